This is an optimization exercise on Yosys and OpenROAD, whose aim is a short achievable clock period and few clock cycles per item, not a production implementation.
Only simulation tests tie the RTL to the original design; equivalence was not proved.
The runs stand in the order in which they began. Some may have run side by side, so a run need not build on the results above it, and the first need not be the original design.
Not every run is shown, and edits may drop behaviour that the tests do not exercise.
Power is estimated from default activity; no workload was simulated.

## design.v

```verilog
`default_nettype none
module icache_lookup (
    input  wire        clk,
    input  wire        rst,
    input  wire [3:0]  lk_index,
    input  wire [25:0] lk_tag,
    input  wire        lk_fill,
    input  wire [31:0] lk_fill_data,
    input  wire        lk_inval,
    output logic       lk_hit,
    output logic [31:0] lk_rdata
);
    localparam int NUM_LINES = 16;
    logic [NUM_LINES-1:0] valid_q;
    logic [25:0]          tag_q  [NUM_LINES];
    logic [31:0]          data_q [NUM_LINES];
    always_ff @(posedge clk)
    begin
        if (rst || lk_inval)
        begin
            valid_q <= '0;
        end
        else if (lk_fill)
        begin
            valid_q[lk_index] <= 1'b1;
        end
    end
    always_ff @(posedge clk)
    begin
        if (lk_fill)
        begin
            tag_q[lk_index]  <= lk_tag;
            data_q[lk_index] <= lk_fill_data;
        end
    end
    always_comb
    begin
        lk_hit   = valid_q[lk_index] && (tag_q[lk_index] == lk_tag);
        lk_rdata = data_q[lk_index];
    end
endmodule
`default_nettype wire
`default_nettype none
module icache_ctrl (
    input  wire        clk,
    input  wire        rst,
    input  wire        cpu_req_valid,
    input  wire [31:0] cpu_req_addr,
    output logic       cpu_req_ready,
    input  wire        flush,
    output logic       cpu_resp_valid,
    output logic [31:0] cpu_resp_data,
    output logic       cpu_resp_err,
    output logic [3:0]  lk_index,
    output logic [25:0] lk_tag,
    output logic        lk_fill,
    output logic [31:0] lk_fill_data,
    output logic        lk_inval,
    input  wire         lk_hit,
    input  wire  [31:0] lk_rdata,
    output logic        rf_req,
    output logic [31:0] rf_addr,
    input  wire         rf_done,
    input  wire  [31:0] rf_data,
    input  wire         rf_err
);
    localparam logic [2:0] ST_IDLE    = 3'd0;
    localparam logic [2:0] ST_COMPARE = 3'd1;
    localparam logic [2:0] ST_REFILL  = 3'd2;
    localparam logic [2:0] ST_RESPOND = 3'd3;
    localparam logic [2:0] ST_FLUSH   = 3'd4;
    logic [2:0]  state_q;
    logic [2:0]  state_d;
    logic [31:0] addr_q;
    assign cpu_req_ready = (state_q == ST_IDLE) && !flush;
    always_comb
    begin
        state_d = state_q;
        case (state_q)
            ST_IDLE:
            begin
                if (flush)
                    state_d = ST_FLUSH;
                else if (cpu_req_valid)
                    state_d = ST_COMPARE;
            end
            ST_COMPARE: state_d = lk_hit ? ST_RESPOND : ST_REFILL;
            ST_REFILL:  state_d = rf_done ? ST_RESPOND : ST_REFILL;
            ST_RESPOND: state_d = ST_IDLE;
            ST_FLUSH:   state_d = ST_IDLE;
            default:    state_d = ST_IDLE;
        endcase
    end
    always_ff @(posedge clk)
    begin
        if (rst)
            state_q <= ST_IDLE;
        else
            state_q <= state_d;
    end
    always_ff @(posedge clk)
    begin
        if (cpu_req_valid && cpu_req_ready)
            addr_q <= cpu_req_addr;
    end
    assign lk_index     = addr_q[5:2];
    assign lk_tag       = addr_q[31:6];
    assign lk_inval     = (state_q == ST_FLUSH);
    assign lk_fill      = (state_q == ST_REFILL) && rf_done && !rf_err;
    assign lk_fill_data = rf_data;
    assign rf_req  = (state_q == ST_REFILL);
    assign rf_addr = addr_q;
    always_ff @(posedge clk)
    begin
        if (rst)
            cpu_resp_valid <= 1'b0;
        else
            cpu_resp_valid <= (state_q == ST_COMPARE && lk_hit) ||
                              (state_q == ST_REFILL && rf_done);
    end
    always_ff @(posedge clk)
    begin
        if (state_q == ST_COMPARE && lk_hit)
        begin
            cpu_resp_data <= lk_rdata;
            cpu_resp_err  <= 1'b0;
        end
        else if (state_q == ST_REFILL && rf_done)
        begin
            cpu_resp_data <= rf_data;
            cpu_resp_err  <= rf_err;
        end
    end
endmodule
`default_nettype wire
`default_nettype none
module apb_refill_master (
    input  wire        clk,
    input  wire        rst,
    input  wire        rf_req,
    input  wire [31:0] rf_addr,
    output logic       rf_done,
    output logic [31:0] rf_data,
    output logic       rf_err,
    output logic [31:0] paddr,
    output logic       psel,
    output logic       penable,
    output logic       pwrite,
    input  wire [31:0] prdata,
    input  wire        pready,
    input  wire        pslverr
);
    localparam logic [1:0] PH_IDLE   = 2'd0;
    localparam logic [1:0] PH_SETUP  = 2'd1;
    localparam logic [1:0] PH_ACCESS = 2'd2;
    logic [1:0]  phase_q;
    logic        done_q;
    logic [31:0] data_q;
    logic        err_q;
    always_ff @(posedge clk)
    begin
        if (rst)
        begin
            phase_q <= PH_IDLE;
            done_q  <= 1'b0;
        end
        else
        begin
            done_q <= 1'b0;
            case (phase_q)
                PH_IDLE:   if (rf_req && !done_q) phase_q <= PH_SETUP;
                PH_SETUP:  phase_q <= PH_ACCESS;
                PH_ACCESS:
                begin
                    if (pready)
                    begin
                        phase_q <= PH_IDLE;
                        done_q  <= 1'b1;
                    end
                end
                default:   phase_q <= PH_IDLE;
            endcase
        end
    end
    always_ff @(posedge clk)
    begin
        if (phase_q == PH_IDLE && rf_req)
            paddr <= rf_addr;
        if (phase_q == PH_ACCESS && pready)
        begin
            data_q <= prdata;
            err_q  <= pslverr;
        end
    end
    assign psel    = (phase_q != PH_IDLE);
    assign penable = (phase_q == PH_ACCESS);
    assign pwrite  = 1'b0;
    assign rf_done = done_q;
    assign rf_data = data_q;
    assign rf_err  = err_q;
endmodule
`default_nettype wire
`default_nettype none
module icache_subsys (
    input  wire        clk,
    input  wire        rst,
    input  wire        cpu_req_valid,
    input  wire [31:0] cpu_req_addr,
    output logic       cpu_req_ready,
    input  wire        flush,
    output logic       cpu_resp_valid,
    output logic [31:0] cpu_resp_data,
    output logic       cpu_resp_err,
    output logic [31:0] paddr,
    output logic       psel,
    output logic       penable,
    output logic       pwrite,
    input  wire [31:0] prdata,
    input  wire        pready,
    input  wire        pslverr
);
    logic [3:0]  lk_index;
    logic [25:0] lk_tag;
    logic        lk_hit;
    logic [31:0] lk_rdata;
    logic        lk_fill;
    logic [31:0] lk_fill_data;
    logic        lk_inval;
    logic        rf_req;
    logic [31:0] rf_addr;
    logic        rf_done;
    logic [31:0] rf_data;
    logic        rf_err;
    icache_lookup u_lookup (
        .clk          (clk),
        .rst          (rst),
        .lk_index     (lk_index),
        .lk_tag       (lk_tag),
        .lk_fill      (lk_fill),
        .lk_fill_data (lk_fill_data),
        .lk_inval     (lk_inval),
        .lk_hit       (lk_hit),
        .lk_rdata     (lk_rdata)
    );
    icache_ctrl u_ctrl (
        .clk            (clk),
        .rst            (rst),
        .cpu_req_valid  (cpu_req_valid),
        .cpu_req_addr   (cpu_req_addr),
        .cpu_req_ready  (cpu_req_ready),
        .flush          (flush),
        .cpu_resp_valid (cpu_resp_valid),
        .cpu_resp_data  (cpu_resp_data),
        .cpu_resp_err   (cpu_resp_err),
        .lk_index       (lk_index),
        .lk_tag         (lk_tag),
        .lk_fill        (lk_fill),
        .lk_fill_data   (lk_fill_data),
        .lk_inval       (lk_inval),
        .lk_hit         (lk_hit),
        .lk_rdata       (lk_rdata),
        .rf_req         (rf_req),
        .rf_addr        (rf_addr),
        .rf_done        (rf_done),
        .rf_data        (rf_data),
        .rf_err         (rf_err)
    );
    apb_refill_master u_apb (
        .clk     (clk),
        .rst     (rst),
        .rf_req  (rf_req),
        .rf_addr (rf_addr),
        .rf_done (rf_done),
        .rf_data (rf_data),
        .rf_err  (rf_err),
        .paddr   (paddr),
        .psel    (psel),
        .penable (penable),
        .pwrite  (pwrite),
        .prdata  (prdata),
        .pready  (pready),
        .pslverr (pslverr)
    );
endmodule
`default_nettype wire
```

## run.sh

```bash
#!/bin/bash
# synth_recipe.tcl (not shown) runs the flow's synth.tcl, then flattens the netlist and writes it again
# the make line also repeats each setting of config.mk as NAME=value (left out here)
make -C /OpenROAD-flow-scripts/flow DESIGN_CONFIG=/design/flow/config.mk WORK_HOME=/design/flow/orfs CLKGATE_MAP_FILE= SYNTH_SCRIPT=/design/flow/synth_recipe.tcl finish
```

## config.mk

```make
export PLATFORM = sky130hd
export DESIGN_NAME = icache_subsys
export DESIGN_NICKNAME = icache_subsys
export VERILOG_FILES = /design/flow/design.v
export SDC_FILE = /design/flow/constraint.sdc
export NUM_CORES = 4
export LEC_CHECK = 0
export CAP_MARGIN = 20
export CORE_MARGIN = 2
export CORE_UTILIZATION = 40
export SLEW_MARGIN = 20
```

## constraint.sdc

```tcl
create_clock -name core_clock -period 5.0 [get_ports {clk}]
set_input_delay 1.0000 -clock core_clock [delete_from_list [all_inputs] [get_ports {clk}]]
set_output_delay 1.0000 -clock core_clock [all_outputs]
set_load 0.01 [all_outputs]
```

==> notes.md, run 1 <==
- Mapped Area: 41100 µm²
- IO Pins: 140
- Clk latency of the worst-skew pair: 0.69 ns
- NumNets Final: 2080
- Area grow syn2layout: 17.3%
- Max-slew violations: 0
- Critical path endpoint category: register
- Flops & latches, synth: 1085
- Post-synthesis cell count: 1774
- Post-cts sizing count: 0
- DR iter-0 viols: 1442
- Final hold violations: 0
- Number of global-route vias before repair: 20200
- Post-layout min period: 4.21 ns
- Post-Route Utilization: 0.474
- Crit path kind: register to register
- Via-per-instance ratio: 5.47
- Initial antenna violation count: 1
- Worst reg-to-reg setup slack: 0.79 ns
- Gpl congestion: 0.746
- Max cap viols: 0
- Outcome: timing/DRC/antenna clean
- Synth async-reset ratio: 0
- Data required, critical path: 5.35 ns
- Antenna diodes: 0
- Period utilisation layout: 0.842
- Pwr dens: 401 nW/µm²
- Final WS setup: 0.791 ns
- Worst-margin pin slew: 1.10 ns
- EDFF count, synth: 1057
- Die height: 325 µm
- Setup bufs post-CTS: 0
- Die area: 105000 µm²
- Largest area contributor in the netlist: edfxtp_1
- Dpl hpwl: 49500 µm
- Post-Syn Area per Cell: 23.2 µm²
- Seq/Total Area, Yosys: 0.785
- Total vias in the final route: 19000
- Finish-stage setup viols: 0
- CP arrival: 4.56 ns
- Routed WL: 94200 µm
- Leak: 15.2 nW
- DRC violations left: 0
- Bufs on Longest Clock Path: 3
- Fin Hold WS: 0.416 ns
- Layout cell share with drive strength beyond 1: 0.266
- RSZ-0062 raised after global routing: no
- Hold Buf Count CTS: 0
- Netlist cell types: 58
- DP Worst Slack: 0.688 ns
- Fmax achieved: 238 MHz
- Synth Warn #: 3
- Gr ovfl total: 0
- Final Skew: 0.0241 ns
- Worst slew margin: 0.258
- Ys flop type: edfxtp_1
- Std cell rows: 117
- HP Class: register to register
- PortBufs: 138
- Reg2reg end: u_ctrl.cpu_resp_data[9]
- Crit-path max FO: 58
- Yosys top cell area share: 0.771
- Tot Pwr: 0.0193 W
- First-pass GRT wire length: 138000 µm
- Core region area: 102000 µm²
- Reg2Reg Depth: 11
- Die Width: 325 µm
- Synth area leaders: edfxtp_1 77%, mux4_2 14%, dfxtp_1 1.4%
- CTS tree: done
- Avg WL per Cell: 27.2 µm
- Starting Density: 0.404
- Clock transition at the registers of the reported paths: 0.06 ns
- VDD IR max: 0.000290 V
- Routed Antenna Nets: 0
- Root buffer cell: clkbuf_16
- CTS Buf Count: 110
- Overall Global Routing Usage: 0.178
- H-tree Lvls: 3
- Startpoint type of the worst setup path: register
- DR pass1 iterations: 5
- Largest net degree at the start of global routing: 59
- CTS sink count: 1085
- Crit path capture: u_ctrl.cpu_resp_data[9]
-- registers in the layout, summed over array words and instances, names as in the netlist, 3 cells and up, named ones only --
signal	count
u_ctrl.cpu_resp_data	32
u_apb.paddr	32
u_lookup.tag_q	416
u_apb.data_q	32
u_ctrl.addr_q	32
u_lookup.valid_q	16
u_lookup.data_q	512
u_ctrl.state_q	3
-- cells in the mapped netlist, types with 10 or more instances --
cell,number
nand2_1,30
xor2_1,11
dfxtp_1,28
a21oi_1,19
nor3_1,10
nor2b_1,13
buf_2,35
xnor2_1,21
mux2i_1,53
edfxtp_1,1057
clkbuf_1,32
mux4_2,254
mux2_4,26
nor2_1,46
mux2_2,11
-- layer usage --
metal | vias up | GRT usage | share of wire
met5 | - | 0 | 0
met4 | 0 | 0.0509 | 0.025
met3 | 145 | 0.0291 | 0.054
met2 | 606 | 0.298 | 0.50
met1 | 10300 | 0.243 | 0.42
li1 | 7958 | - | -
-- cells by family after synthesis --
logic type,after synthesis,synth area share
fa+ha+maj,5,0.00152
compound gates,77,0.0132
mux,344,0.164
buf+inv,92,0.0117
other cells,1,0.0000911
simple gates,138,0.0172
flops,1085,0.785
xor+xnor,32,0.00681
-- power breakdown --
| group | internal [W] | total [W] | switching, W | leakage [nW] |
|---|---|---|---|---|
| registers | 0.00994 | 0.0101 | 0.000112 | 9.74 |
| logic | 0.000588 | 0.00112 | 0.000534 | 3.67 |
| clock network | 0.00472 | 0.00816 | 0.00344 | 1.78 |
-- worst min path at each step --
stage	end	cells after the start	start
finish	u_apb.paddr[0]	0	u_ctrl.addr_q[0]
global route	u_apb.paddr[0]	0	u_ctrl.addr_q[0]
CTS	u_apb.paddr[0]	0	u_ctrl.addr_q[0]
detailed placement	u_apb.paddr[0]	0	u_ctrl.addr_q[0]
global placement	u_apb.paddr[0]	0	u_ctrl.addr_q[0]
floorplan	u_apb.phase_q[0]	1	u_apb.done_q
-- area by class of cell --
| cell class | instances | area (µm²) |
|---|---|---|
| Multi-Input combinational cell | 597 | 8500 |
| Sequential cell | 1085 | 32300 |
| Tap cell | 1368 | 1710 |
| Fill cell | 8367 | 53600 |
| Clock inverter | 70 | 667 |
| Inverter | 7 | 27.5 |
| Timing Repair Buffer | 204 | 2080 |
| Clock buffer | 137 | 2960 |
-- layout by cell type, fill, tap and decap left out, drive strengths merged, types with 28 or more instances in the layout --
cell type	n
mux2i	53
clkbuf	137
nand2	30
mux2	37
buf	66
clkinv	49
clkdlybuf4s50	138
dfxtp	28
nor2	47
edfxtp	1057
mux4	254
-- per-stage QoR --
stage               instance area (µm²)  instances  TNS (ns)
floorplan                         41200       1774    -42.32
global placement                  44600       3261         0
detailed placement                44600       3261         0
CTS                               48300       3468         0
global route                      48300       3468         0
finish                            48300       3468         0
-- worst max-delay path, cell delays in order, from the launching register on --
cell and delay [ns]:
dfxtp_4 0.92, buf_12 0.42, mux4_2 0.38, mux2i_1 0.15
mux2i_1 0.13, xnor2_1 0.22, nand4_1 0.15, nor4_2 0.43
nand4_4 0.33, buf_4 0.30, nand2_2 0.09, buf_12 0.27
Testbench counts, summed over its fixed seeds: cycles 56,250, items 12,000.
==> run 2: changes to the inputs <==
==> design.v (replaced) <==
`default_nettype none
module icache_subsys #(
    parameter int RBW = 5                
) (
    input  wire        clk,
    input  wire        rst,
    input  wire        cpu_req_valid,
    input  wire [31:0] cpu_req_addr,
    output logic       cpu_req_ready,
    input  wire        flush,
    output logic       cpu_resp_valid,
    output logic [31:0] cpu_resp_data,
    output logic       cpu_resp_err,
    output logic [31:0] paddr,
    output logic       psel,
    output logic       penable,
    output logic       pwrite,
    input  wire [31:0] prdata,
    input  wire        pready,
    input  wire        pslverr
);
    localparam int ROB_DEPTH = 1 << RBW;
    logic [15:0]    valid_q;
    logic [25:0]    tag_q   [16];
    logic [31:0]    data_q  [16];
    logic [15:0]    pend_q;              
    logic [25:0]    ptag_q  [16];        
    logic [RBW-1:0] pslot_q [16];        
    logic [29:0]          rob_addr [ROB_DEPTH];    
    logic [31:0]          rob_data [ROB_DEPTH];
    logic [RBW-1:0]       rob_par  [ROB_DEPTH];    
    logic [ROB_DEPTH-1:0] rob_err;
    logic [ROB_DEPTH-1:0] rob_done;
    logic [ROB_DEPTH-1:0] rob_wait;
    logic [RBW:0]         head_q, lptr_q, tail_q;
    logic [RBW-1:0]       head_s, lptr_s, tail_s;
    assign head_s = head_q[RBW-1:0];
    assign lptr_s = lptr_q[RBW-1:0];
    assign tail_s = tail_q[RBW-1:0];
    logic ready_q, acc, full;
    assign full          = (tail_q - head_q) == ROB_DEPTH[RBW:0];
    assign cpu_req_ready = ready_q && !flush;
    assign acc           = cpu_req_valid && ready_q && !flush;
    logic           l_valid;
    logic [29:0]    l_addr;
    logic [RBW:0]   l_slot;
    logic [3:0]     l_idx;
    logic [25:0]    l_tag;
    logic           l_pend, l_ptag_eq, l_arr_hit;
    logic           l_stall, l_adv, l_take, l_hit, l_link, l_miss;
    assign l_idx = l_addr[3:0];
    assign l_tag = l_addr[29:4];
    logic [29:0]    mq_addr [ROB_DEPTH];
    logic [RBW:0]   mq_slot [ROB_DEPTH];
    logic [RBW-1:0] mq_head, mq_tail;
    logic           mq_empty;
    logic           psel_q, penable_q;
    logic [29:0]    paddr_q;
    logic [RBW:0]   fl_slot_q;
    logic           apb_end, apb_free, issue;
    logic           done_q, err_q, rollback;
    logic [31:0]    rdata_q;
    logic [29:0]    c_addr_q;
    logic [RBW:0]   c_slot_q;
    logic [3:0]     c_idx;
    logic [RBW-1:0] c_s;
    assign c_idx    = c_addr_q[3:0];
    assign c_s      = c_slot_q[RBW-1:0];
    assign rollback = done_q && err_q;
    assign l_pend    = pend_q[l_idx];
    assign l_ptag_eq = (ptag_q[l_idx] == l_tag);
    assign l_arr_hit = valid_q[l_idx] && (tag_q[l_idx] == l_tag);
    assign l_stall   = done_q && (c_idx == l_idx);
    assign l_adv     = l_valid && !l_stall && !rollback;
    assign l_take    = !l_valid || l_adv;
    assign l_hit     = !l_pend && l_arr_hit;
    assign l_link    = l_pend && l_ptag_eq;
    assign l_miss    = l_adv && !l_hit && !l_link;
    always_ff @(posedge clk)
    begin
        if (!full)
            rob_addr[tail_s] <= cpu_req_addr[31:2];
        if (l_take)
        begin
            if (lptr_q != tail_q)
            begin
                l_addr <= rob_addr[lptr_s];
                l_slot <= lptr_q;
            end
            else
            begin
                l_addr <= cpu_req_addr[31:2];
                l_slot <= tail_q;
            end
        end
    end
    logic [RBW:0] tail_d, head_d;
    logic         pop;
    assign pop    = (head_q != tail_q) && rob_done[head_s];
    assign tail_d = tail_q + {{RBW{1'b0}}, acc};
    assign head_d = head_q + {{RBW{1'b0}}, pop};
    always_ff @(posedge clk)
    begin
        if (rst)
        begin
            head_q  <= '0;
            lptr_q  <= '0;
            tail_q  <= '0;
            l_valid <= 1'b0;
            ready_q <= 1'b0;
        end
        else
        begin
            tail_q  <= tail_d;
            head_q  <= head_d;
            ready_q <= (tail_d - head_d) != ROB_DEPTH[RBW:0];
            if (rollback)
            begin
                lptr_q  <= c_slot_q + 1'b1;
                l_valid <= 1'b0;
            end
            else if (l_take)
            begin
                if (lptr_q != tail_q || acc)
                    lptr_q <= lptr_q + 1'b1;
                l_valid <= (lptr_q != tail_q) || acc;
            end
        end
    end
    logic [ROB_DEPTH-1:0] keep;
    always_comb
    begin
        for (int i = 0; i < ROB_DEPTH; i++)
            keep[i] = (RBW'(i) - head_s) <= (c_s - head_s);
    end
    always_ff @(posedge clk)
    begin
        if (l_valid)
            rob_data[l_slot[RBW-1:0]] <= data_q[l_idx];
        if (l_adv)
            rob_par[l_slot[RBW-1:0]] <= l_link ? pslot_q[l_idx] : l_slot[RBW-1:0];
        for (int i = 0; i < ROB_DEPTH; i++)
            if (done_q && !err_q && rob_wait[i] && rob_par[i] == c_s)
                rob_data[i] <= rdata_q;
    end
    always_ff @(posedge clk)
    begin
        if (rst)
        begin
            rob_done <= '0;
            rob_wait <= '0;
            rob_err  <= '0;
        end
        else
        begin
            if (rollback)
            begin
                rob_done <= rob_done & keep;
                rob_wait <= rob_wait & keep;
                rob_done[c_s] <= 1'b1;
                rob_wait[c_s] <= 1'b0;
                rob_err[c_s]  <= 1'b1;
            end
            else
            begin
                if (done_q)
                    for (int i = 0; i < ROB_DEPTH; i++)
                        if (rob_wait[i] && rob_par[i] == c_s)
                        begin
                            rob_done[i] <= 1'b1;
                            rob_wait[i] <= 1'b0;
                        end
                if (l_adv)
                begin
                    rob_done[l_slot[RBW-1:0]] <= l_hit;
                    rob_wait[l_slot[RBW-1:0]] <= !l_hit;
                    rob_err[l_slot[RBW-1:0]]  <= 1'b0;
                end
            end
            if (pop)
                rob_done[head_s] <= 1'b0;
        end
    end
    logic resp_valid_q, resp_err_q;
    logic [31:0] resp_data_q;
    always_ff @(posedge clk)
    begin
        if (rst)
            resp_valid_q <= 1'b0;
        else
            resp_valid_q <= pop;
        resp_data_q <= rob_data[head_s];
        resp_err_q  <= rob_err[head_s];
    end
    assign cpu_resp_valid = resp_valid_q;
    assign cpu_resp_data  = resp_data_q;
    assign cpu_resp_err   = resp_err_q;
    assign mq_empty = (mq_head == mq_tail);
    assign apb_end  = penable_q && pready;
    assign apb_free = !psel_q || (apb_end && !pslverr);
    assign issue    = apb_free && !rollback && (!mq_empty || l_miss);
    always_ff @(posedge clk)
    begin
        mq_addr[mq_tail] <= l_addr;
        mq_slot[mq_tail] <= l_slot;
        if (!psel_q || apb_end)
        begin
            if (!mq_empty)
            begin
                paddr_q   <= mq_addr[mq_head];
                fl_slot_q <= mq_slot[mq_head];
            end
            else
            begin
                paddr_q   <= l_addr;
                fl_slot_q <= l_slot;
            end
        end
        if (penable_q)
        begin
            c_addr_q <= paddr_q;
            c_slot_q <= fl_slot_q;
        end
        rdata_q <= prdata;
        err_q   <= pslverr;
    end
    always_ff @(posedge clk)
    begin
        if (rst)
        begin
            mq_head   <= '0;
            mq_tail   <= '0;
            psel_q    <= 1'b0;
            penable_q <= 1'b0;
            done_q    <= 1'b0;
        end
        else
        begin
            if (rollback)
                mq_head <= mq_tail;
            else
            begin
                if (l_miss)
                    mq_tail <= mq_tail + 1'b1;
                if (issue)
                    mq_head <= mq_head + 1'b1;
            end
            if (!psel_q || apb_end)
            begin
                psel_q    <= issue;
                penable_q <= 1'b0;
            end
            else
                penable_q <= 1'b1;
            done_q <= apb_end;
        end
    end
    assign psel    = psel_q;
    assign penable = penable_q;
    assign pwrite  = 1'b0;
    assign paddr   = {paddr_q, 2'b00};
    always_ff @(posedge clk)
    begin
        if (rst || flush)
            valid_q <= '0;
        else if (done_q && !err_q)
            valid_q[c_idx] <= 1'b1;
    end
    always_ff @(posedge clk)
    begin
        if (done_q && !err_q)
        begin
            tag_q[c_idx]  <= c_addr_q[29:4];
            data_q[c_idx] <= rdata_q;
        end
        if (l_miss)
        begin
            ptag_q[l_idx]  <= l_tag;
            pslot_q[l_idx] <= l_slot[RBW-1:0];
        end
    end
    always_ff @(posedge clk)
    begin
        if (rst || rollback)
            pend_q <= '0;
        else
        begin
            if (done_q && pslot_q[c_idx] == c_s)
                pend_q[c_idx] <= 1'b0;
            if (l_miss)
                pend_q[l_idx] <= 1'b1;
        end
    end
endmodule
`default_nettype wire
==> run 2 against run 1 <==
Against the previous run:
- sequential power rose to 5.5 times the previous value
- critical path depth rose by 2
- worst hold slack got worse by 0.046 ns
- clock power rose to 4.9 times the previous value
==> notes.md, run 2 <==
- Final Skew: 0.116 ns (+0.0914 ns)
- Die area: 533000 µm² (+410%)
- Clock transition at the registers of the reported paths: 0.06 ns (about the same)
- TNS Setup: 0 ns (unchanged)
- Simple-gate share of the synthesized area: 0.0435 (+0.0263)
- Max incr delay on CP: 0.62 ns (-0.30 ns)
- Gpl congestion: 0.858 (+15%)
- Tot Pwr: 0.129 W (+570%)
- Largest net degree at the start of global routing: 129 (+120%)
- Netlist cell types: 83 (+43%)
- Dpl hpwl: 339000 µm (+580%)
- Synth area leaders: edfxtp_1 69%, mux4_2 15%, o21ai_0 2.8%
- Cell Area, Placed: 224000 µm² (+400%)
- Total vias in the final route: 115000 (+510%)
- Buffers plus inverters on the worst setup path: 4 (+1)
- H-tree Lvls: 6 (+3)
- Flop pwr share: 0.432 (-0.088)
- Synth async-reset ratio: 0 (unchanged)
- Largest family of logic cells by synthesized area: multiplexers
- Critical path endpoint category: register
- Fmax achieved: 209 MHz (-12%)
- IO Pins: 140 (unchanged)
- CTS tree: done
- Crit-path max FO: 43 (-26%)
- CTS sink count: 5069 (+370%)
- PortBufs: 134 (-2.9%)
- DR iter-0 viols: 13800 (+860%)
- Crit-path cells: buf_4 > mux4_2 > mux4_2 > nor4b_1 > nand4_1 > nor4_4 > buf_4 > a21oi_2 > and2_4 > nand2_1 > buf_4 > nor2_4 > buf_4
- Seq/Total Area, Yosys: 0.711 (-0.0740)
- Worst-margin pin slew: 1.21 ns (+0.106 ns)
- Period utilisation layout: 0.956 (+0.114)
- Post-synthesis adder-cell area fraction: 0.00704 (+0.00552)
- Flops & latches, synth: 5069 (+370%)
- Most frequent cells in the layout: 4828 x edfxtp_1, 1489 x nand2_1, 1368 x mux4_2
- Worst reg-to-reg setup slack: 0.22 ns (-0.57 ns)
- Slowest stage cell, crit path: mux4_2
- Overall Global Routing Usage: 0.219 (+0.0406)
- Area grow syn2layout: 14.7%
- DR pass1 iterations: 6 (+1)
- Sequential cell area: 150000 µm² (+360%)
- Clock power frac: 0.309 (-0.113)
- Outcome: timing/DRC/antenna clean
- Comb pwr share: 0.259 (+0.201)
- Area occupied by multi-input gates: 58400 µm² (+590%)
- Cell mode on critical path: buf_4
- Core region area: 525000 µm² (+420%)
- Max-slew violations: 0 (unchanged)
- VDD IR max: 0.000420 V (+45%)
- Most common cell in the netlist: edfxtp_1
- DRC violations left: 0 (unchanged)
- Std cell rows: 266 (+130%)
- Post-synthesis mux area share: 0.159 (-0.00554)
- Finish-stage setup viols: 0 (unchanged)
- Commonest non-fill, non-tap cell in the layout: edfxtp_1
- Yosys top cell area share: 0.688 (-0.0833)
- Starting Density: 0.401 (-0.00240)
- Biggest register: rob_data
- Sw frac: 0.305 (+0.0940)
- Filler Cell Count: 44000 (+430%)
- Net Sw Power: 0.0393 W (+860%)
- NumNets Final: 12600 (+500%)
- Startpoint type of the worst setup path: register
- Worst slew margin: 0.196 (-0.0611)
- Synth Warn #: 1 (-2)
- Mapped Area: 211000 µm² (+410%)
- Layout cell share with drive strength beyond 1: 0.231 (-0.0347)
- Bufs on Longest Clock Path: 4 (+1)
- First-pass GRT wire length: 844000 µm (+510%)
- Avg WL per Cell: 29.9 µm (+10%)
- HP Class: primary input to register
- Compound-gate portion of the synthesized area: 0.0476 (+0.0344)
- CTS Buf Count: 542 (+390%)
- Leak: 74.4 nW (+390%)
- Die Width: 730 µm (+120%)
- Post-cts sizing count: 0 (unchanged)
- Ys flop type: edfxtp_1
- RSZ-0062 raised after global routing: no
- Post-layout min period: 4.78 ns (+0.569 ns)
- Setup bufs post-CTS: 0 (unchanged)
- Internal: 0.0894 W (+490%)
- Largest area contributor in the netlist: edfxtp_1
- Post-Syn Area per Cell: 17.4 µm² (-25%)
- Root buffer cell: clkbuf_16
- Via-per-instance ratio: 5.81 (+6.1%)
- Fin Hold WS: 0.370 ns (-0.0458 ns)
- Max cap viols: 0 (unchanged)
- Crit path kind: register to register
- Xor and xnor area share after synthesis: 0.0123 (+0.00553)
- Hold Buf Count CTS: 0 (unchanged)
- Routed WL: 594000 µm (+530%)
- CP top delay family: simple AND/OR/NAND/NOR gates
- Number of global-route vias before repair: 114000 (+470%)
- Die height: 730 µm (+120%)
- Post-synth top cells: 4828 x edfxtp_1, 1491 x nand2_1, 1368 x mux4_2
- Data required, critical path: 5.72 ns (+0.37 ns)
- Final hold violations: 0 (unchanged)
- Final Cell Area: 242000 µm² (+400%)
- Initial antenna violation count: 18 (+17)
- Pwr dens: 533 nW/µm² (+33%)
- Top Registers: rob_data (1024), mq_addr (960), rob_addr (960)
- Post-synthesis cell count: 12100 (+580%)
- Clk latency of the worst-skew pair: 1.10 ns (+0.41 ns)
- Gr ovfl total: 0 (unchanged)
- EDFF count, synth: 4828 (+360%)
- Post-Route Utilization: 0.461 (-0.0130)
- Routed Antenna Nets: 0 (unchanged)
- CP arrival: 5.50 ns (+0.94 ns)
- Max reg flops: 1024 (+100%)
## run 2: cell types whose count changed in the layout (fill, tap and decap cells not counted), moves of 385 or more
| cell | change |
|---|---|
| edfxtp_1 | +3771 |
| nand2_1 | +1460 |
| buf_4 | +385 |
| clkbuf_16 | +451 |
| o21ai_0 | +1136 |
| mux4_2 | +1114 |
## run 2: kinds of logic (layout without fill, tap and decap cells)
family	Yosys count	count (layout)
flip-flops	5069	5069
AND/OR/NAND/NOR	2212	2212
AO/OA/AOI/OAI	1794	1794
multiplexers	1594	1594
buffers and inverters	1020	1749
XOR/XNOR	297	297
adder cells (fa/ha/maj)	118	118
other	1	20
## run 2: routing by layer
metal / track usage / share of wire / vias to the layer above
met5: 0.000635 / 0.00017 / -
met4: 0.0657 / 0.032 / 10
met3: 0.0354 / 0.077 / 1009
met2: 0.365 / 0.49 / 5046
met1: 0.297 / 0.40 / 60500
li1: - / - / 48600
## run 2: power groups by stage
stage               sequential (W)  combinational, W  clock [W]
detailed placement          0.0566            0.0335          0
floorplan                   0.0559            0.0210          0
finish                      0.0556            0.0334     0.0398
global route                0.0557            0.0360     0.0419
CTS                         0.0557            0.0336     0.0403
global placement            0.0565            0.0330          0
## run 2: cell type report
cell class	count	area share
clock inverters	291	0.0115
well taps	6968	0.0361
repair buffers	687	0.0289
inverters	72	0.00119
multi-input cells	6018	0.241
diodes	17	0.000176
clock buffers	699	0.0608
flip-flops and latches	5069	0.620
## run 2: per-stage QoR
step | setup WS, ns | std cells
after floorplan | 0.0156 | 12100
after global placement | 0.160 | 18800
after detailed placement | 0.135 | 18800
after CTS | 0.114 | 19800
after global routing | 0.123 | 19800
final | 0.222 | 19800
## run 2: final timing paths
path,startpoint,end,cells past startpoint
setup / recovery,l_addr[0],ptag_q[10][0],13
hold / removal,prdata[11],rdata_q[11],1
setup reg to reg,l_addr[0],ptag_q[10][0],13
hold reg to reg,fl_slot_q[1],c_slot_q[1],0
## run 2: worst register-to-register path: cells and delay by family, from the launching register on
kind / cells / cell delay (ns)
multiplexers: 2 / 1.02
flip-flops: 1 / 0.52
AO/OA/AOI/OAI: 1 / 0.18
AND/OR/NAND/NOR: 6 / 1.55
buffers and inverters: 4 / 1.13
Testbench counts for the RTL of run 2, summed over its fixed seeds: cycles 16,349, items 12,000.
==> run 3: changes to the inputs <==
--- a/design.v
+++ b/design.v
@@ -1,6 +1,6 @@
 `default_nettype none
 module icache_subsys #(
-    parameter int RBW = 5                
+    parameter int RBW = 6                
 ) (
     input  wire        clk,
     input  wire        rst,
==> run 3 against run 2 <==
Against the previous run:
- final area increased by 72%
- sequential share of layout area decreased by 0.58 points
- first-iteration DRC count increased by 100%
- combinational power increased by 72%
- global-route usage increased by 1.4 points
- fmax decreased by 1.8%
- via count increased by 77%
- critical path type unchanged
- still clean on timing, DRC and antenna
==> notes.md, run 3 <==
- Synth Warn #: 1 (unchanged)
- DP Worst Slack: 0.0347 ns (-0.100 ns)
- Clock transition at the registers of the reported paths: 0.06 ns (about the same)
- Top Registers: rob_data (2048), mq_addr (1920), rob_addr (1920)
- Starting Density: 0.401 (-0.000495)
- Worst slew margin: 0.195 (-0.00118)
- TNS Setup: 0 ns (unchanged)
- Die Width: 955 µm (+31%)
- PortBufs: 134 (unchanged)
- Post-synth top cells: 8271 x edfxtp_1, 2480 x mux4_2, 2448 x nand2_1
- H-tree Lvls: 6 (unchanged)
- Post-layout min period: 4.87 ns (+0.0884 ns)
- Post-synthesis cell count: 21000 (+74%)
- Startpoint type of the worst setup path: register
- CP arrival: 5.84 ns (+0.34 ns)
- CTS Buf Count: 876 (+62%)
- Crit path kind: register to register
- Clk latency of the worst-skew pair: 1.27 ns (+0.17 ns)
- Final Cell Area: 416000 µm² (+72%)
- Total vias in the final route: 204000 (+77%)
- Area grow syn2layout: 14.9%
- Max-slew violations: 0 (unchanged)
- Crit-path cells: buf_12 > buf_12 > mux4_2 > mux4_2 > mux4_2 > o31ai_4 > inv_1 > ha_2 > ha_1 > inv_1 > ha_1 > nor2b_1 > o21ai_1 > nand2b_1 > and2_4 > o21ai_1 > buf_4 > nand2b_1 > nor3_2 > a31oi_1 > nor3_2 > nor2_1
- Worst Hold Path Cells: 1 (unchanged)
- Slowest stage cell, crit path: mux4_2
- VDD IR max: 0.000524 V (+25%)
- Max cap viols: 0 (unchanged)
- Overall Global Routing Usage: 0.233 (+0.0141)
- CTS sink count: 8614 (+70%)
- Initial antenna violation count: 73 (+55)
- Std cell rows: 349 (+31%)
- Clock power frac: 0.302 (-0.007)
- Final hold violations: 0 (unchanged)
- Reg2Reg Depth: 22 (+9)
- EDFF count, synth: 8271 (+71%)
- Final Skew: 0.159 ns (+0.0439 ns)
- Biggest register: rob_data
- IO Pins: 140 (unchanged)
- Root buffer cell: clkbuf_16
- Cell mode on critical path: mux4_2
- Layout cell share with drive strength beyond 1: 0.241 (+0.00996)
- Comb pwr share: 0.267 (+0.008)
- First-pass GRT wire length: 1530000 µm (+81%)
- Outcome: timing/DRC/antenna clean
- Fmax achieved: 205 MHz (-1.8%)
- Largest net degree at the start of global routing: 166 (+29%)
- Worst-margin pin slew: 1.21 ns (+0.00177 ns)
- Pwr dens: 517 nW/µm² (-2.9%)
- Finished Layout Cells: 34200 (+72%)
- Bufs on Longest Clock Path: 4 (unchanged)
- Core region area: 903000 µm² (+72%)
- Routed Antenna Nets: 0 (unchanged)
- Netlist cell types: 90 (+8.4%)
- Most frequent cells in the layout: 8271 x edfxtp_1, 2480 x mux4_2, 2445 x nand2_1
- Period utilisation layout: 0.973 (+0.0177)
- DRC violations left: 0 (unchanged)
- Largest area contributor in the netlist: edfxtp_1
- Crit-path max FO: 5 (-88%)
- NumNets Final: 21700 (+72%)
- Die height: 955 µm (+31%)
- Gr ovfl total: 0 (unchanged)
- Flops & latches, synth: 8614 (+70%)
- Synth async-reset ratio: 0 (unchanged)
- Via-per-instance ratio: 5.97 (+2.7%)
- Most common cell in the netlist: edfxtp_1
- Yosys top cell area share: 0.686 (-0.00178)
- Leak: 125 nW (+68%)
- Die area: 912000 µm² (+71%)
- Number of global-route vias before repair: 199000 (+74%)
- Critical path endpoint category: register
- Final WS setup: 0.134 ns (-0.0884 ns)
- Synth area leaders: edfxtp_1 69%, mux4_2 15%, o21ai_0 3.1%
- Ys flop type: edfxtp_1
- Internal: 0.149 W (+66%)
- Net Sw Power: 0.0665 W (+69%)
- Cell Area, Placed: 387000 µm² (+73%)
- Filler Cell Count: 75700 (+72%)
- Routed WL: 1090000 µm (+84%)
- Sw frac: 0.309 (+0.00347)
- Max reg flops: 2048 (+100%)
- Commonest non-fill, non-tap cell in the layout: edfxtp_1
- Seq/Total Area, Yosys: 0.705 (-0.00571)
- Finish-stage setup viols: 0 (unchanged)
- Placed insts: 32500 (+73%)
- DR pass1 iterations: 9 (+3)
- Data required, critical path: 5.97 ns (+0.25 ns)
- HP Class: primary input to register
- Tot Pwr: 0.215 W (+67%)
- Avg WL per Cell: 32.0 µm (+6.8%)
- DR iter-0 viols: 27600 (+100%)
- Gpl congestion: 0.931 (+8.6%)
- Post-Syn Area per Cell: 17.2 µm² (-1.1%)
- CTS tree: done
- Max incr delay on CP: 0.61 ns (about the same)
- Flop pwr share: 0.431 (about the same)
- Mapped Area: 362000 µm² (+72%)
- Dpl hpwl: 654000 µm (+93%)
run 3: cells by family (layout without fill, tap and decap cells):
kind of cell             after synthesis  after routing  synth area share
AO/OA/AOI/OAI                       3233           3233            0.0488
flip-flops                          8614           8614             0.705
other                                  1             38         0.0000104
adder cells (fa/ha/maj)              189            189           0.00658
XOR/XNOR                             556            556            0.0135
AND/OR/NAND/NOR                     3856           3856            0.0446
buffers and inverters               1871           3019            0.0202
multiplexers                        2711           2711             0.161
run 3: worst max-delay path, delay by kind of cell (launching register included):
| kind | cells | cell delay, ns |
|---|---|---|
| multiplexers | 3 | 1.70 |
| buffers and inverters | 5 | 0.50 |
| flip-flops | 1 | 0.35 |
| adder cells (fa/ha/maj) | 3 | 0.75 |
| AO/OA/AOI/OAI | 4 | 0.47 |
| AND/OR/NAND/NOR | 7 | 0.95 |
run 3: per-stage QoR:
step | hold WS [ns] | util
after global routing | 0.142 | 0.461
after detailed placement | 0.407 | 0.429
after global placement | 0.403 | 0.429
after CTS | 0.0761 | 0.460
after floorplan | 0.400 | -
final | 0.185 | 0.461
run 3: timing repair:
item	CTS	global route
setup buffers	0	9
pin swaps	0	3
hold buffers	0	0
resized for setup	1	13
endpoints found under the setup margin	1	90
run 3: path summary, 6_finish.rpt:
kind                   start               to  slack, ns
max                head_q[0]          ready_q       0.13
min          cpu_req_addr[2]  rob_addr[20][0]       0.18
max reg2reg        head_q[0]          ready_q       0.13
min reg2reg     fl_slot_q[5]      c_slot_q[5]       0.42
run 3: layout make-up:
class	count	area [µm²]	share of cell area
flip-flops and latches	8614	255000	0.614
multi-input cells	10500	102000	0.246
clock buffers	1161	23400	0.0564
well taps	11900	14900	0.0359
repair buffers	1244	14000	0.0337
clock inverters	465	4870	0.0117
inverters	149	579	0.00139
diodes	35	87.6	0.000211
run 3: power by group through the flow:
| stage | Sequential (W) | Clock (W) | Combinational (W) |
|---|---|---|---|
| 6_report | 0.0928 | 0.0649 | 0.0574 |
| 5_1_grt | 0.0930 | 0.0685 | 0.0613 |
| 4_1_cts | 0.0928 | 0.0658 | 0.0573 |
| 3_5_place_dp | 0.0944 | 0 | 0.0572 |
| 3_3_place_gp | 0.0943 | 0 | 0.0559 |
| 2_1_floorplan | 0.0944 | 0 | 0.0335 |
run 3: metal layers:
layer  vias to the layer above  global-route usage  share of wire
li1                      84100                   -              -
met1                    108000               0.329           0.40
met2                     10200               0.375           0.47
met3                      1777              0.0370          0.087
met4                        26              0.0733          0.035
met5                         -                   0        0.00016
Testbench counts for the RTL of run 3, summed over its fixed seeds: cycles 15,107, items 12,000.
==> run 4: changes to the inputs <==
==> design.v (replaced) <==
`default_nettype none
module icache_subsys #(
    parameter int RBW = 5                
) (
    input  wire        clk,
    input  wire        rst,
    input  wire        cpu_req_valid,
    input  wire [31:0] cpu_req_addr,
    output logic       cpu_req_ready,
    input  wire        flush,
    output logic       cpu_resp_valid,
    output logic [31:0] cpu_resp_data,
    output logic       cpu_resp_err,
    output logic [31:0] paddr,
    output logic       psel,
    output logic       penable,
    output logic       pwrite,
    input  wire [31:0] prdata,
    input  wire        pready,
    input  wire        pslverr
);
    localparam int ROB_DEPTH = 1 << RBW;
    logic [15:0]    valid_q;
    logic [25:0]    tag_q   [16];
    logic [31:0]    data_q  [16];
    logic [15:0]    pend_q;              
    logic [25:0]    ptag_q  [16];        
    logic [RBW-1:0] pslot_q [16];        
    logic [29:0]          rob_addr [ROB_DEPTH];    
    logic [31:0]          rob_data [ROB_DEPTH];
    logic [RBW-1:0]       rob_par  [ROB_DEPTH];    
    logic [ROB_DEPTH-1:0] rob_err;
    logic [ROB_DEPTH-1:0] rob_done;
    logic [ROB_DEPTH-1:0] rob_wait;
    logic [RBW:0]         head_q, lptr_q, dptr_q, tail_q;
    logic [ROB_DEPTH-1:0] head_oh, lptr_oh, tail_oh;
    logic [RBW-1:0]       tail_s;
    assign tail_s = tail_q[RBW-1:0];
    logic ready_q, acc;
    logic [RBW:0] used;
    assign used = tail_q - head_q;
    assign cpu_req_ready = ready_q && !flush;
    assign acc           = cpu_req_valid && ready_q && !flush;
    logic           done_q, err_q, fill, rollback, clr_now;
    logic [31:0]    rdata_q;
    logic [29:0]    c_addr_q;
    logic [RBW:0]   c_slot_q;
    logic [15:0]    c_oh;
    logic [3:0]     c_idx;
    logic [25:0]    c_tag;
    logic [RBW-1:0] c_s;
    assign c_idx    = c_addr_q[3:0];
    assign c_tag    = c_addr_q[29:4];
    assign c_s      = c_slot_q[RBW-1:0];
    assign fill     = done_q && !err_q;
    assign rollback = done_q && err_q;
    logic clr_q;
    assign clr_now  = done_q && clr_q;
    always_comb
        for (int i = 0; i < 16; i++)
            c_oh[i] = (c_idx == 4'(i));
    logic           p_valid, l_valid;
    logic [29:0]    p_addr, l_addr;
    logic [RBW:0]   p_slot, l_slot;
    logic [15:0]    p_oh;
    logic [3:0]     p_idx, l_idx;
    logic [25:0]    p_tag, l_tag;
    logic           l_th;                
    logic [31:0]    l_data;              
    logic           l_pm;                
    logic           l_pend;              
    logic           l_stall, l_go, l_take, p_load;
    logic           l_hit, l_link, l_miss;
    assign p_idx = p_addr[3:0];
    assign p_tag = p_addr[29:4];
    assign l_idx = l_addr[3:0];
    assign l_tag = l_addr[29:4];
    logic stall_q;
    assign l_stall = (done_q && stall_q) || mq_afull_q;
    assign l_go    = l_valid && !l_stall;
    assign l_take  = !l_valid || !l_stall;
    assign p_load  = !p_valid || l_take;
    assign l_hit  = !l_pend && l_th;
    assign l_link = l_pend && l_pm;
    assign l_miss = l_go && !l_hit && !l_link;
    logic [15:0] p_tm, p_pm, p_pd;
    logic        p_cf, p_lf, l_cf, p_same;
    logic        p_th_d, p_pm_d, p_pend_d;
    logic [31:0] p_data_d;
    always_comb
    begin
        p_cf   = (c_tag == p_tag);
        p_lf   = (l_tag == p_tag);
        l_cf   = (c_tag == l_tag);
        p_same = l_valid && (l_idx == p_idx);
        for (int i = 0; i < 16; i++)
        begin
            p_tm[i] = (fill && c_oh[i]) ? p_cf : (valid_q[i] && (tag_q[i] == p_tag));
            p_pm[i] = (ptag_q[i] == p_tag);
            p_pd[i] = pend_q[i] && !(clr_now && c_oh[i]);
        end
        p_th_d   = |(p_oh & p_tm);
        p_data_d = '0;
        for (int i = 0; i < 16; i++)
            p_data_d = p_data_d | (data_q[i] & {32{p_oh[i]}});
        if (fill && c_idx == p_idx)
            p_data_d = rdata_q;
        p_pm_d   = p_same ? p_lf : |(p_oh & p_pm);
        p_pend_d = p_same ? !l_hit : |(p_oh & p_pd);
    end
    logic [29:0] rob_addr_l;
    always_comb
    begin
        rob_addr_l = '0;
        for (int i = 0; i < ROB_DEPTH; i++)
            rob_addr_l = rob_addr_l | (rob_addr[i] & {30{lptr_oh[i]}});
    end
    always_ff @(posedge clk)
    begin
        if (p_load)
        begin
            p_addr <= rob_addr_l;
            p_slot <= lptr_q;
            for (int i = 0; i < 16; i++)
                p_oh[i] <= (rob_addr_l[3:0] == 4'(i));
        end
        if (l_take)
        begin
            l_addr <= p_addr;
            l_slot <= p_slot;
            l_th   <= p_th_d;
            l_pm   <= p_pm_d;
            l_pend <= p_pend_d;
            l_data <= p_data_d;
        end
        else
        begin
            if (fill && stall_q)
            begin
                l_th   <= l_cf;
                l_data <= rdata_q;
            end
            if (clr_now && stall_q)
                l_pend <= 1'b0;
        end
    end
    always_ff @(posedge clk)
    begin
        if (rst || rollback)
        begin
            p_valid <= 1'b0;
            l_valid <= 1'b0;
        end
        else
        begin
            if (p_load)
                p_valid <= (lptr_q != tail_q);
            if (l_take)
                l_valid <= p_valid;
        end
    end
    logic pop;
    logic [RBW:0] c_next;
    logic [ROB_DEPTH-1:0] c_next_oh;
    assign c_next = c_slot_q + 1'b1;
    always_comb
        for (int i = 0; i < ROB_DEPTH; i++)
            c_next_oh[i] = (c_next[RBW-1:0] == RBW'(i));
    assign pop = (head_q != dptr_q) && |(head_oh & rob_done);
    always_ff @(posedge clk)
    begin
        if (rst)
        begin
            head_q  <= '0;
            lptr_q  <= '0;
            dptr_q  <= '0;
            tail_q  <= '0;
            head_oh <= ROB_DEPTH'(1);
            lptr_oh <= ROB_DEPTH'(1);
            tail_oh <= ROB_DEPTH'(1);
            ready_q <= 1'b0;
        end
        else
        begin
            if (acc)
            begin
                tail_q  <= tail_q + 1'b1;
                tail_oh <= {tail_oh[ROB_DEPTH-2:0], tail_oh[ROB_DEPTH-1]};
            end
            if (pop)
            begin
                head_q  <= head_q + 1'b1;
                head_oh <= {head_oh[ROB_DEPTH-2:0], head_oh[ROB_DEPTH-1]};
            end
            ready_q <= (used < ROB_DEPTH - 1);
            if (rollback)
            begin
                lptr_q  <= c_next;
                lptr_oh <= c_next_oh;
                dptr_q  <= c_next;
            end
            else
            begin
                if (p_load && lptr_q != tail_q)
                begin
                    lptr_q  <= lptr_q + 1'b1;
                    lptr_oh <= {lptr_oh[ROB_DEPTH-2:0], lptr_oh[ROB_DEPTH-1]};
                end
                if (l_go)
                    dptr_q <= dptr_q + 1'b1;
            end
        end
    end
    always_ff @(posedge clk)
    begin
        for (int i = 0; i < ROB_DEPTH; i++)
        begin
            if (ready_q && tail_oh[i])
                rob_addr[i] <= cpu_req_addr[31:2];
            if (fill && rob_wait[i] && rob_par[i] == c_s)
                rob_data[i] <= rdata_q;
            else if (l_valid && l_slot[RBW-1:0] == RBW'(i))
                rob_data[i] <= l_data;
        end
        if (l_valid)
            rob_par[l_slot[RBW-1:0]] <= l_link ? pslot_q[l_idx] : l_slot[RBW-1:0];
    end
    always_ff @(posedge clk)
    begin
        if (rst)
        begin
            rob_done <= '0;
            rob_wait <= '0;
            rob_err  <= '0;
        end
        else
        begin
            if (fill)
                for (int i = 0; i < ROB_DEPTH; i++)
                    if (rob_wait[i] && rob_par[i] == c_s)
                    begin
                        rob_done[i] <= 1'b1;
                        rob_wait[i] <= 1'b0;
                    end
            if (l_go)
            begin
                rob_done[l_slot[RBW-1:0]] <= l_hit;
                rob_wait[l_slot[RBW-1:0]] <= !l_hit;
                rob_err[l_slot[RBW-1:0]]  <= 1'b0;
            end
            if (rollback)
            begin
                rob_done[c_s] <= 1'b1;
                rob_wait[c_s] <= 1'b0;
                rob_err[c_s]  <= 1'b1;
            end
        end
    end
    logic resp_valid_q, resp_err_q;
    logic [31:0] resp_data_q, h_data;
    always_comb
    begin
        h_data = '0;
        for (int i = 0; i < ROB_DEPTH; i++)
            h_data = h_data | (rob_data[i] & {32{head_oh[i]}});
    end
    always_ff @(posedge clk)
    begin
        if (rst)
            resp_valid_q <= 1'b0;
        else
            resp_valid_q <= pop;
        resp_data_q <= h_data;
        resp_err_q  <= |(head_oh & rob_err);
    end
    assign cpu_resp_valid = resp_valid_q;
    assign cpu_resp_data  = resp_data_q;
    assign cpu_resp_err   = resp_err_q;
    localparam int MQW = 4;
    logic [29:0]    mq_addr [1 << MQW];
    logic [RBW:0]   mq_slot [1 << MQW];
    logic [MQW:0]   mq_head, mq_tail;
    logic           mq_empty, mq_full, mq_afull_q;
    logic [MQW:0]   mq_used;
    assign mq_used = mq_tail - mq_head;
    assign mq_full = mq_used[MQW];
    logic           psel_q, penable_q;
    logic [29:0]    paddr_q;
    logic [29:0]    paddr_o;             
    logic [29:0]    paddr_n;
    logic [RBW:0]   fl_slot_q;
    logic           apb_end, apb_free, direct;
    assign mq_empty = (mq_head == mq_tail);
    assign apb_end  = penable_q && pready;
    assign apb_free = (!psel_q || (apb_end && !pslverr)) && !rollback;
    assign direct   = mq_empty && apb_free;
    assign paddr_n = mq_empty ? l_addr : mq_addr[mq_head[MQW-1:0]];
    always_ff @(posedge clk)
    begin
        if (!mq_full)
        begin
            mq_addr[mq_tail[MQW-1:0]] <= l_addr;
            mq_slot[mq_tail[MQW-1:0]] <= l_slot;
        end
        if (!psel_q || apb_end)
        begin
            paddr_q   <= paddr_n;
            fl_slot_q <= mq_empty ? l_slot : mq_slot[mq_head[MQW-1:0]];
        end
        paddr_o <= (!psel_q || apb_end) ? paddr_n : paddr_q;
        if (penable_q)
        begin
            c_addr_q <= paddr_q;
            c_slot_q <= fl_slot_q;
        end
        rdata_q <= prdata;
        err_q   <= pslverr;
        clr_q   <= (pslot_q[paddr_q[3:0]] == fl_slot_q[RBW-1:0]) &&
                   !(l_miss && l_idx == paddr_q[3:0]);
        stall_q <= (paddr_q[3:0] == (l_take ? p_idx : l_idx));
        mq_afull_q <= (mq_used >= (1 << MQW) - 1);
    end
    always_ff @(posedge clk)
    begin
        if (rst)
        begin
            mq_head   <= '0;
            mq_tail   <= '0;
            psel_q    <= 1'b0;
            penable_q <= 1'b0;
            done_q    <= 1'b0;
        end
        else
        begin
            if (rollback)
                mq_head <= mq_tail;
            else
            begin
                if (l_miss && !direct)
                    mq_tail <= mq_tail + 1'b1;
                if (apb_free && !mq_empty)
                    mq_head <= mq_head + 1'b1;
            end
            psel_q    <= (psel_q && !apb_end) || (apb_free && (!mq_empty || l_miss));
            penable_q <= psel_q && !apb_end;
            done_q <= apb_end;
        end
    end
    assign psel    = psel_q;
    assign penable = penable_q;
    assign pwrite  = 1'b0;
    assign paddr   = {paddr_o, 2'b00};
    always_ff @(posedge clk)
    begin
        if (rst || flush)
            valid_q <= '0;
        else if (fill)
            valid_q[c_idx] <= 1'b1;
    end
    always_ff @(posedge clk)
    begin
        if (fill)
        begin
            tag_q[c_idx]  <= c_tag;
            data_q[c_idx] <= rdata_q;
        end
        if (l_go)
            ptag_q[l_idx] <= l_tag;
        if (l_miss)
            pslot_q[l_idx] <= l_slot[RBW-1:0];
    end
    always_ff @(posedge clk)
    begin
        if (rst || rollback)
            pend_q <= '0;
        else
        begin
            if (clr_now)
                pend_q[c_idx] <= 1'b0;
            if (l_miss)
                pend_q[l_idx] <= 1'b1;
        end
    end
endmodule
`default_nettype wire
--- a/config.mk
+++ b/config.mk
@@ -8,4 +8,6 @@
 export CAP_MARGIN = 20
 export CORE_MARGIN = 2
 export CORE_UTILIZATION = 40
+export SETUP_SLACK_MARGIN = 2.5
 export SLEW_MARGIN = 20
+export TNS_END_PERCENT = 0
==> run 4 against run 3 <==
Against the previous run:
- still clean
- via count fell by 40%
- core utilization up 0.30 points
- clock power fell by 46%
- sequential cell count decreased by 3937
- combinational power fell by 64%
- first-iteration DRC count decreased by 27%
- synthesized area is 47% lower
- sequential share of layout area is 0.89 points higher
- clock skew fell by 0.0044 ns
- count of clock-buffer cells in the layout shrank 572
- register-to-register slack gained 1.9 ns
- die area fell by 47%
- critical path type unchanged
==> notes.md, run 4 <==
- Root buffer cell: clkbuf_16
- Worst slew margin: 0.173 (-0.0222)
- Data required, critical path: 5.87 ns (-0.10 ns)
- Most common cell in the netlist: edfxtp_1
- Core region area: 475000 µm² (-47%)
- Flop pwr share: 0.469 (+0.038)
- Largest net degree at the start of global routing: 136 (-18%)
- EDFF count, synth: 4339 (-48%)
- Netlist cell types: 72 (-20%)
- CTS tree: done
- Routed Antenna Nets: 0 (unchanged)
- IO Pins: 140 (unchanged)
- Clock power frac: 0.336 (+0.034)
- Crit-path max FO: 34 (+29)
- Reg2Reg Depth: 6 (-73%)
- Yosys top cell area share: 0.683 (-0.00338)
- Synth area leaders: edfxtp_1 68%, a22oi_1 3.8%, mux2_2 3.6%
- Post-synthesis cell count: 12500 (-41%)
- Clock transition at the registers of the reported paths: 0.06 ns (about the same)
- Initial antenna violation count: 43 (-41%)
- PortBufs: 134 (unchanged)
- Internal: 0.0737 W (-50%)
- Max cap viols: 0 (unchanged)
- Final Cell Area: 220000 µm² (-47%)
- RR Startpoint: head_oh[13]
- Outcome: timing/DRC/antenna clean
- Worst-margin pin slew: 1.24 ns (+0.0332 ns)
- Hold_sp: prdata[2]
- Dpl hpwl: 360000 µm (-45%)
- Post-layout min period: 2.94 ns (-1.93 ns)
- NumNets Final: 12900 (-40%)
- Finish-stage setup viols: 0 (unchanged)
- Die Width: 695 µm (-27%)
- Bufs on Longest Clock Path: 4 (unchanged)
- TNS Setup: 0 ns (unchanged)
- Pwr dens: 476 nW/µm² (-8.0%)
- DRC violations left: 0 (unchanged)
- Leak: 70.8 nW (-44%)
- Cell Area, Placed: 201000 µm² (-48%)
- Ys flop type: edfxtp_1
- Routed WL: 681000 µm (-38%)
- Synth Warn #: 3 (+2)
- DR pass1 iterations: 9 (unchanged)
- Fmax achieved: 341 MHz (+66%)
- Reg2reg end: head_oh[19]
- Startpoint type of the worst setup path: register
- Sequential cell area: 137000 µm² (-46%)
- Starting Density: 0.402 (+0.000860)
- Area grow syn2layout: 15.4%
- Synth async-reset ratio: 0 (unchanged)
- Max-slew violations: 0 (unchanged)
- VDD IR max: 0.000346 V (-34%)
- Largest area contributor in the netlist: edfxtp_1
- Mapped Area: 191000 µm² (-47%)
- Most frequent cells in the layout: 4339 x edfxtp_1, 1628 x nand2_1, 965 x a22oi_1
- Avg WL per Cell: 34.9 µm (+9.1%)
- Clk latency of the worst-skew pair: 1.13 ns (-0.14 ns)
- Flops & latches, synth: 4677 (-46%)
- CTS Buf Count: 472 (-46%)
- RSZ-0062 raised after global routing: yes
- Max reg flops: 1024 (-50%)
- Via-per-instance ratio: 6.24 (+4.5%)
- CP arrival: 3.81 ns (-2.03 ns)
- Comb pwr share: 0.195 (-0.072)
- Filler Cell Count: 40900 (-46%)
- Overall Global Routing Usage: 0.273 (+0.0401)
- Sw frac: 0.296 (-0.0127)
- Net Sw Power: 0.0310 W (-53%)
- Crit path kind: register to register
- Area occupied by multi-input gates: 50900 µm² (-50%)
- CTS sink count: 4677 (-46%)
- Top Registers: rob_data (1024), rob_addr (960), data_q (512)
- Final Skew: 0.155 ns (-0.00438 ns)
- Post-synth top cells: 4339 x edfxtp_1, 1666 x nand2_1, 965 x a22oi_1
- First-pass GRT wire length: 926000 µm (-39%)
- Worst Hold Path Cells: 1 (unchanged)
- Layout cell share with drive strength beyond 1: 0.198 (-0.0438)
- Die height: 695 µm (-27%)
- Seq/Total Area, Yosys: 0.718 (+0.0131)
- Number of global-route vias before repair: 114000 (-43%)
- Critical path endpoint category: register
- Hold Buf Count CTS: 0 (unchanged)
- Commonest non-fill, non-tap cell in the layout: edfxtp_1
- DR iter-0 viols: 20100 (-27%)
- Post-Syn Area per Cell: 15.3 µm² (-11%)
- Total vias in the final route: 122000 (-40%)
- Std cell rows: 253 (-28%)
- Hold endpoint: rdata_q[2]
- Biggest register: rob_data
- Die area: 483000 µm² (-47%)
- Gr ovfl total: 0 (unchanged)
- Worst reg-to-reg setup slack: 2.06 ns (+1.93 ns)
- HP Class: primary input to register
- Period utilisation layout: 0.587 (-0.386)
- Gpl congestion: 0.887 (-4.7%)
- H-tree Lvls: 5 (-1)
- Final hold violations: 0 (unchanged)
==> run 4: cell types whose count changed after synthesis, moves of 224 or more <==
cell	previous run	this run
a22oi_1	53	965
nor2_1	702	298
mux2_2	85	617
mux4_2	2480	231
clkbuf_1	1370	552
a21oi_1	386	144
nand2_1	2448	1666
xor2_1	226	624
nand4_1	105	329
edfxtp_1	8271	4339
o21ai_0	2257	105
==> run 4: worst max-delay path, stage by stage (launching register included) <==
cell and delay (ns):
dfxtp_2 1.16, a22oi_1 0.33, nand4_1 0.20, o31a_2 0.39, buf_12 0.34, mux2i_1 0.23, nor2_1 0.06
==> run 4: power groups by stage <==
stage | Clock (W) | Sequential, W | Combinational, W
2_1_floorplan | 0 | 0.0481 | 0.0124
3_3_place_gp | 0 | 0.0504 | 0.0183
3_5_place_dp | 0 | 0.0503 | 0.0186
4_1_cts | 0.0354 | 0.0493 | 0.0196
5_1_grt | 0.0368 | 0.0492 | 0.0215
6_report | 0.0352 | 0.0491 | 0.0204
==> run 4: kinds of logic after synthesis <==
| group | Yosys count | share of synthesized area |
|---|---|---|
| AO/OA/AOI/OAI | 1764 | 0.0686 |
| XOR/XNOR | 1137 | 0.0522 |
| adder cells (fa/ha/maj) | 41 | 0.00277 |
| buffers and inverters | 1009 | 0.0224 |
| flip-flops | 4677 | 0.718 |
| multiplexers | 883 | 0.0655 |
| other | 1 | 0.0000197 |
| AND/OR/NAND/NOR | 2956 | 0.0701 |
==> run 4: how the worst max path moves through the flow <==
stage,start,end,slack [ns],depth (start not counted)
finish,head_oh[13],head_oh[19],2.06,6
floorplan,c_addr_q[2],data_q[2][0],1.98,3
global placement,c_slot_q[4],rob_data[27][2],1.12,8
detailed placement,c_slot_q[4],rob_data[17][12],1.09,9
CTS,paddr_o[18],paddr[20],2.14,1
global route,mq_tail[0],mq_slot[1][3],2.11,13
==> run 4: layout make-up <==
class	instances	area share
repair buffers	801	0.0390
multi-input cells	6797	0.231
well taps	6247	0.0355
inverters	80	0.00156
clock inverters	283	0.0113
clock buffers	589	0.0578
flip-flops and latches	4677	0.623
diodes	23	0.000261
==> run 4: repair_timing <==
item,CTS,global route
cloned,21,1
resized for setup,323,76
setup buffers,187,14
pin swaps,45,9
endpoints found under the setup margin,4902,3909
==> run 4: metal layers <==
metal	wire length (µm)	GRT usage	share of wire	vias up
met5	205	0	0.00030	-
met4	32500	0.112	0.048	34
met3	85500	0.0676	0.13	1652
met2	304000	0.417	0.45	8691
met1	259000	0.374	0.38	62600
li1	-	-	-	48600
==> run 4: stage by stage <==
step	hold WS, ns	setup slack [ns]	std cells	util	total power (W)
detailed placement	0.409	1.09	18400	0.424	0.0690
CTS	0.289	2.14	19400	0.462	0.104
floorplan	0.400	1.98	12500	-	0.0604
global placement	0.404	1.12	18400	0.423	0.0687
finish	0.338	2.06	19500	0.464	0.105
global route	0.317	2.11	19500	0.464	0.107
Testbench counts for the RTL of run 4, summed over its fixed seeds: cycles 16,704, items 12,000.
==> run 5: changes to the inputs <==
==> design.v (replaced) <==
`default_nettype none
module icache_subsys #(
    parameter int RBW = 5,               
    parameter int MQW = 4                
) (
    input  wire        clk,
    input  wire        rst,
    input  wire        cpu_req_valid,
    input  wire [31:0] cpu_req_addr,
    output logic       cpu_req_ready,
    input  wire        flush,
    output logic       cpu_resp_valid,
    output logic [31:0] cpu_resp_data,
    output logic       cpu_resp_err,
    output logic [31:0] paddr,
    output logic       psel,
    output logic       penable,
    output logic       pwrite,
    input  wire [31:0] prdata,
    input  wire        pready,
    input  wire        pslverr
);
    localparam int ROB_DEPTH = 1 << RBW;
    localparam int MQ_DEPTH  = 1 << MQW;
    logic [15:0]    valid_q;
    logic [25:0]    tag_q   [16];
    logic [31:0]    data_q  [16];
    logic [15:0]    pend_q;              
    logic [25:0]    ptag_q  [16];        
    logic [RBW-1:0] pslot_q [16];        
    logic [29:0]          rob_addr [ROB_DEPTH];    
    logic [31:0]          rob_data [ROB_DEPTH];
    logic [RBW-1:0]       rob_par  [ROB_DEPTH];    
    logic [ROB_DEPTH-1:0] rob_err;
    logic [ROB_DEPTH-1:0] rob_done;
    logic [ROB_DEPTH-1:0] rob_wait;
    logic [RBW:0]         head_q, lptr_q, dptr_q, tail_q;
    logic [ROB_DEPTH-1:0] head_oh, lptr_oh, tail_oh;
    logic ready_q, acc, wok_q;
    logic [RBW:0] used;
    assign used          = tail_q - head_q;
    assign cpu_req_ready = ready_q && !flush;
    assign acc           = cpu_req_valid && ready_q && !flush;
    logic                 done_q, err_q, fill, rollback, clr_q, clr_now;
    logic [31:0]          rdata_q;
    logic [29:0]          c_addr_q;
    logic [RBW:0]         c_slot_q;
    logic [ROB_DEPTH-1:0] c_soh_q;
    logic [ROB_DEPTH-1:0] bm_q;          
    logic [15:0]          c_oh;
    logic [15:0]          fill_oh_q;     
    logic [15:0]          clr_oh_q;      
    logic [3:0]           c_idx;
    logic [25:0]          c_tag;
    logic [RBW-1:0]       c_s;
    assign c_idx    = c_addr_q[3:0];
    assign c_tag    = c_addr_q[29:4];
    assign c_s      = c_slot_q[RBW-1:0];
    assign fill     = done_q && !err_q;
    assign rollback = done_q && err_q;
    assign clr_now  = done_q && clr_q;
    always_comb
        for (int i = 0; i < 16; i++)
            c_oh[i] = (c_idx == 4'(i));
    logic                 a_valid, b_valid, l_valid;
    logic [29:0]          a_addr, b_addr, l_addr;
    logic [RBW:0]         a_slot, b_slot, l_slot;
    logic [ROB_DEPTH-1:0] a_soh, b_soh, l_soh;
    logic [15:0]          a_oh, b_oh, l_oh;
    logic [3:0]           a_idx, b_idx, l_idx;
    logic [25:0]          a_tag, b_tag, l_tag;
    logic [15:0]          b_tmv;         
    logic [15:0]          b_pmv;         
    logic                 l_th;          
    logic [31:0]          l_data;        
    logic                 l_pm;          
    logic                 l_pend;        
    logic                 l_stall, l_go, l_take, a_load;
    logic                 l_hit, l_link, l_miss;
    assign a_idx = a_addr[3:0];
    assign a_tag = a_addr[29:4];
    assign b_idx = b_addr[3:0];
    assign b_tag = b_addr[29:4];
    assign l_idx = l_addr[3:0];
    assign l_tag = l_addr[29:4];
    logic stall_q, mq_afull_q;
    assign l_stall = (done_q && stall_q) || mq_afull_q;
    assign l_go    = l_valid && !l_stall;
    assign l_take  = !l_valid || !l_stall;      
    assign a_load  = !a_valid || l_take;        
    assign l_hit  = !l_pend && l_th;
    assign l_link = l_pend && l_pm;
    assign l_miss = l_go && !l_hit && !l_link;
    logic [15:0] a_tm, a_pm;
    logic        a_cf, a_lf, b_cf, b_lf, l_cf, b_same;
    always_comb
    begin
        a_cf = (c_tag == a_tag);
        a_lf = (l_tag == a_tag);
        b_cf = (c_tag == b_tag);
        b_lf = (l_tag == b_tag);
        l_cf = (c_tag == l_tag);
        for (int i = 0; i < 16; i++)
        begin
            a_tm[i] = fill_oh_q[i] ? a_cf : (valid_q[i] && (tag_q[i] == a_tag));
            a_pm[i] = (l_go && l_oh[i]) ? a_lf : (ptag_q[i] == a_tag);
        end
        b_same = l_valid && (l_idx == b_idx);
    end
    logic        b_th_d, b_pm_d, b_pend_d;
    logic [31:0] b_data_d;
    always_comb
    begin
        b_th_d   = |(fill_oh_q & b_oh) ? b_cf : |(b_oh & b_tmv);
        b_pm_d   = b_same ? b_lf : |(b_oh & b_pmv);
        b_pend_d = b_same ? !l_hit : |(b_oh & pend_q & ~clr_oh_q);
        b_data_d = '0;
        for (int i = 0; i < 16; i++)
            b_data_d = b_data_d | (data_q[i] & {32{b_oh[i]}});
        if (|(fill_oh_q & b_oh))
            b_data_d = rdata_q;
    end
    logic [29:0] rob_addr_l;
    always_comb
    begin
        rob_addr_l = '0;
        for (int i = 0; i < ROB_DEPTH; i++)
            rob_addr_l = rob_addr_l | (rob_addr[i] & {30{lptr_oh[i]}});
    end
    always_ff @(posedge clk)
    begin
        if (a_load)
        begin
            a_addr <= rob_addr_l;
            a_slot <= lptr_q;
            a_soh  <= lptr_oh;
            for (int i = 0; i < 16; i++)
                a_oh[i] <= (rob_addr_l[3:0] == 4'(i));
        end
        if (l_take)
        begin
            b_addr <= a_addr;
            b_slot <= a_slot;
            b_soh  <= a_soh;
            b_oh   <= a_oh;
            b_tmv  <= a_tm;
            b_pmv  <= a_pm;
        end
        else
        begin
            for (int i = 0; i < 16; i++)
                if (fill_oh_q[i])
                    b_tmv[i] <= b_cf;
        end
        if (l_take)
        begin
            l_addr <= b_addr;
            l_slot <= b_slot;
            l_soh  <= b_soh;
            l_oh   <= b_oh;
            l_th   <= b_th_d;
            l_pm   <= b_pm_d;
            l_pend <= b_pend_d;
            l_data <= b_data_d;
        end
        else
        begin
            if (fill && stall_q)
            begin
                l_th   <= l_cf;
                l_data <= rdata_q;
            end
            if (clr_now && stall_q)
                l_pend <= 1'b0;
        end
    end
    always_ff @(posedge clk)
    begin
        if (rst || rollback)
        begin
            a_valid <= 1'b0;
            b_valid <= 1'b0;
            l_valid <= 1'b0;
        end
        else
        begin
            if (a_load)
                a_valid <= (lptr_q != tail_q);
            if (l_take)
            begin
                b_valid <= a_valid;
                l_valid <= b_valid;
            end
        end
    end
    logic pop;
    logic [RBW:0] c_next;
    assign c_next = c_slot_q + 1'b1;
    logic hd_ne_q;
    logic [RBW:0] dptr_n;
    assign pop = hd_ne_q && |(head_oh & rob_done);
    assign dptr_n = rollback ? c_next : (dptr_q + {{RBW{1'b0}}, l_go});
    always_ff @(posedge clk)
    begin
        if (rst)
        begin
            head_q  <= '0;
            hd_ne_q <= 1'b0;
            lptr_q  <= '0;
            dptr_q  <= '0;
            tail_q  <= '0;
            head_oh <= ROB_DEPTH'(1);
            lptr_oh <= ROB_DEPTH'(1);
            tail_oh <= ROB_DEPTH'(1);
            ready_q <= 1'b0;
            wok_q   <= 1'b0;
        end
        else
        begin
            if (acc)
            begin
                tail_q  <= tail_q + 1'b1;
                tail_oh <= {tail_oh[ROB_DEPTH-2:0], tail_oh[ROB_DEPTH-1]};
            end
            if (pop)
            begin
                head_q  <= head_q + 1'b1;
                head_oh <= {head_oh[ROB_DEPTH-2:0], head_oh[ROB_DEPTH-1]};
            end
            ready_q <= (used < ROB_DEPTH - 1);
            wok_q   <= (used < ROB_DEPTH - 1) || (used == ROB_DEPTH - 1 && !acc);
            hd_ne_q <= pop ? (head_q + 1'b1 != dptr_n) : (head_q != dptr_n);
            if (rollback)
            begin
                lptr_q  <= c_next;
                lptr_oh <= {c_soh_q[ROB_DEPTH-2:0], c_soh_q[ROB_DEPTH-1]};
                dptr_q  <= c_next;
            end
            else
            begin
                if (a_load && lptr_q != tail_q)
                begin
                    lptr_q  <= lptr_q + 1'b1;
                    lptr_oh <= {lptr_oh[ROB_DEPTH-2:0], lptr_oh[ROB_DEPTH-1]};
                end
                if (l_go)
                    dptr_q <= dptr_q + 1'b1;
            end
        end
    end
    logic [RBW-1:0] l_par;
    logic           l_par_fl;            
    logic [ROB_DEPTH-1:0] cm_d;
    always_comb
    begin
        for (int i = 0; i < ROB_DEPTH; i++)
            cm_d[i] = (l_go && l_soh[i]) ? (l_link && l_par_fl)
                                         : (rob_wait[i] && rob_par[i] == fl_slot_q[RBW-1:0]);
    end
    always_comb
    begin
        l_par = '0;
        for (int i = 0; i < 16; i++)
            l_par = l_par | (pslot_q[i] & {RBW{l_oh[i]}});
        l_par_fl = (l_par == fl_slot_q[RBW-1:0]);
        if (!l_link)
            l_par = l_slot[RBW-1:0];
    end
    always_ff @(posedge clk)
    begin
        for (int i = 0; i < ROB_DEPTH; i++)
        begin
            if (wok_q && tail_oh[i])
                rob_addr[i] <= cpu_req_addr[31:2];
            if (l_valid && l_soh[i])
                rob_data[i] <= l_data;
            else if (bm_q[i])
                rob_data[i] <= rdata_q;
            if (l_valid && l_soh[i])
                rob_par[i] <= l_par;
        end
    end
    always_ff @(posedge clk)
    begin
        if (rst)
        begin
            rob_done <= '0;
            rob_wait <= '0;
            rob_err  <= '0;
        end
        else
        begin
            for (int i = 0; i < ROB_DEPTH; i++)
            begin
                if (rollback && c_soh_q[i])
                begin
                    rob_done[i] <= 1'b1;
                    rob_wait[i] <= 1'b0;
                    rob_err[i]  <= 1'b1;
                end
                else if (l_go && l_soh[i])
                begin
                    rob_done[i] <= l_hit;
                    rob_wait[i] <= !l_hit;
                    rob_err[i]  <= 1'b0;
                end
                else if (bm_q[i])
                begin
                    rob_done[i] <= 1'b1;
                    rob_wait[i] <= 1'b0;
                end
            end
        end
    end
    logic resp_valid_q, resp_err_q;
    logic [31:0] resp_data_q, h_data;
    always_comb
    begin
        h_data = '0;
        for (int i = 0; i < ROB_DEPTH; i++)
            h_data = h_data | (rob_data[i] & {32{head_oh[i]}});
    end
    always_ff @(posedge clk)
    begin
        if (rst)
            resp_valid_q <= 1'b0;
        else
            resp_valid_q <= pop;
        resp_data_q <= h_data;
        resp_err_q  <= |(head_oh & rob_err);
    end
    assign cpu_resp_valid = resp_valid_q;
    assign cpu_resp_data  = resp_data_q;
    assign cpu_resp_err   = resp_err_q;
    logic [29:0]    mq_addr [MQ_DEPTH];
    logic [RBW:0]   mq_slot [MQ_DEPTH];
    logic [MQW:0]   mq_head, mq_tail, mq_used;
    logic [MQ_DEPTH-1:0] mq_toh;         
    logic           mq_empty;
    assign mq_used  = mq_tail - mq_head;
    assign mq_empty = (mq_head == mq_tail);
    logic           psel_q, penable_q;
    logic [29:0]    paddr_q;
    logic [29:0]    paddr_o;             
    logic [29:0]    paddr_n;
    logic [RBW:0]   fl_slot_q;
    logic           apb_end, apb_free, direct;
    assign apb_end  = penable_q && pready;
    assign apb_free = (!psel_q || (apb_end && !pslverr)) && !rollback;
    assign direct   = mq_empty && apb_free;
    assign paddr_n  = mq_empty ? l_addr : mq_addr[mq_head[MQW-1:0]];
    logic psel_d;
    assign psel_d   = (psel_q && !apb_end) || (apb_free && (!mq_empty || l_miss));
    always_ff @(posedge clk)
    begin
        for (int i = 0; i < MQ_DEPTH; i++)
            if (!mq_afull_q && mq_toh[i])
            begin
                mq_addr[i] <= l_addr;
                mq_slot[i] <= l_slot;
            end
        if (!psel_q || apb_end)
        begin
            paddr_q   <= paddr_n;
            fl_slot_q <= mq_empty ? l_slot : mq_slot[mq_head[MQW-1:0]];
        end
        paddr_o <= psel_d ? ((!psel_q || apb_end) ? paddr_n : paddr_q) : '0;
        if (penable_q)
        begin
            c_addr_q <= paddr_q;
            c_slot_q <= fl_slot_q;
            for (int i = 0; i < ROB_DEPTH; i++)
                c_soh_q[i] <= (fl_slot_q[RBW-1:0] == RBW'(i));
        end
        rdata_q <= prdata;
        err_q   <= pslverr;
        clr_q   <= (pslot_q[paddr_q[3:0]] == fl_slot_q[RBW-1:0]) &&
                   !(l_miss && l_idx == paddr_q[3:0]);
        stall_q <= (paddr_q[3:0] == (l_take ? b_idx : l_idx));
        mq_afull_q <= (mq_used >= MQ_DEPTH - 1);
        bm_q <= {ROB_DEPTH{!rst && apb_end && !pslverr}} & cm_d;
        for (int i = 0; i < 16; i++)
        begin
            fill_oh_q[i] <= !rst && apb_end && !pslverr && (paddr_q[3:0] == 4'(i));
            clr_oh_q[i]  <= !rst && apb_end && (paddr_q[3:0] == 4'(i)) &&
                            (pslot_q[paddr_q[3:0]] == fl_slot_q[RBW-1:0]) &&
                            !(l_miss && l_idx == paddr_q[3:0]);
        end
    end
    always_ff @(posedge clk)
    begin
        if (rst)
        begin
            mq_head   <= '0;
            mq_tail   <= '0;
            mq_toh    <= MQ_DEPTH'(1);
            psel_q    <= 1'b0;
            penable_q <= 1'b0;
            done_q    <= 1'b0;
        end
        else
        begin
            if (rollback)
                mq_head <= mq_tail;
            else
            begin
                if (l_miss && !direct)
                begin
                    mq_tail <= mq_tail + 1'b1;
                    mq_toh  <= {mq_toh[MQ_DEPTH-2:0], mq_toh[MQ_DEPTH-1]};
                end
                if (apb_free && !mq_empty)
                    mq_head <= mq_head + 1'b1;
            end
            psel_q    <= psel_d;
            penable_q <= psel_q && !apb_end;
            done_q    <= apb_end;
        end
    end
    assign psel    = psel_q;
    assign penable = penable_q;
    assign pwrite  = 1'b0;
    assign paddr   = {paddr_o, 2'b00};
    always_ff @(posedge clk)
    begin
        if (rst || flush)
            valid_q <= '0;
        else if (fill)
            valid_q <= valid_q | fill_oh_q;
    end
    always_ff @(posedge clk)
    begin
        for (int i = 0; i < 16; i++)
        begin
            if (fill_oh_q[i])
            begin
                tag_q[i]  <= c_tag;
                data_q[i] <= rdata_q;
            end
            if (l_go && l_oh[i])
                ptag_q[i] <= l_tag;
            if (l_miss && l_oh[i])
                pslot_q[i] <= l_slot[RBW-1:0];
        end
    end
    always_ff @(posedge clk)
    begin
        if (rst || rollback)
            pend_q <= '0;
        else
            pend_q <= (pend_q & ~clr_oh_q) | ({16{l_miss}} & l_oh);
    end
endmodule
`default_nettype wire
==> run 5 against run 4 <==
Against the previous run:
- synthesized area increased by 4.8%
- highest routed layer unchanged
- worst hold slack improved by 0.0087 ns
- cell count increased by 2.6%
- non-clock buffer count decreased by 172
- sequential share of layout area increased by 1.5 points
- fmax increased by 1.6%
- still clean
- sequential power increased by 5.7%
- critical endpoint is now l_data[12]
- first-iteration DRC count increased by 4.2%
- core utilization decreased by 0.46 points
- critical path type unchanged
==> notes.md, run 5 <==
- Startpoint type of the worst setup path: register
- Data required, critical path: 5.65 ns (-0.22 ns)
- Most frequent cells in the layout: 4533 x edfxtp_1, 1068 x mux2_2, 1066 x a22oi_1
- Internal: 0.0785 W (+6.5%)
- Die Width: 711 µm (+2.3%)
- Worst-margin pin slew: 1.28 ns (+0.0351 ns)
- Bufs on Longest Clock Path: 4 (unchanged)
- Biggest register: rob_data
- NumNets Final: 13000 (+0.26%)
- DR pass1 iterations: 6 (-3)
- Crit-path max FO: 33 (-2.9%)
- CTS Buf Count: 530 (+12%)
- Reg2Reg Depth: 4 (-2)
- Ys flop type: edfxtp_1
- Overall Global Routing Usage: 0.268 (-0.00542)
- Gr ovfl total: 0 (unchanged)
- Leak: 73.4 nW (+3.7%)
- Routed Antenna Nets: 0 (unchanged)
- Synth async-reset ratio: 0 (unchanged)
- RSZ-0062 raised after global routing: yes
- First-pass GRT wire length: 958000 µm (+3.4%)
- DP Worst Slack: 1.14 ns (+0.0506 ns)
- Routed WL: 703000 µm (+3.3%)
- TNS Setup: 0 ns (unchanged)
- Avg WL per Cell: 35.2 µm (+0.67%)
- Fmax achieved: 346 MHz (+1.6%)
- Finish-stage setup viols: 0 (unchanged)
- Core region area: 498000 µm² (+4.8%)
- Top Registers: rob_data (1024), rob_addr (960), data_q (512)
- CTS sink count: 5010 (+7.1%)
- VDD IR max: 0.000371 V (+7.1%)
- Clock transition at the registers of the reported paths: 0.06 ns (about the same)
- Comb pwr share: 0.203 (+0.008)
- Mapped Area: 200000 µm² (+4.8%)
- Filler Cell Count: 43100 (+5.6%)
- Period utilisation layout: 0.578 (-0.00949)
- Total vias in the final route: 125000 (+2.8%)
- Post-synthesis cell count: 12700 (+1.5%)
- Clk latency of the worst-skew pair: 1.10 ns (-0.03 ns)
- Net Sw Power: 0.0354 W (+14%)
- HP Class: primary input to register
- Die area: 505000 µm² (+4.7%)
- Std cell rows: 259 (+2.4%)
- Largest net degree at the start of global routing: 148 (+8.8%)
- Crit path capture: l_data[12]
- Seq/Total Area, Yosys: 0.729 (+0.0104)
- Worst slew margin: 0.150 (-0.0234)
- Yosys top cell area share: 0.681 (-0.00188)
- DR iter-0 viols: 20900 (+4.2%)
- Crit path kind: register to register
- Flop pwr share: 0.456 (-0.013)
- Via-per-instance ratio: 6.25 (+0.18%)
- IO Pins: 140 (unchanged)
- Number of global-route vias before repair: 118000 (+3.6%)
- Most common cell in the netlist: edfxtp_1
- Reg2reg end: l_data[12]
- Root buffer cell: clkbuf_16
- Final hold violations: 0 (unchanged)
- EDFF count, synth: 4533 (+4.5%)
- Largest area contributor in the netlist: edfxtp_1
- Post-layout min period: 2.89 ns (-0.0475 ns)
- Critical Path Source: done_q
- Max-slew violations: 0 (unchanged)
- Area grow syn2layout: 14.3%
- Post-synth top cells: 4533 x edfxtp_1, 1068 x mux2_2, 1066 x a22oi_1
- CP arrival: 3.53 ns (-0.28 ns)
- DRC violations left: 0 (unchanged)
- Synth area leaders: edfxtp_1 68%, mux2_2 6.0%, dfxtp_1 4.8%
- Pwr dens: 498 nW/µm² (+4.7%)
- Worst reg-to-reg setup slack: 2.11 ns (+0.05 ns)
- Commonest non-fill, non-tap cell in the layout: edfxtp_1
- Final WS setup: 2.11 ns (+0.0475 ns)
- Synth Warn #: 10 (+7)
- Starting Density: 0.402 (about the same)
- Dpl hpwl: 370000 µm (+2.8%)
- Final Skew: 0.109 ns (-0.0461 ns)
- PortBufs: 134 (unchanged)
- Die height: 711 µm (+2.3%)
- Post-Syn Area per Cell: 15.8 µm² (+3.3%)
- Sw frac: 0.311 (+0.0144)
- H-tree Lvls: 6 (+1)
- Clock power frac: 0.341 (+0.005)
- Initial antenna violation count: 47 (+9.3%)
- Netlist cell types: 88 (+22%)
- CTS tree: done
- RR Startpoint: done_q
- Gpl congestion: 0.878 (-1.0%)
- Hold_sp: prdata[0]
- Max reg flops: 1024 (unchanged)
- Flops & latches, synth: 5010 (+7.1%)
- Max cap viols: 0 (unchanged)
- Critical path endpoint category: register
- Layout cell share with drive strength beyond 1: 0.202 (+0.00407)
- Outcome: timing/DRC/antenna clean
## run 5: cell types whose count changed in the layout (fill, tap and decap cells not counted), sizes merged, moves of 171 or more
cell,previous run,this run
mux4,231,3
mux2,617,1076
a21oi,144,315
nand2,1666,499
xor2,624,332
xnor2,513,851
edfxtp,4339,4533
buf,677,496
## run 5: how the worst min path moves through the flow
stage	endpoint	depth (start not counted)
global placement	l_soh[25]	0
floorplan	b_addr[0]	0
detailed placement	b_oh[11]	0
CTS	rdata_q[0]	1
finish	rdata_q[0]	1
global route	rdata_q[0]	1
## run 5: cell families after synthesis
logic type / synth area share
compound gates: 0.0827
xor+xnor: 0.0521
fa+ha+maj: 0.00151
buf+inv: 0.0203
flops: 0.729
mux: 0.0624
other cells: 0.0000188
simple gates: 0.0521
## run 5: critical path: stages, from the launching register on
cell and delay [ns]:
dfxtp_1 0.54, nor2b_4 0.91, nand2_1 0.17, nand2_2 0.11, buf_4 0.66
## run 5: power groups by stage
stage | clock network [W] | logic, W | registers [W]
6_report | 0.0388 | 0.0232 | 0.0519
5_1_grt | 0.0406 | 0.0241 | 0.0520
4_1_cts | 0.0390 | 0.0221 | 0.0520
3_5_place_dp | 0 | 0.0215 | 0.0530
3_3_place_gp | 0 | 0.0212 | 0.0530
2_1_floorplan | 0 | 0.0126 | 0.0514
## run 5: per-layer routing
layer	track usage	share of wire	vias to the layer above
met2	0.408	0.45	8593
met3	0.0585	0.12	1544
li1	-	-	50000
met1	0.373	0.39	64800
met5	0	0.00027	-
met4	0.109	0.046	28
## run 5: repair_timing
| item | 4_1_cts | 5_1_grt |
|---|---|---|
| hold buffers | 0 | 0 |
| setup buffers | 32 | 32 |
| setup endpoints to repair | 2660 | 1769 |
| cloned | 8 | 2 |
| pin swaps | 6 | 7 |
| resized for setup | 230 | 46 |
## run 5: final cells by class
| cell class | instances | area, µm² | area share |
|---|---|---|---|
| sequential | 5010 | 146000 | 0.639 |
| timing repair buffer | 629 | 5520 | 0.0242 |
| antenna | 29 | 72.6 | 0.000318 |
| multi-input combinational | 6609 | 51400 | 0.225 |
| tap | 6655 | 8330 | 0.0364 |
| timing repair inverter | 2 | 15.0 | 0.0000657 |
| clock buffer | 730 | 14800 | 0.0647 |
| inverter | 99 | 438 | 0.00192 |
| clock inverter | 238 | 2090 | 0.00913 |
## run 5: metrics by stage
step	utilization	total power (W)	hold WS, ns	std cells	area, µm²
after floorplan	-	0.0639	0.400	12700	200000
after global placement	0.422	0.0742	0.400	18900	210000
after detailed placement	0.422	0.0744	0.405	18900	210000
after CTS	0.458	0.113	0.283	19900	228000
after global routing	0.459	0.117	0.345	20000	228000
final	0.459	0.114	0.347	20000	229000
Testbench counts for the RTL of run 5, summed over its fixed seeds: cycles 16,832, items 12,000.
==> run 6: changes to the inputs <==
--- a/design.v
+++ b/design.v
@@ -1,6 +1,6 @@
 `default_nettype none
 module icache_subsys #(
-    parameter int RBW = 5,               
+    parameter int RBW = 6,               
     parameter int MQW = 4                
 ) (
     input  wire        clk,
==> run 6 against run 5 <==
Against the previous run:
- the layout now fails its checks (antenna violations)
- clock skew grew 0.021 ns
- die area is 53% higher
- core utilization shrank 0.19 points
- fmax shrank 6.9%
==> notes.md, run 6 <==
- Outcome: complete, but fails checks
- Layout check failures: antenna violations
- Worst slew margin: 0.139 (-0.0108)
- Root buffer cell: clkbuf_16
- Post-synthesis cell count: 19200 (+52%)
- Startpoint type of the worst setup path: register
- Synth async-reset ratio: 0 (unchanged)
- Post-synth top cells: 6906 x edfxtp_1, 2118 x mux2_2, 1458 x clkbuf_1
- Clock transition at the registers of the reported paths: 0.06 ns (about the same)
- Pwr dens: 468 nW/µm² (-6.1%)
- Synth area leaders: edfxtp_1 68%, mux2_2 7.8%, dfxtp_1 4.6%
- Most common cell in the netlist: edfxtp_1
- Final hold violations: 0 (unchanged)
- Netlist cell types: 73 (-17%)
- Area grow syn2layout: 13.9%
- HP Class: primary input to register
- Ys flop type: edfxtp_1
- Fmax achieved: 322 MHz (-6.9%)
- CTS tree: done
- Post-Syn Area per Cell: 15.9 µm² (+0.92%)
- Finish-stage setup viols: 0 (unchanged)
- Leak: 113 nW (+54%)
- Clk latency of the worst-skew pair: 1.19 ns (+0.09 ns)
- Overall Global Routing Usage: 0.290 (+0.0221)
- Synth Warn #: 10 (unchanged)
- Total vias in the final route: 197000 (+58%)
- Routed WL: 1170000 µm (+67%)
- H-tree Lvls: 6 (unchanged)
- Slowest stage cell, crit path: or4_4
- Largest area contributor in the netlist: edfxtp_1
- Critical Path Source: head_oh[53]
- Via-per-instance ratio: 6.50 (+4.0%)
- Worst Hold Path Cells: 1 (unchanged)
- Final Skew: 0.130 ns (+0.0209 ns)
- NumNets Final: 19500 (+50%)
- Routed Antenna Nets: 1 (+1)
- Reg2Reg Depth: 5 (+1)
- Commonest non-fill, non-tap cell in the layout: edfxtp_1
- Dpl hpwl: 670000 µm (+81%)
- Flops & latches, synth: 7611 (+52%)
- Seq/Total Area, Yosys: 0.722 (-0.00639)
- Largest net degree at the start of global routing: 200 (+35%)
- Crit path kind: register to register
- Crit-path cells: buf_4 > a22o_1 > a221oi_1 > nand4_1 > or4_4
- EDFF count, synth: 6906 (+52%)
- Top Registers: rob_data (2048), rob_addr (1920), data_q (512)
- Critical path endpoint category: register
- Die area: 774000 µm² (+53%)
- RR Startpoint: head_oh[53]
- Hold Buf Count CTS: 0 (unchanged)
- Gr ovfl total: 0 (unchanged)
- Number of global-route vias before repair: 183000 (+55%)
- Layout cell share with drive strength beyond 1: 0.235 (+0.0332)
- RSZ-0062 raised after global routing: yes
- Post-layout min period: 3.10 ns (+0.213 ns)
- Gpl congestion: 0.905 (+3.0%)
- Max-slew violations: 0 (unchanged)
- DRC violations left: 0 (unchanged)
- Worst reg-to-reg setup slack: 1.90 ns (-0.21 ns)
- Worst-margin pin slew: 1.29 ns (+0.0162 ns)
- CTS sink count: 7611 (+52%)
- Bufs on Longest Clock Path: 4 (unchanged)
- Die Width: 879 µm (+24%)
- Biggest register: rob_data
- Yosys top cell area share: 0.676 (-0.00465)
- Die height: 879 µm (+24%)
- Period utilisation layout: 0.620 (+0.0426)
- PortBufs: 134 (unchanged)
- Initial antenna violation count: 99 (+110%)
- Core region area: 764000 µm² (+53%)
- Max incr delay on CP: 0.81 ns (-0.10 ns)
- Hold_sp: prdata[0]
- Avg WL per Cell: 38.7 µm (+10%)
- Mapped Area: 307000 µm² (+53%)
- Reg2reg end: resp_data_q[30]
- VDD IR max: 0.000455 V (+23%)
- DR iter-0 viols: 33800 (+62%)
- DR pass1 iterations: 6 (unchanged)
- Max reg flops: 2048 (+100%)
- Hold endpoint: rdata_q[0]
- IO Pins: 140 (unchanged)
- Filler Cell Count: 66000 (+53%)
- Starting Density: 0.401 (about the same)
- Most frequent cells in the layout: 6906 x edfxtp_1, 2118 x mux2_2, 1124 x a221oi_1
- Std cell rows: 321 (+24%)
- CTS Buf Count: 771 (+45%)
- Max cap viols: 0 (unchanged)
- Crit-path max FO: 30 (-9.1%)
- Data required, critical path: 6.03 ns (+0.38 ns)
- TNS Setup: 0 ns (unchanged)
- CP arrival: 4.14 ns (+0.61 ns)
- Fin Hold WS: 0.260 ns (-0.0868 ns)
- First-pass GRT wire length: 1570000 µm (+63%)
[run 6: changes by cell type after synthesis, sizes merged, moves of 60 or more]
cell / change
and2: +60
xnor2: +233
a22oi: -609
nand2: +247
nand4: +162
nand3: +74
a221oi: +881
a22o: +848
edfxtp: +2373
dfxtp: +228
nor2: +81
mux2: +1044
a21oi: +197
clkbuf: +682
[run 6: kinds of logic after synthesis]
| logic type | Yosys count | share of synthesized area |
|---|---|---|
| xor gates and xnor gates | 1428 | 0.0408 |
| adders and majority gates | 24 | 0.00103 |
| AOI/OAI and AO/OA | 3566 | 0.0911 |
| muxes | 2139 | 0.0786 |
| other | 1 | 0.0000122 |
| buffers and inverters | 1746 | 0.0216 |
| DFF | 7611 | 0.722 |
| and+or+nand+nor | 2713 | 0.0444 |
[run 6: repair_timing]
item,4_1_cts,5_1_grt
setup endpoints to repair,3438,3425
pin swaps,33,37
cloned,11,15
setup buffers,40,52
gates resized for setup,284,119
[run 6: worst max-delay path by stage]
| stage | endpoint | slack, ns | depth (start not counted) |
|---|---|---|---|
| finish | resp_data_q[30] | 1.90 | 5 |
| detailed placement | mq_tail[4] | 1.22 | 9 |
| CTS | cpu_req_ready | 2.06 | 2 |
| global placement | mq_tail[3] | 1.25 | 9 |
| floorplan | l_data[23] | 2.01 | 7 |
| global route | clr_oh_q[2] | 1.97 | 10 |
[run 6: final cells by class]
cell class              count  area (µm²)  area share
clock buffers            1014       20800      0.0596
well taps               10200       12700      0.0364
clock inverters           425        3940      0.0113
flip-flops and latches   7611      222000       0.635
repair buffers           1002        8900      0.0255
diodes                     70         175    0.000502
inverters                 123         469     0.00134
multi-input cells        9888       80300       0.230
[run 6: where the power goes]
part / leakage, nW / internal, W / switching, W / total, W
Clock: 12.1 / 0.0318 / 0.0256 / 0.0573
Combinational: 31.3 / 0.00922 / 0.0215 / 0.0307
Sequential: 69.3 / 0.0730 / 0.00233 / 0.0754
Total: 113 / 0.114 / 0.0494 / 0.163
[run 6: stage by stage]
step / instance area, µm² / instances / utilization / worst slack (ns) / power, W
floorplan: 307000 / 19200 / - / 2.01 / 0.0919
detailed placement: 322000 / 28700 / 0.421 / 1.22 / 0.105
CTS: 348000 / 30200 / 0.455 / 2.06 / 0.162
finish: 349000 / 30300 / 0.457 / 1.90 / 0.163
global route: 349000 / 30300 / 0.457 / 1.97 / 0.167
global placement: 322000 / 28700 / 0.421 / 1.25 / 0.105
[run 6: critical path, delay by kind of cell (launching register included)]
kind                   cells  cell delay (ns)
AND/OR/NAND/NOR            2             1.49
flip-flops                 1             0.45
buffers and inverters      1             0.36
AO/OA/AOI/OAI              2             0.57
[run 6: metal layers]
metal	share of wire	wire length, µm	GRT usage	vias to the layer above
li1	-	-	-	76500
met1	0.37	437000	0.396	102000
met2	0.44	512000	0.437	15400
met3	0.13	156000	0.0726	2954
met4	0.057	67100	0.135	62
met5	0.00033	388	0.000123	-
Testbench counts for the RTL of run 6, summed over its fixed seeds: cycles 15,376, items 12,000.

afterwards: timing with drivers on the ports:
No port has a modelled driver above. Below, the same layouts with a new extraction and two added sets of constraints.
Step 1 (the two cells are an assumption about what drives the block):
set clk [get_ports {clk}]
set_driving_cell -lib_cell sky130_fd_sc_hd__clkbuf_16 $clk
set_driving_cell -lib_cell sky130_fd_sc_hd__buf_2 [delete_from_list [all_inputs] $clk]
Step 2 also shifts input and output timing later by t, the mid clock arrival at the registers, as if the neighbouring blocks saw the same clock.
Three values: ideal ports, drivers, drivers and shift; two values: the first two.
| run | shift t [ns] | slack for setup (ns) | slew at the worst register clock pin (ns) | cell pins on the clock port's net |
|---|---|---|---|---|
| run 1 | 0.741 | 0.791 / 0.791 / 0.791 | 0.07 / 0.07 | 1 |
| run 2 | 1.158 | 0.222 / 0.222 / 0.222 | 0.07 / 0.07 | 1 |
| run 3 | 1.329 | 0.134 / 0.134 / 0.134 | 0.08 / 0.08 | 1 |
| run 4 | 1.168 | 2.064 / 2.036 / 1.529 | 0.07 / 0.07 | 1 |
| run 5 | 1.162 | 2.111 / 2.107 / 1.215 | 0.07 / 0.07 | 1 |
| run 6 | 1.260 | 1.899 / 1.899 / 1.195 | 0.07 / 0.07 | 1 |
The setup slack of run 5, which loses most, moves by -0.004 ns with the drivers and by -0.896 ns with both steps.
